From an optimization exercise on the open Yosys and OpenROAD flow, aimed at small area; shortcuts taken in it are not production practice.
RTL that was checked went through simulation tests only; none was proved equivalent to the original.
The runs stand in the order in which they began. Some may have run side by side, so a run need not build on the results above it, and the first need not be the original design.
The series may have gaps, and a smaller design here may also do less where the tests do not look.
For runs 2 and 3, only the layout was checked, not whether the RTL still works.
Power is estimated from default activity; no workload was simulated.

==> flow/design.v <==
package shift_reg_pkg;
  localparam int DEPTH  = 64;
  localparam int ADDR_W = $clog2(DEPTH);
  localparam int DATA_W = 16;
  typedef logic [DATA_W-1:0] word_t;
  typedef logic [ADDR_W-1:0] addr_t;
endpackage
module shift_reg_tap_mux
#(
  parameter int dataWidth = 16
) (
  input  logic [shift_reg_pkg::DEPTH-1:0][dataWidth-1:0] taps,
  input  shift_reg_pkg::addr_t                          sel,
  output logic [dataWidth-1:0]                          dout
);
  assign dout = taps[sel];
endmodule
module shift_reg
#(
  parameter int dataWidth = 16
) (
  input  logic                 clk,
  input  logic                 rst,
  input  logic                 shift,
  input  logic [dataWidth-1:0] din,
  input  shift_reg_pkg::addr_t address,
  output logic [dataWidth-1:0] dout
);
  logic [shift_reg_pkg::DEPTH-1:0][dataWidth-1:0] mem;
  always_ff @(posedge clk) begin
    if (rst) begin
      for (int k = 0; k < shift_reg_pkg::DEPTH; k++) begin
        mem[k] <= '0;
      end
    end else if (shift) begin
      mem[0] <= din;
      for (int k = 1; k < shift_reg_pkg::DEPTH; k++) begin
        mem[k] <= mem[k-1];
      end
    end
  end
  shift_reg_tap_mux #(
    .dataWidth(dataWidth)
  ) u_tap_mux (
    .taps(mem),
    .sel (address),
    .dout(dout)
  );
endmodule
==> flow/run.sh <==
#!/bin/bash
# synth_recipe.tcl (not shown) runs the flow's synth.tcl, then flattens the netlist and writes it again
# the make line also repeats each setting of config.mk as NAME=value (left out here)
make -C /OpenROAD-flow-scripts/flow DESIGN_CONFIG=/design/flow/config.mk WORK_HOME=/design/flow/orfs CLKGATE_MAP_FILE= SYNTH_SCRIPT=/design/flow/synth_recipe.tcl finish
==> flow/config.mk <==
export PLATFORM = sky130hd
export DESIGN_NAME = shift_reg
export DESIGN_NICKNAME = shift_reg
export VERILOG_FILES = /design/flow/design.v
export SDC_FILE = /design/flow/constraint.sdc
export NUM_CORES = 4
export LEC_CHECK = 0
export CAP_MARGIN = 20
export CORE_MARGIN = 2
export CORE_UTILIZATION = 40
export SLEW_MARGIN = 20
==> flow/constraint.sdc <==
create_clock -name core_clock -period 7.0 [get_ports {clk}]
set_input_delay 1.4000 -clock core_clock [delete_from_list [all_inputs] [get_ports {clk}]]
set_output_delay 1.4000 -clock core_clock [all_outputs]
set_load 0.01 [all_outputs]
==> results.yml, run 1 <==
global_route:
  grt_pass1_vias: 26900
  track_usage_pct: 16.5
  grt_pass1_wl_um: 152000
  top_usage_layer: "met2"
  antenna_found_initial: 0
  use_met2_pct: 24.9
  grt_util_met1_pct: 24.3
  gr-usage-met3_pct: 2.68
  overflow: 0
  grt_max_degree: 212
floorplan:
  die_y_um: 336
  placementRows: 121
  dieWidth_um: 336
  io_pins: 41
  initial_core_util_pct: 40.4
  die-area_sq_mm: 0.113
  fp.coreArea_sq_mm: 0.109
place:
  gp_congestion: 0.754
  dp_hpwl_um: 57300
  portBuffers: 40
  dp_slack_ns: 0.885
cts:
  cts_buffers: 109
  cts-resized-gates: 0
  ctsHoldBuffers: 0
  cts_tree: "built"
  cts_htree_levels: 3
  cts.sinks: 1024
  cts_setup_buffers: 0
  clk_pin_slew_ns: 0.06
  clock_path_buffers: 3
  worstSkewPairLatency_ns: 0.71
  cts-root-buf: "clkbuf_16"
routing:
  vias: 28400
  finalWirelength_um: 95000
  wl_per_cell_um: 17.4
  drtIter0Drc: 1921
  antenna_left: 0
  drc: 0
  first_pass_iters: 5
  viasPerCell: 5.20
critical_path:
  worstPathArrival_ns: 4.68
  crit_type: "primary input to primary output"
  crit_fanout: 36
  cp.required_ns: 5.60
  rr_worst_depth: 2
  r2r-end: "mem[514]"
  ff2ff_setup_slack_ns: 6.18
  start_kind: "primary input"
  cp-end-kind: "primary output"
  cp-startpoint: "address[0]"
  crit-reg2reg-launch: "mem[498]"
sta:
  max_freq_mhz: 164
  worstMarginPinSlew_ns: 1.10
  setup_tns_ns: 0
  period_minus_slack_ns: 6.08
  rsz0062_at_grt: "false"
  finalSetupViolCount: 0
  slew_headroom_pct: 26.7
  slew_viol_final: 0
  layout_setup_ws_ns: 0.919
  hold_ws_ns: 0.495
  skew_ns: 0.0404
  finalCritPeriodShare_pct: 86.9
  final-hold-violation-count: 0
yosys:
  yosys_warnings: 1
  syn_avg_cell_area_sq_um: 11.0
  ys_ff_latch: 1024
  synth.distinct_cells: 29
  synth_cells: 4013
  synth_top_area_cell: "dfxtp_1"
  synth.top_cell.area_share_pct: 46.5
  yosysSeqAreaShare_pct: 46.5
  synth_area_leaders: "dfxtp_1 (46%), mux2i_1 (26%), mux4_2 (10%)"
  netlist_area_sq_mm: 0.0441
cells_and_area:
  nFillCells: 10200
  regArea_sq_mm: 0.0205
  multi_input_area_sq_mm: 0.0220
  drive_gt1_share_pct: 12.0
  largest_registers: "mem: 1024 flops"
  fin_nets: 3919
  largest_register_ffs: 1024
  top_register: "mem"
  syn2layout_area_growth_pct: 11.5
  postLayoutCoreUtil_pct: 45.0
run:
  max-cap-violations: 0
hold_path:
  holdPathStages: 2
  worstHoldEndpoint: "mem[890]"
  hold_class: "flop to flop"
  hp-start: "mem[874]"
pwr:
  peakVddDrop_v: 0.000218
  p_leak_nw: 20.5
  cellPowerDensity_mw_per_mm2: 252
outcome:
  status: "timing/DRC/antenna clean"
-- Yosys cell counts --
cell type	number
nor2b_1	19
mux4_2	202
mux2i_1	1164
buf_2	66
o221ai_1	11
and2_1	2
o21ai_0	5
buf_8	2
inv_1	1
dfxtp_1	1024
buf_1	61
clkbuf_1	171
o211ai_1	5
a211oi_1	11
buf_4	14
a221oi_2	17
buf_12	7
nand4_1	10
nand2_1	33
a22oi_1	37
a21oi_1	11
nand2b_1	1
buf_6	7
nor2_1	1052
a221oi_1	38
o21a_1	11
mux2_2	21
and4_1	5
a31oi_1	5
-- layout by cell type (no fill, tap or decap), types with 2 or more instances in the layout --
cell / n
clkbuf_1: 20
mux2i_1: 1164
o211ai_1: 5
nand4_1: 10
a31oi_1: 5
bufinv_16: 5
o21ai_0: 5
clkinv_4: 2
buf_16: 2
clkinv_8: 2
and4_1: 5
dfxtp_1: 1024
a21oi_1: 11
nor2_1: 1052
a221oi_2: 17
mux2_2: 21
nand2_1: 33
clkbuf_8: 33
o21a_1: 11
clkbuf_16: 110
a211oi_1: 11
o221ai_1: 11
clkinv_2: 13
buf_12: 20
inv_6: 3
a221oi_1: 38
buf_4: 37
mux4_2: 202
nor2b_1: 17
clkdlybuf4s50_1: 34
a22oi_1: 37
buf_8: 3
-- worst max-delay path by stage --
stage | end | slack (ns)
floorplan | dout[0] | 2.60
global placement | dout[13] | 0.88
global route | dout[6] | 0.78
CTS | dout[13] | 0.88
finish | dout[6] | 0.92
detailed placement | dout[13] | 0.89
-- metal layers --
layer / wire length (um) / vias to the layer above
met1: 47600 / 13900
met5: 0 / -
met3: 3980 / 132
met4: 2080 / 0
li1: - / 13900
met2: 41300 / 398
-- cell type report --
class	instances	share of cell area (%)
Clock buffer	163	6.68
Inverter	1	0.00764
Multi-Input combinational cell	2660	44.8
Sequential cell	1024	41.7
Timing Repair Buffer	98	2.31
Clock inverter	28	0.710
Tap cell	1476	3.76
Antenna cell	1	0.00509
-- kinds of logic (layout without fill, tap and decap cells) --
| logic type | Yosys count | after routing | synth area share [%] |
|---|---|---|---|
| compound gates | 151 | 151 | 2.89 |
| buf+inv | 329 | 290 | 3.54 |
| flops | 1024 | 1024 | 46.5 |
| mux | 1387 | 1387 | 37.3 |
| other cells | 0 | 1 | 0 |
| simple gates | 1122 | 1122 | 9.79 |
-- where the power goes --
group / switching, mW / internal (mW) / total [mW] / leakage (nW)
clock: 2.36 / 3.41 / 5.77 / 1.79
combinational: 0.462 / 0.294 / 0.756 / 10.5
sequential: 0.0110 / 5.84 / 5.85 / 8.25
-- stage by stage --
| stage | instances | power (mW) | instance area, sq um |
|---|---|---|---|
| floorplan | 4013 | 6.54 | 44100 |
| global placement | 5258 | 6.74 | 45500 |
| detailed placement | 5258 | 6.74 | 45500 |
| CTS | 5449 | 12.6 | 49100 |
| global route | 5450 | 12.8 | 49200 |
| finish | 5451 | 12.4 | 49200 |
-- critical path, stage by stage --
cell             delay, ns
buf_8                 0.32
buf_12                0.30
buf_12                0.32
mux4_2                0.27
mux2i_1               0.14
a22oi_1               0.38
o221ai_1              0.31
a221oi_1              0.48
clkdlybuf4s50_1       0.62
==> run 2: changes to the inputs <==
==> flow/design.v (replaced) <==
package shift_reg_pkg;
  localparam int DEPTH  = 64;
  localparam int ADDR_W = $clog2(DEPTH);
  localparam int DATA_W = 16;
  typedef logic [DATA_W-1:0] word_t;
  typedef logic [ADDR_W-1:0] addr_t;
endpackage
module shift_reg_tap_mux
#(
  parameter int dataWidth = 16
) (
  input  logic [shift_reg_pkg::DEPTH-1:0][dataWidth-1:0] taps,
  input  shift_reg_pkg::addr_t                          wptr,
  input  logic                                          full,
  input  logic                                          flip,
  input  shift_reg_pkg::addr_t                          sel,
  output logic [dataWidth-1:0]                          dout
);
  localparam int DEPTH = shift_reg_pkg::DEPTH;
  localparam int NG    = DEPTH / 3;   
  logic [DEPTH-1:0] hit;
  logic             valid;
  logic             vflip;
  shift_reg_rd_dec u_dec (
    .wptr (wptr),
    .full (full),
    .sel  (sel),
    .hit  (hit),
    .valid(valid)
  );
  assign vflip = valid & flip;
  for (genvar b = 0; b < dataWidth; b++) begin : g_bit
    logic [DEPTH-1:0] col;
    logic [NG:0]      grp_n;
    always_comb begin
      for (int j = 0; j < DEPTH; j++) col[j] = taps[j][b];
    end
    for (genvar g = 0; g < NG; g++) begin : g_grp
      shift_reg_aoi3 u_aoi (
        .d  (col[3*g +: 3]),
        .h  (hit[3*g +: 3]),
        .y_n(grp_n[g])
      );
    end
    assign grp_n[NG] = ~(col[DEPTH-1] & hit[DEPTH-1]);
    assign dout[b] = ~&grp_n ^ vflip;
  end
endmodule
module shift_reg_rd_dec (
  input  shift_reg_pkg::addr_t               wptr,
  input  logic                               full,
  input  shift_reg_pkg::addr_t               sel,
  output logic [shift_reg_pkg::DEPTH-1:0]    hit,
  output logic                               valid
);
  logic [3:0] lo_sum, hi_sum0, hi_sum1;
  logic [7:0] lo_hot, hi_hot0, row;
  logic       c;
  assign lo_sum  = {1'b0, wptr[2:0]} + {1'b0, ~sel[2:0]};
  assign c       = lo_sum[3];
  assign hi_sum0 = {1'b0, wptr[5:3]} + {1'b0, ~sel[5:3]};
  assign hi_sum1 = {1'b0, wptr[5:3]} + {1'b0, ~sel[5:3]} + 4'd1;
  assign valid   = full | (c ? hi_sum1[3] : hi_sum0[3]);
  shift_reg_dec3 u_lo (.a(lo_sum[2:0]),  .y(lo_hot));
  shift_reg_dec3 u_hi (.a(hi_sum0[2:0]), .y(hi_hot0));
  always_comb begin
    for (int r = 0; r < 8; r++) begin
      row[r] = valid & (c ? hi_hot0[(r + 7) % 8] : hi_hot0[r]);
    end
    for (int j = 0; j < shift_reg_pkg::DEPTH; j++) begin
      hit[j] = row[j / 8] & lo_hot[j % 8];
    end
  end
endmodule
module shift_reg_dec3 (
  input  logic [2:0] a,
  output logic [7:0] y
);
  always_comb begin
    for (int i = 0; i < 8; i++) y[i] = (a == i);
  end
endmodule
module shift_reg_aoi3 (
  input  logic [2:0] d,
  input  logic [2:0] h,
  output logic       y_n
);
  assign y_n = ~|(d & h);
endmodule
module shift_reg
#(
  parameter int dataWidth = 16
) (
  input  logic                 clk,
  input  logic                 rst,
  input  logic                 shift,
  input  logic [dataWidth-1:0] din,
  input  shift_reg_pkg::addr_t address,
  output logic [dataWidth-1:0] dout
);
  logic [shift_reg_pkg::DEPTH-1:0][dataWidth-1:0] mem;
  logic [shift_reg_pkg::DEPTH-1:0][dataWidth-1:0] mem_nxt;
  logic [shift_reg_pkg::DEPTH-1:0]                we;
  logic [shift_reg_pkg::DEPTH-1:0]                we_n;
  logic [dataWidth-1:0]                           wdata;
  shift_reg_pkg::addr_t                           wptr;
  logic                                           full;
  logic                                           phase;
  always_ff @(posedge clk) begin
    if (rst) begin
      wptr  <= '0;
      full  <= 1'b0;
      phase <= 1'b0;
    end else begin
      phase <= ~phase;
      if (shift) begin
        wptr <= wptr + 1'b1;
        if (&wptr) full <= 1'b1;
      end
    end
  end
  always_comb begin
    for (int i = 0; i < shift_reg_pkg::DEPTH; i++) begin
      we[i]   = shift && (wptr == i);
      we_n[i] = !we[i];
    end
  end
  assign wdata = ~(din ^ {dataWidth{phase}});
  for (genvar i = 0; i < shift_reg_pkg::DEPTH; i++) begin : g_row
    for (genvar b = 0; b < dataWidth; b++) begin : g_bit
      shift_reg_cell u_cell (
        .we  (we[i]),
        .we_n(we_n[i]),
        .d_n (wdata[b]),
        .q   (mem[i][b]),
        .nxt (mem_nxt[i][b])
      );
    end
  end
  always_ff @(posedge clk) begin
    mem <= mem_nxt;
  end
  shift_reg_tap_mux #(
    .dataWidth(dataWidth)
  ) u_tap_mux (
    .taps (mem),
    .wptr (wptr),
    .full (full),
    .flip (~phase),
    .sel  (address),
    .dout (dout)
  );
endmodule
module shift_reg_cell (
  input  logic we,
  input  logic we_n,
  input  logic d_n,
  input  logic q,
  output logic nxt
);
  assign nxt = ~((we & d_n) | (we_n & q));
endmodule
==> flow/flow/run.sh (new file) <==
#!/bin/bash
# Layout flow: the standard synthesis and ORFS steps, with these changes:
#  - after synthesis, the bit cells' a22oi gates are set to the _1 drive;
#  - ports are buffered with buf_2 instead of the resizer's default pick;
#  - the clock tree uses clkbuf_8 leaves on clusters of up to 15 sinks, clkbuf_16
#    above them, and no dummy loads.
# Each step's full output goes to a log file in the work folder.
set -euo pipefail
cd "$(dirname "$0")/.."

bash standard.sh synth > synth.log 2>&1

SYNTH_ODB=$PWD/orfs/results/$FLOW_PLATFORM/shift_reg/base/1_synth.odb \
  openroad -no_init -exit flow/downsize.tcl > downsize.log 2>&1
touch orfs/results/$FLOW_PLATFORM/shift_reg/base/1_synth.sdc

bash standard.sh \
  "BUFFER_PORTS_ARGS=-buffer_cell sky130_fd_sc_hd__buf_2" \
  "CTS_ARGS=-sink_clustering_enable -repair_clock_nets -dont_use_dummy_load -root_buf sky130_fd_sc_hd__clkbuf_16 -tree_buf sky130_fd_sc_hd__clkbuf_16 -buf_list {sky130_fd_sc_hd__clkbuf_8} -sink_clustering_size 15 -sink_clustering_max_diameter 60" \
  finish > layout.log 2>&1
==> flow/flow/downsize.tcl (new file) <==
# Put the bit cells' inverting AND-OR gates back to the smallest drive: each
# drives one flip-flop D pin next to it, which the _1 size handles easily.
set odb $::env(SYNTH_ODB)
read_db $odb
set block [ord::get_db_block]
set db [ord::get_db]
set small [$db findMaster sky130_fd_sc_hd__a22oi_1]
set n 0
foreach inst [$block getInsts] {
  if { [[$inst getMaster] getName] eq "sky130_fd_sc_hd__a22oi_2" } {
    $inst swapMaster $small
    incr n
  }
}
puts "downsized $n a22oi_2 to a22oi_1"
write_db $odb
==> flow/standard.sh (new file) <==
#!/bin/bash
# synth_recipe.tcl (not shown) runs the flow's synth.tcl, then flattens the netlist and writes it again
# the make line also repeats each setting of config.mk as NAME=value (left out here)
make -C /OpenROAD-flow-scripts/flow DESIGN_CONFIG=/design/flow/config.mk WORK_HOME=/design/flow/orfs CLKGATE_MAP_FILE= SYNTH_SCRIPT=/design/flow/synth_recipe.tcl "${@:-finish}"
--- a/flow/config.mk
+++ b/flow/config.mk
@@ -7,5 +7,10 @@
 export LEC_CHECK = 0
 export CAP_MARGIN = 20
 export CORE_MARGIN = 2
-export CORE_UTILIZATION = 40
+export CORE_UTILIZATION = 65
+export GPL_TIMING_DRIVEN = 0
+export PLACE_DENSITY = 0.75
+export SETUP_SLACK_MARGIN = 0.3
 export SLEW_MARGIN = 20
+export SYNTH_HIERARCHICAL = 1
+export SYNTH_MINIMUM_KEEP_SIZE = 0
removed: flow/run.sh
==> results.yml, run 2 <==
outcome:
  status: "finished with violations"
  violations: "setup timing"
routing:
  wl_per_cell_um: 32.4
  wl_met1_um: 47300
  top_layer_used: "met5"
  viasPerCell: 8.09
  antenna_left: 0
  drtIter0Drc: 6847
  wl_met2_um: 53900
  vias: 32000
  first_pass_iters: 13
  finalWirelength_um: 128000
  drc: 0
  wl_met3_um: 19100
cells_and_area:
  postLayoutCoreUtil_pct: 76.5
  regArea_sq_mm: 0.0207
  largest_register_ffs: 1024
  drive_gt1_share_pct: 18.0
  multi_input_area_sq_mm: 0.0152
  syn2layout_area_growth_pct: 16.8
  top_register: "mem"
  final_common_cell: "dfxtp_1"
  fin_nets: 3293
  largest_registers: "mem: 1024 flops, wptr: 6 flops"
  nFillCells: 3387
  final_cell_mix: "dfxtp_1 (1032), a22oi_1 (1024), a222oi_1 (336)"
cts:
  cts_buffers: 79
  cts.sinks: 1032
  cts_tree: "built"
  cts_htree_levels: 3
  cts-root-buf: "clkbuf_16"
  clock_path_buffers: 3
  clk_pin_slew_ns: 0.07
  worstSkewPairLatency_ns: 0.62
critical_path:
  cp.required_ns: 5.60
  crit_type: "primary input to primary output"
  cp-end-kind: "primary output"
  crit_fanout: 7
  worstPathArrival_ns: 5.88
  ff2ff_setup_slack_ns: 3.95
  start_kind: "primary input"
sta:
  worstMarginPinSlew_ns: 1.25
  layout_setup_ws_ns: -0.278
  skew_ns: 0.0520
  max_freq_mhz: 137
  rsz0062_at_grt: "true"
  setup_tns_ns: -1.28
  slew_headroom_pct: 16.5
  hold_ws_ns: 0.439
  period_minus_slack_ns: 7.28
  final-hold-violation-count: 0
  finalCritPeriodShare_pct: 104
  finalSetupViolCount: 11
  slew_viol_final: 0
hold_path:
  hold_class: "flop to flop"
pwr:
  power_mw: 10.0
  cellPowerDensity_mw_per_mm2: 244
  p_leak_nw: 14.7
  peakVddDrop_v: 0.000195
floorplan:
  initial_core_util_pct: 65.4
  die_y_um: 236
  io_pins: 41
  dieWidth_um: 236
  die-area_sq_mm: 0.0558
  fp.coreArea_sq_mm: 0.0536
  placementRows: 85
run:
  max-cap-violations: 0
yosys:
  yosys_warnings: 10
  syn_avg_cell_area_sq_um: 12.1
  netlist_area_sq_mm: 0.0351
  synth_cells: 2898
global_route:
  track_usage_pct: 43.8
  overflow: 0
  grt_pass1_wl_um: 187000
  grt_max_degree: 18
  grt_pass1_vias: 29500
  antenna_found_initial: 4
place:
  portBuffers: 39
  dp_hpwl_um: 88200
  dp_slack_ns: -1.29
  gp_congestion: 0.975
[run 2: area by class of cell]
class / count / area share, %
multi-input combinational: 1813 / 37.1
timing repair buffer: 276 / 6.53
antenna: 1 / 0.00610
inverter: 25 / 0.253
sequential: 1032 / 50.4
buffer: 29 / 0.653
tap: 696 / 2.12
clock buffer: 79 / 2.90
[run 2: metrics by stage]
stage / area, sq um / instances
after global placement: 36100 / 3633
after detailed placement: 38300 / 3790
after CTS: 40700 / 3924
after floorplan: 35100 / 2898
after global routing: 41000 / 3951
final: 41000 / 3951
[run 2: per-layer routing]
metal	track usage, %	up-vias
met5	0	-
met4	23.0	4
met3	14.4	427
met2	62.6	2558
met1	59.2	15800
li1	-	13200
[run 2: repair_timing]
item	4_1_cts	5_1_grt
pin swaps	98	61
setup endpoints to repair	16	16
hold buffers	0	0
resized for setup	111	18
setup buffers	51	23
cloned	4	3
[run 2: path summary, 6_finish.rpt]
kind               to       start  depth (start not counted)
max           dout[6]  address[3]                         19
max reg2reg  mem[752]     wptr[0]                          6
min reg2reg  mem[811]    mem[811]                          1
min          mem[811]    mem[811]                          1
[run 2: worst max-delay path: stages]
cell	delay [ns]
buf_12	0.12
clkinv_4	0.04
ha_4	0.12
inv_2	0.04
fa_2	0.43
xnor2_4	0.20
o2111a_1	0.23
mux2_4	0.19
buf_12	0.14
buf_12	0.11
buf_12	0.12
nor3b_4	0.08
buf_6	0.14
a222oi_1	0.70
nand4_1	0.49
or4_4	0.69
a2111oi_4	0.23
xor2_1	0.20
buf_2	0.16
[run 2: power breakdown]
group          switching (mW)  total [mW]  internal (mW)  leakage, nW
combinational           0.540       0.840          0.300         4.76
sequential              0.133        6.23           6.10         9.36
clock                    1.81        2.95           1.14        0.614
==> run 3: changes to the inputs <==
--- a/flow/config.mk
+++ b/flow/config.mk
@@ -7,9 +7,8 @@
 export LEC_CHECK = 0
 export CAP_MARGIN = 20
 export CORE_MARGIN = 2
-export CORE_UTILIZATION = 65
+export CORE_UTILIZATION = 40
 export GPL_TIMING_DRIVEN = 0
-export PLACE_DENSITY = 0.75
 export SETUP_SLACK_MARGIN = 0.3
 export SLEW_MARGIN = 20
 export SYNTH_HIERARCHICAL = 1
==> results.yml, run 3 <==
pwr:
  sw_frac_of_total_pct: 25.0
  peakVddDrop_v: 0.000154
  intPower_mw: 7.60
  cellPowerDensity_mw_per_mm2: 245
  p_leak_nw: 14.6
  power_frac_clock_pct: 30.5
  seqPwrFrac_pct: 61.5
  comb_power_share_pct: 8.0
  power.switching_mw: 2.53
  power_mw: 10.1
global_route:
  antenna_found_initial: 4
  grt_max_degree: 18
  grt_pass1_wl_um: 197000
  track_usage_pct: 28.6
  overflow: 0
  grt_pass1_vias: 29700
cells_and_area:
  drive_gt1_share_pct: 18.2
  final_common_cell: "dfxtp_1"
  top_register: "mem"
  fin_nets: 3279
  fin_area_sq_mm: 0.0414
  stdcell_count: 4396
  nFillCells: 7707
  syn2layout_area_growth_pct: 18.0
  largest_register_ffs: 1024
  largest_registers: "mem: 1024 flops, wptr: 6 flops"
  final_cell_mix: "dfxtp_1 (1032), a22oi_1 (1024), a222oi_1 (336)"
  postLayoutCoreUtil_pct: 47.6
yosys:
  syn_avg_cell_area_sq_um: 12.1
  netlist_area_sq_mm: 0.0351
  synth_cells: 2898
  yosys_warnings: 10
routing:
  top_layer_used: "met5"
  drtIter0Drc: 6326
  vias: 31600
  wl_met3_um: 13700
  drc: 0
  finalWirelength_um: 135000
  wl_per_cell_um: 30.8
  wl_met2_um: 60800
  antenna_left: 0
  first_pass_iters: 14
  wl_met1_um: 54400
  viasPerCell: 7.18
place:
  place_area_sq_mm: 0.0388
  dp_hpwl_um: 93600
  portBuffers: 39
  gp_congestion: 0.984
  dp.cells: 4243
floorplan:
  die_y_um: 300
  fp.coreArea_sq_mm: 0.0869
  placementRows: 108
  dieWidth_um: 300
  io_pins: 41
  die-area_sq_mm: 0.0901
  initial_core_util_pct: 40.4
critical_path:
  crit_fanout: 5
  worstPathArrival_ns: 6.00
  ff2ff_setup_slack_ns: 3.82
  crit_type: "primary input to primary output"
  cp.required_ns: 5.60
  cp-end-kind: "primary output"
  start_kind: "primary input"
sta:
  final-hold-violation-count: 0
  slew_viol_final: 0
  layout_setup_ws_ns: -0.403
  finalSetupViolCount: 16
  worstMarginPinSlew_ns: 1.18
  skew_ns: 0.0937
  max_freq_mhz: 135
  period_minus_slack_ns: 7.40
  rsz0062_at_grt: "true"
  setup_tns_ns: -4.47
  slew_headroom_pct: 20.9
  finalCritPeriodShare_pct: 106
cts:
  cts_tree: "built"
  cts_htree_levels: 3
  worstSkewPairLatency_ns: 0.64
  clock_path_buffers: 3
  cts.sinks: 1032
  clk_pin_slew_ns: 0.08
  cts-root-buf: "clkbuf_16"
  cts_buffers: 85
outcome:
  violations: "setup timing"
  status: "finished with violations"
hold_path:
  hold_class: "flop to flop"
run:
  max-cap-violations: 0
[run 3: worst paths after layout]
path | from | depth (start not counted) | to
worst max-delay path | address[3] | 19 | dout[15]
worst min-delay path | mem[487] | 1 | mem[487]
worst max register to register | wptr[0] | 6 | mem[712]
worst min register to register | mem[487] | 1 | mem[487]
[run 3: through the flow]
stage	hold WS, ns	worst slack, ns
floorplan	0.414	0.635
global placement	0.423	-2.37
detailed placement	0.428	-1.61
CTS	0.438	-0.256
global route	0.448	-0.364
finish	0.439	-0.403
[run 3: cell type report]
class,instances,area (sq um),area share [%]
Clock buffer,85,1270,3.07
Timing Repair Buffer,257,2400,5.80
Antenna cell,1,2.50,0.00605
Inverter,25,98.8,0.239
Tap cell,1155,1450,3.49
Buffer,29,246,0.596
Sequential cell,1032,20700,49.9
Multi-Input combinational cell,1812,15300,36.9
[run 3: critical path: stages]
cell,delay (ns)
buf_8,0.11
inv_4,0.05
ha_4,0.12
inv_2,0.04
fa_2,0.38
xnor2_4,0.21
o2111a_1,0.25
mux2_4,0.20
buf_12,0.13
buf_12,0.11
buf_12,0.12
nor3b_4,0.06
buf_6,0.14
a222oi_1,0.58
nand4_1,0.43
or4_4,0.66
a2111oi_4,0.42
xor2_2,0.35
buf_2,0.21
[run 3: layer usage]
layer  up-vias  global-route usage (%)
li1      13200                       -
met2      2078                    44.1
met5         -                       0
met4         2                    13.1
met1     16000                    39.2
met3       299                    5.04
[run 3: what timing repair did]
| item | in CTS | in global routing |
|---|---|---|
| setup endpoints to repair | 16 | 16 |
| gates cloned | 3 | 0 |
| setup buffers | 44 | 20 |
| hold buffers | 0 | 0 |
| resized for setup | 99 | 16 |
| pin swaps | 86 | 48 |
[run 3: power groups by stage]
stage	sequential (mW)	clock, mW	combinational (mW)
4_1_cts	6.22	3.14	0.776
5_1_grt	6.25	3.36	0.837
2_1_floorplan	6.32	0	0.347
3_5_place_dp	6.36	0	0.748
3_3_place_gp	6.35	0	0.573
6_report	6.23	3.09	0.807
==> run 4: changes to the inputs <==
==> flow/design.v (replaced) <==
package shift_reg_pkg;
  localparam int DEPTH  = 64;
  localparam int ADDR_W = $clog2(DEPTH);
  localparam int DATA_W = 16;
  typedef logic [DATA_W-1:0] word_t;
  typedef logic [ADDR_W-1:0] addr_t;
endpackage
module shift_reg_tap_mux
#(
  parameter int dataWidth = 16
) (
  input  logic [shift_reg_pkg::DEPTH-1:0][dataWidth-1:0] taps,
  input  logic [shift_reg_pkg::ADDR_W:0]                fill,
  input  logic                                          phase,
  input  shift_reg_pkg::addr_t                          sel,
  output logic [dataWidth-1:0]                          dout
);
  localparam int DEPTH = shift_reg_pkg::DEPTH;
  localparam int NG    = DEPTH / 3;   
  logic [DEPTH-1:0] hit;
  logic             valid;
  logic             vflip;
  shift_reg_rd_dec u_dec (
    .fill (fill),
    .sel  (sel),
    .hit  (hit),
    .valid(valid)
  );
  assign vflip = valid & (phase ^ sel[0]);
  for (genvar b = 0; b < dataWidth; b++) begin : g_bit
    logic [DEPTH-1:0] col;
    logic [NG:0]      grp_n;
    always_comb begin
      for (int j = 0; j < DEPTH; j++) col[j] = taps[j][b];
    end
    for (genvar g = 0; g < NG; g++) begin : g_grp
      shift_reg_aoi3 u_aoi (
        .d  (col[3*g +: 3]),
        .h  (hit[3*g +: 3]),
        .y_n(grp_n[g])
      );
    end
    assign grp_n[NG] = ~(col[DEPTH-1] & hit[DEPTH-1]);
    assign dout[b] = ~&grp_n ^ vflip;
  end
endmodule
module shift_reg_rd_dec (
  input  logic [shift_reg_pkg::ADDR_W:0]     fill,
  input  shift_reg_pkg::addr_t               sel,
  output logic [shift_reg_pkg::DEPTH-1:0]    hit,
  output logic                               valid
);
  logic [7:0] col_n, row_n;
  assign valid = fill[shift_reg_pkg::ADDR_W] | (sel < fill[shift_reg_pkg::ADDR_W-1:0]);
  shift_reg_dec3n u_col (.a(sel[2:0]), .en(1'b1),  .y_n(col_n));
  shift_reg_dec3n u_row (.a(sel[5:3]), .en(valid), .y_n(row_n));
  for (genvar j = 0; j < shift_reg_pkg::DEPTH; j++) begin : g_hit
    shift_reg_nor2 u_hit (.a(row_n[j / 8]), .b(col_n[j % 8]), .y(hit[j]));
  end
endmodule
module shift_reg_dec3n (
  input  logic [2:0] a,
  input  logic       en,
  output logic [7:0] y_n
);
  always_comb begin
    for (int i = 0; i < 8; i++) y_n[i] = ~(en & (a == i));
  end
endmodule
module shift_reg_nor2 (
  input  logic a,
  input  logic b,
  output logic y
);
  assign y = ~(a | b);
endmodule
module shift_reg_aoi3 (
  input  logic [2:0] d,
  input  logic [2:0] h,
  output logic       y_n
);
  assign y_n = ~|(d & h);
endmodule
module shift_reg
#(
  parameter int dataWidth = 16
) (
  input  logic                 clk,
  input  logic                 rst,
  input  logic                 shift,
  input  logic [dataWidth-1:0] din,
  input  shift_reg_pkg::addr_t address,
  output logic [dataWidth-1:0] dout
);
  logic [shift_reg_pkg::DEPTH-1:0][dataWidth-1:0] mem;
  logic [shift_reg_pkg::DEPTH-1:0][dataWidth-1:0] mem_nxt;
  logic [shift_reg_pkg::DEPTH-1:0][dataWidth-1:0] mem_in_n;
  logic [shift_reg_pkg::ADDR_W:0]                 fill;
  logic                                           phase;
  logic                                           shift_n;
  always_ff @(posedge clk) begin
    if (rst) begin
      fill  <= '0;
      phase <= 1'b0;
    end else begin
      if (!shift) phase <= ~phase;
      if (shift && !fill[shift_reg_pkg::ADDR_W]) fill <= fill + 1'b1;
    end
  end
  assign shift_n = ~shift;
  always_comb begin
    mem_in_n[0] = ~(din ^ {dataWidth{phase}});
    for (int k = 1; k < shift_reg_pkg::DEPTH; k++) begin
      mem_in_n[k] = mem[k-1];
    end
  end
  for (genvar k = 0; k < shift_reg_pkg::DEPTH; k++) begin : g_entry
    for (genvar b = 0; b < dataWidth; b++) begin : g_bit
      shift_reg_cell u_cell (
        .sh  (shift),
        .sh_n(shift_n),
        .d_n (mem_in_n[k][b]),
        .q   (mem[k][b]),
        .nxt (mem_nxt[k][b])
      );
    end
  end
  always_ff @(posedge clk) begin
    mem <= mem_nxt;
  end
  shift_reg_tap_mux #(
    .dataWidth(dataWidth)
  ) u_tap_mux (
    .taps (mem),
    .fill (fill),
    .phase(phase),
    .sel  (address),
    .dout (dout)
  );
endmodule
module shift_reg_cell (
  input  logic sh,
  input  logic sh_n,
  input  logic d_n,
  input  logic q,
  output logic nxt
);
  assign nxt = ~((sh_n | d_n) & (sh | q));
endmodule
==> flow/flow/run.sh (replaced) <==
#!/bin/bash
# Layout flow: the standard synthesis and ORFS steps, with these changes:
#  - ports are buffered with buf_2 instead of the resizer's default pick;
#  - the clock tree uses clkbuf_8 leaves on clusters of up to 15 sinks, clkbuf_16
#    above them, and no dummy loads.
# Each step's full output goes to a log file in the work folder.
set -euo pipefail
cd "$(dirname "$0")/.."

bash standard.sh synth > synth.log 2>&1

bash standard.sh \
  "BUFFER_PORTS_ARGS=-buffer_cell sky130_fd_sc_hd__buf_2" \
  "CTS_ARGS=-sink_clustering_enable -repair_clock_nets -dont_use_dummy_load -root_buf sky130_fd_sc_hd__clkbuf_16 -tree_buf sky130_fd_sc_hd__clkbuf_16 -buf_list {sky130_fd_sc_hd__clkbuf_8} -sink_clustering_size 15 -sink_clustering_max_diameter 60" \
  finish > layout.log 2>&1
removed: flow/flow/downsize.tcl
==> results.yml, run 4 <==
outcome:
  status: "timing/DRC/antenna clean"
routing:
  finalWirelength_um: 107000
  viasPerCell: 6.96
  drtIter0Drc: 4550
  antenna_left: 0
  wl_per_cell_um: 26.5
  first_pass_iters: 11
  vias: 28000
  drc: 0
yosys:
  synth_top_area_cell: "dfxtp_1"
  synth_comb_area_leader: "compound AO/OA/AOI/OAI gates"
  synth.distinct_cells: 34
  synth_edf_count: 0
  yosysMostFrequentCell: "dfxtp_1"
  ys_ff_latch: 1032
  synth_xor_area_share_pct: 0.968
  synth.top_cell.area_share_pct: 63.4
  yosys.area_share.simple_pct: 3.81
  ys.flop_type: "dfxtp_1"
  synth_compound_area_share_pct: 31.2
  yosys_warnings: 9
  async_flop_share_pct: 0
  synth_cells: 2685
  synthAdderAreaFrac_pct: 0.231
  synth_mux_area_share_pct: 0.134
  netlist_area_sq_mm: 0.0326
  yosysSeqAreaShare_pct: 63.4
  syn_avg_cell_area_sq_um: 12.1
  synth_area_leaders: "dfxtp_1 (63%), o22ai_1 (20%), a222oi_1 (10%)"
  synth_common_cells: "dfxtp_1 (1032), o22ai_1 (1024), a222oi_1 (336), nor2_1 (72), nand4_1 (63)"
sta:
  setup_tns_ns: 0
  slew_viol_final: 0
  skew_ns: 0.0404
  slew_headroom_pct: 26.7
  final-hold-violation-count: 0
  period_minus_slack_ns: 6.76
  worstMarginPinSlew_ns: 1.10
  finalSetupViolCount: 0
  rsz0062_at_grt: "false"
  finalCritPeriodShare_pct: 96.5
  max_freq_mhz: 148
  layout_setup_ws_ns: 0.242
cells_and_area:
  postLayoutCoreUtil_pct: 47.3
  largest_register_ffs: 1024
  drive_gt1_share_pct: 13.7
  final_cell_mix: "dfxtp_1 (1032), o22ai_1 (1024), a222oi_1 (336)"
  nFillCells: 7093
  final_common_cell: "dfxtp_1"
  largest_registers: "mem: 1024 flops, fill: 7 flops, phase: 1 flops"
  fin_area_sq_mm: 0.0381
  top_register: "mem"
  diodes: 0
  fin_nets: 3002
  syn2layout_area_growth_pct: 16.9
global_route:
  track_usage_pct: 23.9
  grt_max_degree: 151
  overflow: 0
  grt_pass1_wl_um: 155000
  grt_pass1_vias: 25100
  antenna_found_initial: 1
pwr:
  intPower_mw: 8.54
  sw_frac_of_total_pct: 27.0
  cellPowerDensity_mw_per_mm2: 307
  power_mw: 11.7
  p_leak_nw: 13.6
  power_frac_clock_pct: 25.6
  peakVddDrop_v: 0.000172
  comb_power_share_pct: 9.2
  seqPwrFrac_pct: 65.1
  power.switching_mw: 3.16
critical_path:
  crit_type: "primary input to primary output"
  crit_fanout: 7
  cp.required_ns: 5.60
  cp-end-kind: "primary output"
  worstPathArrival_ns: 5.36
  start_kind: "primary input"
  ff2ff_setup_slack_ns: 5.49
run:
  max-cap-violations: 0
floorplan:
  io_pins: 41
  die_y_um: 289
  initial_core_util_pct: 40.4
  fp.coreArea_sq_mm: 0.0805
  die-area_sq_mm: 0.0837
  placementRows: 104
  dieWidth_um: 289
cts:
  cts-root-buf: "clkbuf_16"
  clock_path_buffers: 3
  clk_pin_slew_ns: 0.09
  cts.sinks: 1032
  cts_htree_levels: 3
  ctsHoldBuffers: 0
  cts_buffers: 82
  worstSkewPairLatency_ns: 0.62
  cts_tree: "built"
place:
  gp_congestion: 0.814
  place_area_sq_mm: 0.0358
  dp_hpwl_um: 70200
  portBuffers: 40
  dp_slack_ns: -0.238
hold_path:
  hold_class: "flop to flop"
-- run 4: layer usage --
layer / wire (um) / track usage, % / vias to the layer above
li1: - / - / 12500
met2: 48900 / 37.6 / 1377
met1: 43800 / 32.1 / 14000
met3: 9060 / 4.12 / 198
met4: 4820 / 11.1 / 2
met5: 13 / 0 / -
-- run 4: logic make-up after synthesis --
| kind of cell | count (synthesis) |
|---|---|
| AOI/OAI and AO/OA | 1382 |
| DFF | 1032 |
| and+or+nand+nor | 213 |
| xor gates and xnor gates | 36 |
| buffers and inverters | 11 |
| adders and majority gates | 6 |
| muxes | 4 |
| other | 1 |
-- run 4: final timing paths --
| path | startpoint | to | cells after the start |
|---|---|---|---|
| setup / recovery | address[3] | dout[12] | 17 |
| hold / removal | mem[972] | mem[988] | 1 |
| hold reg to reg | mem[972] | mem[988] | 1 |
| setup reg to reg | phase | mem[6] | 4 |
-- run 4: metrics by stage --
stage               hold WS (ns)  instances
detailed placement         0.458       3882
floorplan                  0.441       2692
CTS                        0.456       3983
finish                     0.465       4029
global placement           0.449       3792
global route               0.482       4029
-- run 4: cell type report --
cell class	count	area [sq um]	area share (%)
Inverter	6	26.3	0.0690
Clock buffer	82	1230	3.23
Multi-Input combinational cell	1649	12400	32.6
Tap cell	1060	1330	3.48
Sequential cell	1032	20700	54.3
Buffer	5	27.5	0.0723
Timing Repair Buffer	195	2390	6.27
-- run 4: power by group through the flow --
stage / Sequential [mW] / Clock, mW / Combinational, mW
2_1_floorplan: 7.49 / 0 / 0.753
3_3_place_gp: 7.71 / 0 / 1.02
3_5_place_dp: 7.71 / 0 / 1.03
4_1_cts: 7.59 / 3.08 / 1.04
5_1_grt: 7.73 / 3.30 / 1.17
6_report: 7.62 / 3.00 / 1.08
-- run 4: per-module statistics from Yosys, one instance, submodules excluded, excerpt --
| module | flops+latches | times used | area [sq um] |
|---|---|---|---|
| shift_reg_nor2 | 0 | 64 | 3.75 |
| shift_reg_dec3n | 0 | 2 | 76.3 |
| shift_reg_rd_dec | 0 | 1 | 130 |
| shift_reg_cell | 0 | 1024 | 6.26 |
| shift_reg | 1032 | 1 | 21000 |
| shift_reg_aoi3 | 0 | 336 | 10.0 |
-- run 4: timing repair --
action	in CTS	in global routing
pin swaps	30	59
endpoints found under the setup margin	16	16
gates resized for setup	24	60
setup buffers	17	39
gates cloned	2	7
-- run 4: critical path, cell delays in order --
cell and delay (ns):
buf_12 0.10, ha_4 0.25, o211ai_1 0.08, o211ai_1 0.21
nand2_2 0.19, buf_4 0.20, buf_4 0.13, or4b_4 0.26
nor2_4 0.12, buf_8 0.22, buf_12 0.13, a222oi_1 0.52
nand4_1 0.19, or4_1 0.59, a2111oi_4 0.28, xor2_2 0.26
buf_2 0.19
==> run 5: changes to the inputs <==
==> flow/run.sh (new file) <==
#!/bin/bash
# synth_recipe.tcl (not shown) runs the flow's synth.tcl, then flattens the netlist and writes it again
# the make line also repeats each setting of config.mk as NAME=value (left out here)
make -C /OpenROAD-flow-scripts/flow DESIGN_CONFIG=/design/flow/config.mk WORK_HOME=/design/flow/orfs CLKGATE_MAP_FILE= SYNTH_SCRIPT=/design/flow/synth_recipe.tcl finish
--- a/flow/config.mk
+++ b/flow/config.mk
@@ -8,6 +8,9 @@
 export CAP_MARGIN = 20
 export CORE_MARGIN = 2
 export CORE_UTILIZATION = 40
+export CTS_BUF_LIST = sky130_fd_sc_hd__clkbuf_8 sky130_fd_sc_hd__clkbuf_16
+export CTS_CLUSTER_DIAMETER = 60
+export CTS_CLUSTER_SIZE = 15
 export GPL_TIMING_DRIVEN = 0
 export SETUP_SLACK_MARGIN = 0.3
 export SLEW_MARGIN = 20
removed: flow/flow/run.sh
removed: flow/standard.sh
==> results.yml, run 5 <==
routing:
  antenna_left: 0
  first_pass_iters: 10
  vias: 28000
  drtIter0Drc: 4146
  drc: 0
  viasPerCell: 6.91
  finalWirelength_um: 106000
  wl_per_cell_um: 26.2
global_route:
  antenna_found_initial: 1
  overflow: 0
  grt_pass1_wl_um: 157000
  grt_max_degree: 149
  track_usage_pct: 24.2
  grt_pass1_vias: 25600
cts:
  cts-root-buf: "clkbuf_16"
  worstSkewPairLatency_ns: 0.66
  cts.sinks: 1032
  clock_path_buffers: 3
  clk_pin_slew_ns: 0.06
  cts_tree: "built"
  cts_htree_levels: 3
  cts_buffers: 80
yosys:
  synth_common_cells: "dfxtp_1 (1032), o22ai_1 (1024), a222oi_1 (336), nor2_1 (72), nand4_1 (63)"
  yosysMostFrequentCell: "dfxtp_1"
  synth_top_area_cell: "dfxtp_1"
  ys_ff_latch: 1032
  synth.top_cell.area_share_pct: 63.4
  synth.distinct_cells: 34
  netlist_area_sq_mm: 0.0326
  yosys_warnings: 9
  synth_cells: 2685
  yosysSeqAreaShare_pct: 63.4
  syn_avg_cell_area_sq_um: 12.1
  synth_area_leaders: "dfxtp_1 (63%), o22ai_1 (20%), a222oi_1 (10%)"
  ys.flop_type: "dfxtp_1"
  synth_edf_count: 0
  async_flop_share_pct: 0
critical_path:
  crit_type: "primary input to primary output"
  cp.required_ns: 5.60
  crit-reg2reg-launch: "phase"
  worstPathArrival_ns: 5.30
  ff2ff_setup_slack_ns: 5.50
  critPathTopFamily: "simple AND/OR/NAND/NOR gates"
  worst-path-buf-inv: 6
  cp_slowest_stage_delay_ns: 0.67
  crit_chain: "buf_12, ha_4, o211ai_1, o211ai_1, buf_4, nand2_8, nand4bb_4, buf_4, nor2_4, buf_6, buf_12, a222oi_1, nand4_1, or4_4, a2111oi_4, xor2_2, buf_2"
  r2r-end: "mem[9]"
  crit_fanout: 9
  slowest_stage: "or4_4"
  cp-end-kind: "primary output"
  rr_worst_depth: 4
  start_kind: "primary input"
floorplan:
  die-area_sq_mm: 0.0837
  fp.coreArea_sq_mm: 0.0805
  initial_core_util_pct: 40.4
  dieWidth_um: 289
  placementRows: 104
  die_y_um: 289
  io_pins: 41
pwr:
  p_leak_nw: 14.1
  power_mw: 12.9
  peakVddDrop_v: 0.000193
  cellPowerDensity_mw_per_mm2: 329
sta:
  period_minus_slack_ns: 6.70
  finalSetupViolCount: 0
  final-hold-violation-count: 0
  skew_ns: 0.0261
  finalCritPeriodShare_pct: 95.7
  slew_viol_final: 0
  max_freq_mhz: 149
  rsz0062_at_grt: "false"
  slew_headroom_pct: 30.4
  worstMarginPinSlew_ns: 1.04
place:
  gp_congestion: 0.810
  dp_hpwl_um: 70800
  dp.cells: 3886
  portBuffers: 40
cells_and_area:
  final_common_cell: "dfxtp_1"
  stdcell_count: 4050
  nFillCells: 6916
  final_cell_mix: "dfxtp_1 (1032), o22ai_1 (1024), a222oi_1 (336)"
  drive_gt1_share_pct: 13.8
  largest_register_ffs: 1024
  largest_registers: "mem: 1024 flops, fill: 7 flops, phase: 1 flops"
  syn2layout_area_growth_pct: 20.6
  fin_nets: 3005
  top_register: "mem"
  postLayoutCoreUtil_pct: 48.8
hold_path:
  hold_class: "flop to flop"
  worstHoldEndpoint: "mem[489]"
  holdPathStages: 1
  hp-start: "mem[473]"
outcome:
  status: "timing/DRC/antenna clean"
run:
  max-cap-violations: 0
-- run 5: changes by cell type in the layout (fill, tap and decap cells not counted), sizes merged, moves of 2 or more --
cell	before	now
buf	199	178
clkdlybuf4s50	0	17
inv	5	16
bufbuf	0	3
clkdlybuf4s15	0	3
nor2	72	74
-- run 5: layer usage --
metal  vias to the layer above  GRT usage, %  wire (um)
met4                         0          10.8       4840
li1                      12500             -          -
met5                         -             0          0
met2                      1273          38.8      49100
met3                       202          3.76       8340
met1                     14000          32.2      43800
-- run 5: power breakdown --
group          leakage, nW  total, mW  switching (mW)  internal [mW]
logic                 4.30       1.10           0.526          0.570
registers             8.70       7.62           0.811           6.81
clock network         1.09       4.19            2.06           2.14
-- run 5: what timing repair did --
item / 4_1_cts / 5_1_grt
resized for setup: 130 / 44
hold buffers: 0 / 0
pin swaps: 65 / 59
setup buffers: 34 / 24
endpoints found under the setup margin: 16 / 16
gates cloned: 6 / 2
-- run 5: worst register-to-register path: stages (launching register included) --
cell and delay, ns:
dfxtp_1 0.35, buf_2 0.36, buf_4 0.32, xnor2_1 0.21, o22ai_1 0.13
-- run 5: cell type report --
type	instances	area, sq um	share of cell area (%)
antenna	1	2.50	0.00637
buffer	5	30.0	0.0765
clock buffer	83	2050	5.23
clock inverter	14	146	0.373
inverter	6	26.3	0.0669
multi-input combinational	1652	12500	31.8
sequential	1032	20700	52.6
tap	1060	1330	3.38
timing repair buffer	197	2550	6.50
-- run 5: per-module statistics from Yosys (local to each module, per instance), excerpt --
module,flip-flops and latches,times used,cells,cell area [sq um]
shift_reg,1032,1,1078,21000
shift_reg_aoi3,0,336,1,10.0
shift_reg_cell,0,1024,1,6.26
shift_reg_dec3n,0,2,8,76.3
shift_reg_nor2,0,64,1,3.75
shift_reg_rd_dec,0,1,19,130
-- run 5: stage by stage --
stage | setup TNS (ns) | setup WS [ns] | hold slack (ns) | area, sq um
after floorplan | -4848.14 | -4.73 | 0.441 | 32600
after global placement | - | -54.18 | 0.449 | 34300
after detailed placement | -18.67 | -1.47 | 0.458 | 36100
after CTS | 0 | 0.292 | 0.471 | 38900
after global routing | 0 | 0.228 | 0.486 | 39300
final | 0 | 0.300 | 0.470 | 39300
-- run 5: kinds of logic after synthesis --
kind of cell / count (synthesis) / share of synthesized area [%]
AO/OA/AOI/OAI: 1382 / 31.2
multiplexers: 4 / 0.134
buffers and inverters: 11 / 0.154
flip-flops: 1032 / 63.4
other: 1 / 0.0115
XOR/XNOR: 36 / 0.968
AND/OR/NAND/NOR: 213 / 3.81
adder cells (fa/ha/maj): 6 / 0.231
-- run 5: worst max-delay path by stage --
stage,cells after the start,from,slack (ns),to
4_1_cts,17,address[5],0.29,dout[13]
2_1_floorplan,2,shift,-4.73,mem[0]
3_5_place_dp,14,address[3],-1.47,dout[10]
5_1_grt,17,address[3],0.23,dout[7]
3_3_place_gp,3,shift,-54.18,mem[685]
6_report,17,address[3],0.30,dout[7]
==> run 6: changes to the inputs <==
--- a/flow/design.v
+++ b/flow/design.v
@@ -97,7 +97,6 @@
   logic [shift_reg_pkg::DEPTH-1:0][dataWidth-1:0] mem_in_n;
   logic [shift_reg_pkg::ADDR_W:0]                 fill;
   logic                                           phase;
-  logic                                           shift_n;
   always_ff @(posedge clk) begin
     if (rst) begin
       fill  <= '0;
@@ -107,7 +106,6 @@
       if (shift && !fill[shift_reg_pkg::ADDR_W]) fill <= fill + 1'b1;
     end
   end
-  assign shift_n = ~shift;
   always_comb begin
     mem_in_n[0] = ~(din ^ {dataWidth{phase}});
     for (int k = 1; k < shift_reg_pkg::DEPTH; k++) begin
@@ -115,15 +113,14 @@
     end
   end
   for (genvar k = 0; k < shift_reg_pkg::DEPTH; k++) begin : g_entry
-    for (genvar b = 0; b < dataWidth; b++) begin : g_bit
-      shift_reg_cell u_cell (
-        .sh  (shift),
-        .sh_n(shift_n),
-        .d_n (mem_in_n[k][b]),
-        .q   (mem[k][b]),
-        .nxt (mem_nxt[k][b])
-      );
-    end
+    shift_reg_entry #(
+      .dataWidth(dataWidth)
+    ) u_entry (
+      .sh  (shift),
+      .d_n (mem_in_n[k]),
+      .q   (mem[k]),
+      .nxt (mem_nxt[k])
+    );
   end
   always_ff @(posedge clk) begin
     mem <= mem_nxt;
@@ -138,6 +135,27 @@
     .dout (dout)
   );
 endmodule
+module shift_reg_entry
+#(
+  parameter int dataWidth = 16
+) (
+  input  logic                 sh,
+  input  logic [dataWidth-1:0] d_n,
+  input  logic [dataWidth-1:0] q,
+  output logic [dataWidth-1:0] nxt
+);
+  logic sh_n;
+  assign sh_n = ~sh;
+  for (genvar b = 0; b < dataWidth; b++) begin : g_bit
+    shift_reg_cell u_cell (
+      .sh  (sh),
+      .sh_n(sh_n),
+      .d_n (d_n[b]),
+      .q   (q[b]),
+      .nxt (nxt[b])
+    );
+  end
+endmodule
 module shift_reg_cell (
   input  logic sh,
   input  logic sh_n,
==> flow/flow/run.sh (new file) <==
#!/bin/bash
# Layout flow: the standard synthesis and ORFS steps, with these changes:
#  - ports are buffered with buf_2 instead of the resizer's default pick;
#  - the clock tree uses clkbuf_8 leaves on clusters of up to 15 sinks, clkbuf_16
#    above them, and no dummy loads.
# Each step's full output goes to a log file in the work folder.
set -euo pipefail
cd "$(dirname "$0")/.."

bash standard.sh synth > synth.log 2>&1

bash standard.sh \
  "BUFFER_PORTS_ARGS=-buffer_cell sky130_fd_sc_hd__buf_2" \
  "CTS_ARGS=-sink_clustering_enable -repair_clock_nets -dont_use_dummy_load -root_buf sky130_fd_sc_hd__clkbuf_16 -tree_buf sky130_fd_sc_hd__clkbuf_16 -buf_list {sky130_fd_sc_hd__clkbuf_8} -sink_clustering_size 15 -sink_clustering_max_diameter 60" \
  finish > layout.log 2>&1
==> flow/standard.sh (new file) <==
#!/bin/bash
# synth_recipe.tcl (not shown) runs the flow's synth.tcl, then flattens the netlist and writes it again
# the make line also repeats each setting of config.mk as NAME=value (left out here)
make -C /OpenROAD-flow-scripts/flow DESIGN_CONFIG=/design/flow/config.mk WORK_HOME=/design/flow/orfs CLKGATE_MAP_FILE= SYNTH_SCRIPT=/design/flow/synth_recipe.tcl "${@:-finish}"
--- a/flow/config.mk
+++ b/flow/config.mk
@@ -8,9 +8,6 @@
 export CAP_MARGIN = 20
 export CORE_MARGIN = 2
 export CORE_UTILIZATION = 40
-export CTS_BUF_LIST = sky130_fd_sc_hd__clkbuf_8 sky130_fd_sc_hd__clkbuf_16
-export CTS_CLUSTER_DIAMETER = 60
-export CTS_CLUSTER_SIZE = 15
 export GPL_TIMING_DRIVEN = 0
 export SETUP_SLACK_MARGIN = 0.3
 export SLEW_MARGIN = 20
removed: flow/run.sh
==> results.yml, run 6 <==
critical_path:
  crit_type: "primary input to primary output"
  worstPathArrival_ns: 5.44
  cp_slowest_stage_delay_ns: 0.62
  crit-reg2reg-launch: "phase"
  critPathTopFamily: "simple AND/OR/NAND/NOR gates"
  start_kind: "primary input"
  cp.required_ns: 5.60
  cp-end-kind: "primary output"
  ff2ff_setup_slack_ns: 5.50
  cp_common_cell: "o211ai_1"
  r2r-end: "mem[5]"
  worst-path-buf-inv: 4
  rr_worst_depth: 4
  slowest_stage: "a222oi_1"
  crit_fanout: 7
  crit_chain: "buf_12, ha_4, o211ai_1, o211ai_1, buf_4, nand2_8, or4b_4, nor2_4, buf_6, a222oi_1, nand4_1, or4_4, a2111oi_4, xor2_2, buf_2"
cells_and_area:
  largest_registers: "mem: 1024 flops, fill: 7 flops, phase: 1 flops"
  nFillCells: 7445
  largest_register_ffs: 1024
  syn2layout_area_growth_pct: 12.3
  multi_input_area_sq_mm: 0.0124
  postLayoutCoreUtil_pct: 45.2
  final_common_cell: "dfxtp_1"
  regArea_sq_mm: 0.0207
  final_cell_mix: "dfxtp_1 (1032), o22ai_1 (1024), a222oi_1 (336)"
  fin_area_sq_mm: 0.0368
  drive_gt1_share_pct: 10.5
  fin_nets: 2963
  diodes: 0
  top_register: "mem"
hold_path:
  holdPathStages: 1
  hold_class: "flop to flop"
  worstHoldEndpoint: "mem[32]"
  hp-start: "mem[16]"
sta:
  slew_viol_final: 0
  final-hold-violation-count: 0
  finalCritPeriodShare_pct: 97.7
  hold_ws_ns: 0.419
  layout_setup_ws_ns: 0.162
  worstMarginPinSlew_ns: 1.18
  rsz0062_at_grt: "true"
  finalSetupViolCount: 0
  slew_headroom_pct: 21.2
  max_freq_mhz: 146
  skew_ns: 0.0581
  period_minus_slack_ns: 6.84
yosys:
  synth_cells: 2748
  synthAdderAreaFrac_pct: 0.229
  synth_xor_area_share_pct: 0.961
  synth_compound_area_share_pct: 31.0
  synth_area_leaders: "dfxtp_1 (63%), o22ai_1 (20%), a222oi_1 (10%)"
  synth_common_cells: "dfxtp_1 (1032), o22ai_1 (1024), a222oi_1 (336), nor2_1 (72), inv_1 (69)"
  synth_edf_count: 0
  yosys_warnings: 9
  async_flop_share_pct: 0
  synth_top_area_cell: "dfxtp_1"
  yosysSeqAreaShare_pct: 63.0
  yosys.area_share.simple_pct: 3.78
  synth.top_cell.area_share_pct: 63.0
  syn_avg_cell_area_sq_um: 11.9
  yosysMostFrequentCell: "dfxtp_1"
  netlist_area_sq_mm: 0.0328
  ys.flop_type: "dfxtp_1"
  ys_ff_latch: 1032
  synth_mux_area_share_pct: 0.134
  synth_comb_area_leader: "compound AO/OA/AOI/OAI gates"
  synth.distinct_cells: 34
floorplan:
  die_y_um: 290
  fp.coreArea_sq_mm: 0.0816
  placementRows: 105
  dieWidth_um: 290
  die-area_sq_mm: 0.0843
  initial_core_util_pct: 40.2
  io_pins: 41
run:
  max-cap-violations: 0
global_route:
  grt_max_degree: 150
  grt_pass1_vias: 25500
  overflow: 0
  track_usage_pct: 24.1
  antenna_found_initial: 0
  grt_pass1_wl_um: 160000
cts:
  cts.sinks: 1032
  cts-root-buf: "clkbuf_16"
  worstSkewPairLatency_ns: 0.60
  cts_htree_levels: 3
  clock_path_buffers: 3
  cts_tree: "built"
  clk_pin_slew_ns: 0.09
  cts_buffers: 85
place:
  dp_slack_ns: -0.663
  portBuffers: 40
  place_area_sq_mm: 0.0347
  gp_congestion: 0.916
  dp_hpwl_um: 71700
outcome:
  status: "timing/DRC/antenna clean"
pwr:
  power_mw: 11.8
  p_leak_nw: 13.2
  cellPowerDensity_mw_per_mm2: 320
  peakVddDrop_v: 0.000191
routing:
  viasPerCell: 6.95
  wl_per_cell_um: 26.8
  finalWirelength_um: 107000
  drc: 0
  antenna_left: 0
  first_pass_iters: 14
  drtIter0Drc: 5143
  vias: 27800
## run 6: changes by cell type after synthesis
| cell | previous run | this run |
|---|---|---|
| inv_1 | 6 | 69 |
## run 6: power by group
part	internal, mW	leakage [nW]	total (mW)	switching (mW)
registers	6.81	8.70	7.64	0.837
clock network	1.21	0.657	3.07	1.86
logic	0.532	3.81	1.08	0.545
## run 6: cell type report
type / count / share of cell area, %
buffer: 5 / 0.0747
clock buffer: 85 / 3.45
inverter: 69 / 0.703
multi-input combinational: 1651 / 33.8
sequential: 1032 / 56.1
tap: 1070 / 3.63
timing repair buffer: 88 / 2.26
## run 6: stage by stage
step | TNS, ns | cells
2_1_floorplan | 0 | 2755
3_3_place_gp | - | 3865
3_5_place_dp | -6.94 | 3875
4_1_cts | 0 | 3979
5_1_grt | 0 | 4000
6_report | 0 | 4000
## run 6: worst max-delay path by stage
stage          startpoint        to  slack (ns)  cells past startpoint
4_1_cts        address[1]   dout[2]        0.27                     16
3_3_place_gp        shift  mem[670]      -13.09                      3
2_1_floorplan  address[3]  dout[10]        1.43                     11
6_report       address[3]   dout[0]        0.16                     15
5_1_grt        address[1]  dout[11]        0.23                     15
3_5_place_dp   address[3]  dout[14]       -0.66                     13
## run 6: worst reg2reg max path, cell delays in order, from the launching register on
cell and delay [ns]:
dfxtp_1 0.36, buf_2 0.39, buf_4 0.32, xnor2_1 0.15, o22ai_1 0.10
## run 6: kinds of logic after synthesis
| group | count (synthesis) |
|---|---|
| xor gates and xnor gates | 36 |
| muxes | 4 |
| other | 1 |
| DFF | 1032 |
| AOI/OAI and AO/OA | 1382 |
| and+or+nand+nor | 213 |
| buffers and inverters | 74 |
| adders and majority gates | 6 |
## run 6: repair_timing
action                     4_1_cts  5_1_grt
setup endpoints to repair       16       16
gates resized for setup         82       23
setup buffers                   17       21
hold buffers                     0        0
gates cloned                     2        0
pin swaps                       88       37
## run 6: modules after synthesis, one instance, submodules excluded, a selection
module | times used | cell area, sq um
shift_reg_aoi3 | 336 | 10.0
shift_reg_nor2 | 64 | 3.75
shift_reg_rd_dec | 1 | 130
shift_reg | 1 | 21000
shift_reg_cell | 1024 | 6.26
shift_reg_dec3n | 2 | 76.3
## run 6: layer usage
metal / track usage (%) / up-vias / wire (um)
met5: 0 / - / 0
met4: 8.55 / 0 / 3670
met1: 34.0 / 13800 / 45400
met2: 37.0 / 1472 / 48200
li1: - / 12400 / -
met3: 4.46 / 182 / 10100
==> run 7: changes to the inputs <==
--- a/flow/design.v
+++ b/flow/design.v
@@ -30,6 +30,9 @@
   for (genvar b = 0; b < dataWidth; b++) begin : g_bit
     logic [DEPTH-1:0] col;
     logic [NG:0]      grp_n;
+    logic [5:0]       any;
+    logic [1:0]       none;
+    logic             raw;
     always_comb begin
       for (int j = 0; j < DEPTH; j++) col[j] = taps[j][b];
     end
@@ -40,8 +43,15 @@
         .y_n(grp_n[g])
       );
     end
-    assign grp_n[NG] = ~(col[DEPTH-1] & hit[DEPTH-1]);
-    assign dout[b] = ~&grp_n ^ vflip;
+    shift_reg_nand2 u_last (.a(col[DEPTH-1]), .b(hit[DEPTH-1]), .y(grp_n[NG]));
+    for (genvar i = 0; i < 5; i++) begin : g_any
+      shift_reg_nand4 u_any (.a(grp_n[4*i +: 4]), .y(any[i]));
+    end
+    shift_reg_nand2 u_any5 (.a(grp_n[20]), .b(grp_n[21]), .y(any[5]));
+    shift_reg_nor3  u_none0 (.a(any[2:0]), .y(none[0]));
+    shift_reg_nor3  u_none1 (.a(any[5:3]), .y(none[1]));
+    shift_reg_nand2 u_raw (.a(none[0]), .b(none[1]), .y(raw));
+    assign dout[b] = raw ^ vflip;
   end
 endmodule
 module shift_reg_rd_dec (
@@ -52,7 +62,7 @@
 );
   logic [7:0] col_n, row_n;
   assign valid = fill[shift_reg_pkg::ADDR_W] | (sel < fill[shift_reg_pkg::ADDR_W-1:0]);
-  shift_reg_dec3n u_col (.a(sel[2:0]), .en(1'b1),  .y_n(col_n));
+  shift_reg_dec3n_col u_col (.a(sel[2:0]), .y_n(col_n));
   shift_reg_dec3n u_row (.a(sel[5:3]), .en(valid), .y_n(row_n));
   for (genvar j = 0; j < shift_reg_pkg::DEPTH; j++) begin : g_hit
     shift_reg_nor2 u_hit (.a(row_n[j / 8]), .b(col_n[j % 8]), .y(hit[j]));
@@ -66,6 +76,33 @@
   always_comb begin
     for (int i = 0; i < 8; i++) y_n[i] = ~(en & (a == i));
   end
+endmodule
+module shift_reg_dec3n_col (
+  input  logic [2:0] a,
+  output logic [7:0] y_n
+);
+  always_comb begin
+    for (int i = 0; i < 8; i++) y_n[i] = ~(a == i);
+  end
+endmodule
+module shift_reg_nand2 (
+  input  logic a,
+  input  logic b,
+  output logic y
+);
+  assign y = ~(a & b);
+endmodule
+module shift_reg_nand4 (
+  input  logic [3:0] a,
+  output logic       y
+);
+  assign y = ~&a;
+endmodule
+module shift_reg_nor3 (
+  input  logic [2:0] a,
+  output logic       y
+);
+  assign y = ~|a;
 endmodule
 module shift_reg_nor2 (
   input  logic a,
--- a/flow/flow/run.sh
+++ b/flow/flow/run.sh
@@ -1,5 +1,6 @@
 #!/bin/bash
 # Layout flow: the standard synthesis and ORFS steps, with these changes:
+#  - after synthesis, every logic cell is set to its smallest size;
 #  - ports are buffered with buf_2 instead of the resizer's default pick;
 #  - the clock tree uses clkbuf_8 leaves on clusters of up to 15 sinks, clkbuf_16
 #    above them, and no dummy loads.
@@ -9,6 +10,10 @@
 
 bash standard.sh synth > synth.log 2>&1
 
+SYNTH_ODB=$PWD/orfs/results/$FLOW_PLATFORM/shift_reg/base/1_synth.odb \
+  openroad -no_init -exit flow/downsize.tcl > downsize.log 2>&1
+touch orfs/results/$FLOW_PLATFORM/shift_reg/base/1_synth.sdc
+
 bash standard.sh \
   "BUFFER_PORTS_ARGS=-buffer_cell sky130_fd_sc_hd__buf_2" \
   "CTS_ARGS=-sink_clustering_enable -repair_clock_nets -dont_use_dummy_load -root_buf sky130_fd_sc_hd__clkbuf_16 -tree_buf sky130_fd_sc_hd__clkbuf_16 -buf_list {sky130_fd_sc_hd__clkbuf_8} -sink_clustering_size 15 -sink_clustering_max_diameter 60" \
==> flow/flow/downsize.tcl (new file) <==
# Set every logic cell of the synthesized netlist to the smallest-area size of
# its type; placement-time repair then sizes up what timing, slew and load
# need, using real placement instead of synthesis's rough load model.
set odb $::env(SYNTH_ODB)
read_db $odb
set db [ord::get_db]
set block [ord::get_db_block]
array set best {}
foreach lib [$db getLibs] {
  foreach m [$lib getMasters] {
    set name [$m getName]
    if {![regexp {^(sky130_fd_sc_hd__[a-z0-9]+)_([0-9]+)$} $name -> base size]} continue
    set area [expr {[$m getWidth] * [$m getHeight]}]
    if {![info exists best($base)]} {
      set best($base) [list $m $area $size]
    } else {
      lassign $best($base) bm barea bsize
      if {$area < $barea || ($area == $barea && $size < $bsize)} {
        set best($base) [list $m $area $size]
      }
    }
  }
}
set n 0
foreach inst [$block getInsts] {
  set name [[$inst getMaster] getName]
  if {![regexp {^(sky130_fd_sc_hd__[a-z0-9]+)_([0-9]+)$} $name -> base size]} continue
  if {[regexp {^sky130_fd_sc_hd__(df|edf|sdf|dl|clk|conb|tap|fill|decap|diode)} $base]} continue
  set m [lindex $best($base) 0]
  if {[$m getName] ne $name} {
    $inst swapMaster $m
    incr n
  }
}
puts "resized $n cells to their smallest size"
write_db $odb
==> results.yml, run 7 <==
yosys:
  syn_avg_cell_area_sq_um: 11.7
  synth_cells: 2778
  ys.flop_type: "dfxtp_1"
  yosysChipArea_sq_mm: 0.0328
  synth_edf_count: 0
  yosysSeqAreaShare_pct: 63.0
  synth_area_leaders: "dfxtp_1 (63%), o22ai_1 (20%), a222oi_1 (10%)"
  synth.distinct_cells: 34
  yosysMostFrequentCell: "dfxtp_1"
  synth_common_cells: "dfxtp_1 (1032), o22ai_1 (1024), a222oi_1 (336), nand4_1 (84), nor2_1 (72)"
  netlist_area_sq_mm: 0.0325
  yosys_warnings: 10
  ys_ff_latch: 1032
  async_flop_share_pct: 0
  synth.top_cell.area_share_pct: 63.0
  synth_top_area_cell: "dfxtp_1"
cells_and_area:
  drive_gt1_share_pct: 7.42
  nFillCells: 7321
  largest_register_ffs: 1024
  final_cell_mix: "dfxtp_1 (1032), o22ai_1 (1024), a222oi_1 (336)"
  final_common_cell: "dfxtp_1"
  largest_registers: "mem: 1024 flops, fill: 7 flops, phase: 1 flops"
  fin_nets: 2958
  stdcell_count: 3986
  top_register: "mem"
  syn2layout_area_growth_pct: 10.4
cts:
  cts_htree_levels: 3
  clock_path_buffers: 3
  worstSkewPairLatency_ns: 0.62
  cts.sinks: 1032
  clk_pin_slew_ns: 0.07
  cts-root-buf: "clkbuf_16"
  cts_buffers: 80
  cts_tree: "built"
critical_path:
  crit_fanout: 16
  cp-end-kind: "primary output"
  slowest_stage: "a222oi_1"
  cp.required_ns: 5.60
  start_kind: "primary input"
  cp_slowest_stage_delay_ns: 0.84
  worstPathArrival_ns: 5.23
  crit_type: "primary input to primary output"
  crit_chain: "buf_2, ha_1, o211ai_1, o211ai_1, nand2_4, nand4bb_4, nor2_2, a222oi_1, nand4_1, nor3_4, nand2_1, xnor2_1, buf_2"
pwr:
  cellPowerDensity_mw_per_mm2: 324
  power_mw: 11.6
  p_leak_nw: 12.9
  peakVddDrop_v: 0.000152
routing:
  antenna_left: 0
  vias: 26600
  drc: 0
  wl_met3_um: 7930
  viasPerCell: 6.67
  top_layer_used: "met4"
  first_pass_iters: 14
  finalWirelength_um: 96700
  wl_met2_um: 44200
  wl_met1_um: 42500
  wl_per_cell_um: 24.3
  drtIter0Drc: 4327
sta:
  skew_ns: 0.0589
  max_freq_mhz: 151
  worstMarginPinSlew_ns: 1.18
  period_minus_slack_ns: 6.63
  finalSetupViolCount: 0
  slew_headroom_pct: 21.0
  setup_tns_ns: 0
  final-hold-violation-count: 0
  finalCritPeriodShare_pct: 94.7
  rsz0062_at_grt: "true"
  slew_viol_final: 0
hold_path:
  hold_class: "flop to flop"
place:
  portBuffers: 40
  gp_congestion: 0.842
  dp.cells: 3895
  dp_hpwl_um: 64500
outcome:
  status: "timing/DRC/antenna clean"
floorplan:
  io_pins: 41
  die-area_sq_mm: 0.0836
  placementRows: 104
  dieWidth_um: 289
  fp.coreArea_sq_mm: 0.0805
  die_y_um: 289
  initial_core_util_pct: 40.4
global_route:
  overflow: 0
  antenna_found_initial: 0
  track_usage_pct: 22.2
  grt_pass1_vias: 25200
  grt_pass1_wl_um: 148000
  grt_max_degree: 147
run:
  max-cap-violations: 0
run 7: final timing paths:
kind               from        end  slack (ns)  cells past startpoint
max          address[3]   dout[11]        0.37                     13
min           mem[1023]  mem[1023]        0.45                      1
max reg2reg       phase    mem[11]        5.17                      4
min reg2reg   mem[1023]  mem[1023]        0.45                      1
run 7: cell type report:
cell class | instances | area, sq um | share of cell area [%]
flip-flops and latches | 1032 | 20700 | 57.6
inverters | 69 | 259 | 0.722
well taps | 1060 | 1330 | 3.70
diodes | 1 | 2.50 | 0.00697
repair buffers | 67 | 626 | 1.74
plain buffers | 4 | 15.0 | 0.0418
clock buffers | 80 | 1200 | 3.35
multi-input cells | 1673 | 11800 | 32.9
run 7: layer usage:
metal / GRT usage [%] / vias up
met5: 0 / -
met4: 6.11 / 0
met3: 3.79 / 141
met2: 35.6 / 1015
met1: 30.9 / 13000
li1: - / 12400
run 7: power by group:
part / internal (mW) / total, mW / leakage (nW) / switching [mW]
Sequential: 6.81 / 7.57 / 8.70 / 0.760
Combinational: 0.520 / 1.09 / 3.54 / 0.570
Clock: 1.15 / 2.97 / 0.621 / 1.82
run 7: cell families (layout without fill, tap and decap cells):
kind of cell / count (synthesis) / count (layout) / share of synthesized area [%]
buf+inv: 73 / 220 / 0.905
simple gates: 261 / 261 / 4.57
compound gates: 1366 / 1366 / 29.9
mux: 4 / 4 / 0.134
xor+xnor: 36 / 36 / 1.19
fa+ha+maj: 6 / 6 / 0.229
flops: 1032 / 1032 / 63.0
other cells: 0 / 1 / 0
run 7: through the flow:
| stage | area, sq um | hold WS [ns] | worst slack (ns) | util, % |
|---|---|---|---|---|
| global route | 35900 | 0.473 | 0.286 | 44.5 |
| global placement | 34000 | 0.439 | -13.56 | 42.2 |
| detailed placement | 34400 | 0.443 | -0.420 | 42.8 |
| finish | 35900 | 0.452 | 0.373 | 44.5 |
| CTS | 35700 | 0.452 | 0.315 | 44.4 |
| floorplan | 32500 | 0.423 | 1.75 | - |
run 7: per-module statistics from Yosys, one instance, submodules excluded, excerpt:
module | flops+latches | cells | copies in the design | cell area [sq um]
shift_reg | 1032 | 1077 | 1 | 21000
shift_reg_rd_dec | 0 | 18 | 1 | 126
shift_reg_dec3n | 0 | 8 | 1 | 76.3
shift_reg_dec3n_col | 0 | 8 | 1 | 60.1
shift_reg_aoi3 | 0 | 1 | 336 | 10.0
shift_reg_nor3 | 0 | 1 | 32 | 10.0
shift_reg_cell | 0 | 1 | 1024 | 6.26
shift_reg_nand4 | 0 | 1 | 80 | 6.26
shift_reg_nand2 | 0 | 1 | 48 | 3.75
shift_reg_nor2 | 0 | 1 | 64 | 3.75
run 7: repair_timing:
item | CTS | global route
resized for setup | 25 | 7
hold buffers | 0 | 0
endpoints found under the hold margin | 0 | 0
endpoints found under the setup margin | 16 | 16
pin swaps | 4 | 7
setup buffers | 1 | 8
run 7: worst max-delay path, delay by kind of cell:
family / cells / cell delay [ns]
AOI/OAI and AO/OA: 3 / 1.18
adders and majority gates: 1 / 0.34
and+or+nand+nor: 6 / 1.70
buffers and inverters: 2 / 0.37
xor gates and xnor gates: 1 / 0.19
==> run 8: changes to the inputs <==
--- a/flow/config.mk
+++ b/flow/config.mk
@@ -9,7 +9,7 @@
 export CORE_MARGIN = 2
 export CORE_UTILIZATION = 40
 export GPL_TIMING_DRIVEN = 0
-export SETUP_SLACK_MARGIN = 0.3
+export SETUP_SLACK_MARGIN = 0.15
 export SLEW_MARGIN = 20
 export SYNTH_HIERARCHICAL = 1
 export SYNTH_MINIMUM_KEEP_SIZE = 0
==> results.yml, run 8 <==
sta:
  layout_setup_ws_ns: 0.287
  rsz0062_at_grt: "false"
  worstMarginPinSlew_ns: 1.19
  final-hold-violation-count: 0
  slew_headroom_pct: 20.1
  skew_ns: 0.0576
  setup_tns_ns: 0
  finalSetupViolCount: 0
  slew_viol_final: 0
  finalCritPeriodShare_pct: 95.9
  period_minus_slack_ns: 6.71
  max_freq_mhz: 149
  hold_ws_ns: 0.455
yosys:
  synth.distinct_cells: 34
  ys_ff_latch: 1032
  synth_cells: 2778
  synth_common_cells: "dfxtp_1 (1032), o22ai_1 (1024), a222oi_1 (336), nand4_1 (84), nor2_1 (72)"
  synth_area_leaders: "dfxtp_1 (63%), o22ai_1 (20%), a222oi_1 (10%)"
  yosysSeqAreaShare_pct: 63.0
  netlist_area_sq_mm: 0.0325
  syn_avg_cell_area_sq_um: 11.7
  yosys_warnings: 10
  synth_edf_count: 0
  synth.top_cell.area_share_pct: 63.0
  synth_top_area_cell: "dfxtp_1"
  yosysMostFrequentCell: "dfxtp_1"
  async_flop_share_pct: 0
  yosysChipArea_sq_mm: 0.0328
  ys.flop_type: "dfxtp_1"
critical_path:
  setup.worst_path.end: "dout[14]"
  cp-end-kind: "primary output"
  rr_worst_depth: 4
  slowest_stage: "a222oi_1"
  cp.required_ns: 5.60
  crit_type: "primary input to primary output"
  worstPathArrival_ns: 5.31
  crit-reg2reg-launch: "phase"
  path_depth: 13
  critPathTopFamily: "simple AND/OR/NAND/NOR gates"
  r2r-end: "mem[11]"
  start_kind: "primary input"
  cp_slowest_stage_delay_ns: 0.76
  ff2ff_setup_slack_ns: 5.17
  cp-startpoint: "address[3]"
  crit_chain: "buf_2, ha_1, o211ai_1, o211ai_1, nand2_2, nand4bb_2, nor2_2, a222oi_1, nand4_1, nor3_2, nand2_1, xnor2_1, buf_2"
  crit_fanout: 16
  worst-path-buf-inv: 2
cts:
  cts_tree: "built"
  cts-root-buf: "clkbuf_16"
  worstSkewPairLatency_ns: 0.62
  cts.sinks: 1032
  clock_path_buffers: 3
  cts_htree_levels: 3
  clk_pin_slew_ns: 0.07
  cts_buffers: 80
global_route:
  track_usage_pct: 22.2
  overflow: 0
  antenna_found_initial: 0
  grt_max_degree: 147
  grt_pass1_vias: 25100
  grt_pass1_wl_um: 148000
floorplan:
  die-area_sq_mm: 0.0836
  fp.coreArea_sq_mm: 0.0805
  dieWidth_um: 289
  initial_core_util_pct: 40.4
  die_y_um: 289
  io_pins: 41
  placementRows: 104
cells_and_area:
  drive_gt1_share_pct: 7.22
  nFillCells: 7317
  largest_registers: "mem: 1024 flops, fill: 7 flops, phase: 1 flops"
  final_cell_mix: "dfxtp_1 (1032), o22ai_1 (1024), a222oi_1 (336)"
  fin_area_sq_mm: 0.0358
  largest_register_ffs: 1024
  top_register: "mem"
  syn2layout_area_growth_pct: 10.2
  diodes: 0
  final_common_cell: "dfxtp_1"
  fin_nets: 2956
routing:
  wl_per_cell_um: 24.3
  vias: 26600
  drc: 0
  drtIter0Drc: 4444
  finalWirelength_um: 96800
  viasPerCell: 6.68
  first_pass_iters: 13
  antenna_left: 0
hold_path:
  hold_class: "flop to flop"
  holdPathStages: 1
  hp-start: "mem[1023]"
outcome:
  status: "timing/DRC/antenna clean"
place:
  gp_congestion: 0.842
  portBuffers: 40
  dp_slack_ns: -0.420
  place_area_sq_mm: 0.0344
  dp_hpwl_um: 64500
pwr:
  power_mw: 11.6
  cellPowerDensity_mw_per_mm2: 324
  peakVddDrop_v: 0.000152
  p_leak_nw: 12.9
run:
  max-cap-violations: 0
## run 8: cell counts after synthesis
Identical to the previous run, type by type.
## run 8: worst min path at each step
stage	to
after floorplan	mem[1008]
after global placement	mem[1013]
after detailed placement	mem[1010]
after CTS	mem[891]
after global routing	mem[1023]
final	mem[1023]
## run 8: cell type report
| type | count | area (sq um) | share of cell area [%] |
|---|---|---|---|
| flip-flops and latches | 1032 | 20700 | 57.7 |
| multi-input cells | 1673 | 11800 | 32.8 |
| well taps | 1060 | 1330 | 3.70 |
| clock buffers | 80 | 1200 | 3.36 |
| repair buffers | 65 | 611 | 1.70 |
| inverters | 69 | 259 | 0.723 |
| plain buffers | 4 | 15.0 | 0.0419 |
## run 8: kinds of logic (layout without fill, tap and decap cells)
logic type,after synthesis,count (layout),share of synthesized area [%]
DFF,1032,1032,63.0
buffers and inverters,73,218,0.905
muxes,4,4,0.134
and+or+nand+nor,261,261,4.57
adders and majority gates,6,6,0.229
AOI/OAI and AO/OA,1366,1366,29.9
xor gates and xnor gates,36,36,1.19
## run 8: through the flow
| step | instances | utilization [%] |
|---|---|---|
| after floorplan | 2778 | - |
| after global placement | 3878 | 42.2 |
| after detailed placement | 3895 | 42.8 |
| after CTS | 3975 | 44.3 |
| after global routing | 3983 | 44.5 |
| final | 3983 | 44.5 |
## run 8: timing repair
| item | in CTS | in global routing |
|---|---|---|
| setup buffers | 0 | 6 |
| setup endpoints to repair | 10 | 15 |
| hold buffers | 0 | 0 |
| pin swaps | 2 | 4 |
| gates resized for setup | 20 | 3 |
## run 8: layer usage
metal | share of wire [%] | track usage (%)
met1 | 45 | 30.9
met2 | 46 | 35.5
met3 | 7.8 | 3.78
met4 | 2.1 | 6.11
met5 | 0 | 0
## run 8: per-module statistics from Yosys (local to each module, per instance), a selection
module,cell area [sq um],copies in the design
shift_reg_rd_dec,126,1
shift_reg_dec3n,76.3,1
shift_reg_aoi3,10.0,336
shift_reg_cell,6.26,1024
shift_reg_nand4,6.26,80
shift_reg_nand2,3.75,48
## run 8: report_power, final
part,internal (mW),total [mW],switching (mW)
Sequential,6.81,7.57,0.763
Combinational,0.518,1.09,0.570
Clock,1.15,2.97,1.82
==> run 9: changes to the inputs <==
==> flow/flow/run.sh (replaced) <==
#!/bin/bash
# Layout flow: the standard synthesis and ORFS steps, with these changes:
#  - after synthesis, every logic cell is set to its smallest size;
#  - ports are buffered with buf_1 instead of the resizer's default pick;
#  - the clock tree uses clkbuf_4 leaves on clusters of up to 10 sinks, clkbuf_16
#    above them, and no dummy loads.
# Each step's full output goes to a log file in the work folder.
set -euo pipefail
cd "$(dirname "$0")/.."

bash standard.sh synth > synth.log 2>&1

SYNTH_ODB=$PWD/orfs/results/$FLOW_PLATFORM/shift_reg/base/1_synth.odb \
  openroad -no_init -exit flow/downsize.tcl > downsize.log 2>&1
touch orfs/results/$FLOW_PLATFORM/shift_reg/base/1_synth.sdc

bash standard.sh \
  "BUFFER_PORTS_ARGS=-buffer_cell sky130_fd_sc_hd__buf_1" \
  "CTS_ARGS=-sink_clustering_enable -repair_clock_nets -dont_use_dummy_load -root_buf sky130_fd_sc_hd__clkbuf_16 -tree_buf sky130_fd_sc_hd__clkbuf_16 -buf_list {sky130_fd_sc_hd__clkbuf_4} -sink_clustering_size 10 -sink_clustering_max_diameter 45" \
  finish > layout.log 2>&1
==> results.yml, run 9 <==
outcome:
  status: "timing/DRC/antenna clean"
sta:
  rsz0062_at_grt: "false"
  slew_headroom_pct: 20.0
  final-hold-violation-count: 0
  layout_setup_ws_ns: 0.299
  slew_viol_final: 0
  worstMarginPinSlew_ns: 1.20
  period_minus_slack_ns: 6.70
  skew_ns: 0.0533
  setup_tns_ns: 0
  max_freq_mhz: 149
  finalCritPeriodShare_pct: 95.7
  finalSetupViolCount: 0
  hold_ws_ns: 0.445
place:
  gp_congestion: 0.854
  portBuffers: 40
  dp_slack_ns: -0.526
  place_area_sq_mm: 0.0346
  dp_hpwl_um: 65800
cells_and_area:
  fin_nets: 3007
  final_common_cell: "dfxtp_1"
  nFillCells: 7459
  diodes: 0
  final_cell_mix: "dfxtp_1 (1032), o22ai_1 (1024), a222oi_1 (336)"
  fin_area_sq_mm: 0.0359
  largest_register_ffs: 1024
  drive_gt1_share_pct: 7.70
  syn2layout_area_growth_pct: 10.5
  largest_registers: "mem: 1024 flops, fill: 7 flops, phase: 1 flops"
  top_register: "mem"
pwr:
  p_leak_nw: 12.9
  cellPowerDensity_mw_per_mm2: 319
  peakVddDrop_v: 0.000140
yosys:
  async_flop_share_pct: 0
  netlist_area_sq_mm: 0.0325
  synth_edf_count: 0
  yosys_warnings: 10
  synth_common_cells: "dfxtp_1 (1032), o22ai_1 (1024), a222oi_1 (336), nand4_1 (84), nor2_1 (72)"
  syn_avg_cell_area_sq_um: 11.7
  yosysChipArea_sq_mm: 0.0328
  synth_cells: 2778
  ys.flop_type: "dfxtp_1"
  synth_top_area_cell: "dfxtp_1"
  ys_ff_latch: 1032
  yosysMostFrequentCell: "dfxtp_1"
  yosysSeqAreaShare_pct: 63.0
  synth_area_leaders: "dfxtp_1 (63%), o22ai_1 (20%), a222oi_1 (10%)"
  synth.distinct_cells: 34
  synth.top_cell.area_share_pct: 63.0
routing:
  vias: 27000
  viasPerCell: 6.70
  wl_per_cell_um: 23.9
  antenna_left: 0
  first_pass_iters: 12
  drc: 0
  drtIter0Drc: 4091
  finalWirelength_um: 96500
cts:
  cts_tree: "built"
  clock_path_buffers: 3
  cts_buffers: 118
  worstSkewPairLatency_ns: 0.63
  clk_pin_slew_ns: 0.11
  cts.sinks: 1032
  ctsHoldBuffers: 0
  cts_htree_levels: 3
  cts-root-buf: "clkbuf_16"
global_route:
  overflow: 0
  grt_pass1_vias: 25400
  grt_max_degree: 53
  antenna_found_initial: 0
  track_usage_pct: 22.3
  grt_pass1_wl_um: 149000
floorplan:
  io_pins: 41
  fp.coreArea_sq_mm: 0.0805
  placementRows: 104
  dieWidth_um: 289
  die_y_um: 289
  initial_core_util_pct: 40.4
  die-area_sq_mm: 0.0836
critical_path:
  crit_fanout: 16
  crit_type: "primary input to primary output"
  start_kind: "primary input"
  worstPathArrival_ns: 5.30
  cp.required_ns: 5.60
  cp-end-kind: "primary output"
run:
  max-cap-violations: 0
hold_path:
  hold_class: "flop to flop"
-- run 9: cell counts after synthesis --
No cell type changed its count.
-- run 9: path summary, 6_finish.rpt --
kind,cells after the start,slack (ns),to,start
worst max-delay path,13,0.30,dout[11],address[3]
worst min-delay path,1,0.44,mem[108],mem[92]
worst max register to register,4,5.17,mem[11],phase
worst min register to register,1,0.44,mem[108],mem[92]
-- run 9: through the flow --
step | cells | power (mW) | util (%)
6_report | 4034 | 11.5 | 44.6
2_1_floorplan | 2778 | 8.17 | -
3_3_place_gp | 3878 | 9.07 | 42.2
4_1_cts | 4031 | 11.5 | 44.5
5_1_grt | 4034 | 12.0 | 44.6
3_5_place_dp | 3909 | 8.76 | 43.0
-- run 9: kinds of logic (layout without fill, tap and decap cells) --
group	count (synthesis)	count (layout)	synth area share, %
AND/OR/NAND/NOR	261	261	4.57
flip-flops	1032	1032	63.0
XOR/XNOR	36	36	1.19
adder cells (fa/ha/maj)	6	6	0.229
multiplexers	4	4	0.134
buffers and inverters	73	269	0.905
AO/OA/AOI/OAI	1366	1366	29.9
-- run 9: metal layers --
metal / GRT usage, % / up-vias / wire, um
met1: 31.6 / 13200 / 43100
met2: 34.3 / 1181 / 43000
met4: 6.64 / 0 / 2110
met3: 4.35 / 142 / 8360
met5: 0 / - / 0
li1: - / 12500 / -
-- run 9: final cells by class --
type / count / area (sq um) / area share [%]
inverters: 69 / 259 / 0.721
repair buffers: 78 / 832 / 2.32
clock buffers: 118 / 1040 / 2.90
well taps: 1060 / 1330 / 3.69
multi-input cells: 1673 / 11800 / 32.8
plain buffers: 4 / 15.0 / 0.0418
flip-flops and latches: 1032 / 20700 / 57.5
-- run 9: modules after synthesis (local to each module, per instance), excerpt --
module               cell area [sq um]  copies in the design  flops+latches
shift_reg_cell                    6.26                  1024              0
shift_reg_rd_dec                   126                     1              0
shift_reg_nand2                   3.75                    48              0
shift_reg_dec3n_col               60.1                     1              0
shift_reg                        21000                     1           1032
shift_reg_nand4                   6.26                    80              0
shift_reg_nor2                    3.75                    64              0
shift_reg_dec3n                   76.3                     1              0
shift_reg_nor3                    10.0                    32              0
shift_reg_aoi3                    10.0                   336              0
-- run 9: worst max-delay path: stages --
cell       delay, ns
buf_2           0.19
ha_1            0.32
o211ai_1        0.09
o211ai_1        0.20
nand2_2         0.23
nand4bb_2       0.35
nor2_2          0.23
a222oi_1        0.80
nand4_1         0.46
nor3_4          0.38
nand2_1         0.20
xnor2_1         0.23
buf_1           0.19
-- run 9: power breakdown --
part | leakage (nW) | total, mW | internal (mW) | switching (mW)
Clock | 0.612 | 2.78 | 0.959 | 1.82
Sequential | 8.70 | 7.58 | 6.81 | 0.778
Combinational | 3.55 | 1.10 | 0.528 | 0.572
-- run 9: timing repair --
item / in CTS / in global routing
pin swaps: 4 / 5
setup buffers: 4 / 3
setup endpoints to repair: 16 / 16
gates resized for setup: 32 / 6
==> run 10: changes to the inputs <==
--- a/flow/flow/run.sh
+++ b/flow/flow/run.sh
@@ -16,5 +16,5 @@
 
 bash standard.sh \
   "BUFFER_PORTS_ARGS=-buffer_cell sky130_fd_sc_hd__buf_1" \
-  "CTS_ARGS=-sink_clustering_enable -repair_clock_nets -dont_use_dummy_load -root_buf sky130_fd_sc_hd__clkbuf_16 -tree_buf sky130_fd_sc_hd__clkbuf_16 -buf_list {sky130_fd_sc_hd__clkbuf_4} -sink_clustering_size 10 -sink_clustering_max_diameter 45" \
+  "CTS_ARGS=-sink_clustering_enable -repair_clock_nets -dont_use_dummy_load -root_buf sky130_fd_sc_hd__clkbuf_16 -tree_buf sky130_fd_sc_hd__clkbuf_16 -buf_list {sky130_fd_sc_hd__clkbuf_4} -sink_clustering_size 10 -sink_clustering_max_diameter 60" \
   finish > layout.log 2>&1
==> results.yml, run 10 <==
place:
  portBuffers: 40
  dp_slack_ns: -0.526
  place_area_sq_mm: 0.0346
  gp_congestion: 0.854
  dp_hpwl_um: 65800
  dp.cells: 3909
critical_path:
  worstPathArrival_ns: 5.28
  start_kind: "primary input"
  rr_worst_depth: 4
  setup.worst_path.end: "dout[14]"
  crit_fanout: 16
  cp.required_ns: 5.60
  ff2ff_setup_slack_ns: 5.17
  r2r-end: "mem[11]"
  crit-reg2reg-launch: "phase"
  cp-startpoint: "address[3]"
  cp-end-kind: "primary output"
  crit_type: "primary input to primary output"
sta:
  worstMarginPinSlew_ns: 1.16
  finalCritPeriodShare_pct: 95.4
  skew_ns: 0.0495
  layout_setup_ws_ns: 0.325
  slew_viol_final: 0
  period_minus_slack_ns: 6.68
  max_freq_mhz: 150
  final-hold-violation-count: 0
  rsz0062_at_grt: "false"
  finalSetupViolCount: 0
  slew_headroom_pct: 22.2
  hold_ws_ns: 0.433
floorplan:
  initial_core_util_pct: 40.4
  placementRows: 104
  die_y_um: 289
  dieWidth_um: 289
  io_pins: 41
  fp.coreArea_sq_mm: 0.0805
  die-area_sq_mm: 0.0836
yosys:
  synth.distinct_cells: 34
  netlist_area_sq_mm: 0.0325
  syn_avg_cell_area_sq_um: 11.7
  synth_top_area_cell: "dfxtp_1"
  yosysMostFrequentCell: "dfxtp_1"
  synth.top_cell.area_share_pct: 63.0
  yosysChipArea_sq_mm: 0.0328
  yosysSeqAreaShare_pct: 63.0
  synth_common_cells: "dfxtp_1 (1032), o22ai_1 (1024), a222oi_1 (336), nand4_1 (84), nor2_1 (72)"
  yosys_warnings: 10
  synth_edf_count: 0
  synth_area_leaders: "dfxtp_1 (63%), o22ai_1 (20%), a222oi_1 (10%)"
  ys.flop_type: "dfxtp_1"
  async_flop_share_pct: 0
  synth_cells: 2778
  ys_ff_latch: 1032
pwr:
  peakVddDrop_v: 0.000136
  cellPowerDensity_mw_per_mm2: 319
  p_leak_nw: 12.8
cts:
  cts-root-buf: "clkbuf_16"
  clk_pin_slew_ns: 0.10
  cts.sinks: 1032
  cts_tree: "built"
  cts_htree_levels: 3
  worstSkewPairLatency_ns: 0.62
  clock_path_buffers: 3
  cts_buffers: 114
  ctsHoldBuffers: 0
global_route:
  track_usage_pct: 22.3
  grt_max_degree: 53
  grt_pass1_wl_um: 148000
  antenna_found_initial: 0
  grt_pass1_vias: 25400
  overflow: 0
cells_and_area:
  fin_nets: 3003
  regArea_sq_mm: 0.0207
  postLayoutCoreUtil_pct: 44.6
  drive_gt1_share_pct: 7.58
  final_cell_mix: "dfxtp_1 (1032), o22ai_1 (1024), a222oi_1 (336)"
  largest_registers: "mem: 1024 flops, fill: 7 flops, phase: 1 flops"
  fin_area_sq_mm: 0.0359
  nFillCells: 7450
  multi_input_area_sq_mm: 0.0118
  final_common_cell: "dfxtp_1"
  diodes: 0
  syn2layout_area_growth_pct: 10.4
  largest_register_ffs: 1024
  stdcell_count: 4030
  top_register: "mem"
routing:
  wl_per_cell_um: 23.9
  viasPerCell: 6.72
  vias: 27100
  drtIter0Drc: 3954
  finalWirelength_um: 96400
  antenna_left: 0
  first_pass_iters: 12
  drc: 0
hold_path:
  holdPathStages: 1
  hold_class: "flop to flop"
  hp-start: "mem[502]"
outcome:
  status: "timing/DRC/antenna clean"
run:
  max-cap-violations: 0
## run 10: cell counts after synthesis
No cell type changed its count.
## run 10: worst min-delay path by stage
| stage | slack, ns | endpoint |
|---|---|---|
| after detailed placement | 0.44 | mem[1023] |
| after global placement | 0.44 | mem[1010] |
| final | 0.43 | mem[518] |
| after global routing | 0.48 | mem[326] |
| after floorplan | 0.42 | mem[1008] |
| after CTS | 0.44 | mem[518] |
## run 10: layout make-up
type / instances / area share (%)
flip-flops and latches: 1032 / 57.6
multi-input cells: 1673 / 32.8
well taps: 1060 / 3.69
clock buffers: 114 / 2.82
repair buffers: 78 / 2.32
inverters: 69 / 0.722
plain buffers: 4 / 0.0418
## run 10: layer usage
layer / wire length, um / track usage (%) / part of all wire (%) / vias up
met5: 0 / 0 / 0 / -
met4: 2340 / 6.91 / 2.4 / 0
met3: 8090 / 4.15 / 8.4 / 157
met2: 43100 / 34.4 / 45 / 1186
met1: 42900 / 31.5 / 44 / 13200
li1: - / - / - / 12500
## run 10: power breakdown
part | total [mW] | internal [mW] | leakage (nW) | switching, mW
combinational | 1.10 | 0.528 | 3.55 | 0.572
clock | 2.75 | 0.933 | 0.594 | 1.82
sequential | 7.58 | 6.81 | 8.70 | 0.778
total | 11.4 | 8.27 | 12.8 | 3.17
## run 10: cell families after synthesis
| family | count (synthesis) | synth area share [%] |
|---|---|---|
| AO/OA/AOI/OAI | 1366 | 29.9 |
| adder cells (fa/ha/maj) | 6 | 0.229 |
| XOR/XNOR | 36 | 1.19 |
| flip-flops | 1032 | 63.0 |
| multiplexers | 4 | 0.134 |
| AND/OR/NAND/NOR | 261 | 4.57 |
| buffers and inverters | 73 | 0.905 |
## run 10: stage by stage
| stage | setup TNS, ns | power, mW |
|---|---|---|
| CTS | 0 | 11.5 |
| detailed placement | -2.77 | 8.76 |
| global route | 0 | 12.0 |
| finish | 0 | 11.4 |
| global placement | - | 9.07 |
| floorplan | 0 | 8.17 |
## run 10: per-module statistics from Yosys, one instance, submodules excluded, excerpt
module	cells inside	copies in the design	flip-flops and latches
shift_reg_dec3n	8	1	0
shift_reg_cell	1	1024	0
shift_reg_aoi3	1	336	0
shift_reg_rd_dec	18	1	0
shift_reg	1077	1	1032
shift_reg_nand2	1	48	0
shift_reg_dec3n_col	8	1	0
shift_reg_nor3	1	32	0
shift_reg_nand4	1	80	0
shift_reg_nor2	1	64	0
## run 10: worst max-delay path, stage by stage
cell and delay, ns:
buf_2 0.20, ha_1 0.33, o211ai_1 0.09, o211ai_1 0.21
nand2_2 0.23, nand4bb_2 0.35, nor2_2 0.22, a222oi_1 0.73
nand4_1 0.42, nor3_2 0.43, nand2_1 0.21, xnor2_1 0.26
buf_1 0.18
## run 10: repair_timing
item                       4_1_cts  5_1_grt
setup endpoints to repair       16       16
pin swaps                        4        4
gates resized for setup         33        6
setup buffers                    4        3
==> run 11: changes to the inputs <==
==> flow/flow/run.sh (replaced) <==
#!/bin/bash
# Layout flow: the standard synthesis and ORFS steps, with these changes:
#  - after synthesis, every logic cell is set to its smallest size;
#  - ports are buffered with buf_2 instead of the resizer's default pick;
#  - the clock tree uses clkbuf_8 leaves on clusters of up to 15 sinks, clkbuf_16
#    above them, and no dummy loads.
# Each step's full output goes to a log file in the work folder.
set -euo pipefail
cd "$(dirname "$0")/.."

bash standard.sh synth > synth.log 2>&1

SYNTH_ODB=$PWD/orfs/results/$FLOW_PLATFORM/shift_reg/base/1_synth.odb \
  openroad -no_init -exit flow/downsize.tcl > downsize.log 2>&1
touch orfs/results/$FLOW_PLATFORM/shift_reg/base/1_synth.sdc

bash standard.sh \
  "BUFFER_PORTS_ARGS=-buffer_cell sky130_fd_sc_hd__buf_2" \
  "CTS_ARGS=-sink_clustering_enable -repair_clock_nets -dont_use_dummy_load -root_buf sky130_fd_sc_hd__clkbuf_16 -tree_buf sky130_fd_sc_hd__clkbuf_16 -buf_list {sky130_fd_sc_hd__clkbuf_8} -sink_clustering_size 15 -sink_clustering_max_diameter 60" \
  finish > layout.log 2>&1
--- a/flow/config.mk
+++ b/flow/config.mk
@@ -5,11 +5,11 @@
 export SDC_FILE = /design/flow/constraint.sdc
 export NUM_CORES = 4
 export LEC_CHECK = 0
-export CAP_MARGIN = 20
+export CAP_MARGIN = 5
 export CORE_MARGIN = 2
 export CORE_UTILIZATION = 40
 export GPL_TIMING_DRIVEN = 0
 export SETUP_SLACK_MARGIN = 0.15
-export SLEW_MARGIN = 20
+export SLEW_MARGIN = 5
 export SYNTH_HIERARCHICAL = 1
 export SYNTH_MINIMUM_KEEP_SIZE = 0
==> results.yml, run 11 <==
outcome:
  status: "timing/DRC/antenna clean"
pwr:
  cellPowerDensity_mw_per_mm2: 325
  p_leak_nw: 12.8
  power_mw: 11.6
  peakVddDrop_v: 0.000147
yosys:
  syn_avg_cell_area_sq_um: 11.7
  ys_ff_latch: 1032
  yosysChipArea_sq_mm: 0.0328
  yosys.area_share.simple_pct: 4.57
  yosys_warnings: 10
  synth_compound_area_share_pct: 29.9
  synth_xor_area_share_pct: 1.19
  ys.flop_type: "dfxtp_1"
  synth_common_cells: "dfxtp_1 (1032), o22ai_1 (1024), a222oi_1 (336), nand4_1 (84), nor2_1 (72)"
  synth_top_area_cell: "dfxtp_1"
  synth_comb_area_leader: "compound AO/OA/AOI/OAI gates"
  synth.distinct_cells: 34
  synth.top_cell.area_share_pct: 63.0
  netlist_area_sq_mm: 0.0325
  async_flop_share_pct: 0
  synth_edf_count: 0
  yosysMostFrequentCell: "dfxtp_1"
  synth_area_leaders: "dfxtp_1 (63%), o22ai_1 (20%), a222oi_1 (10%)"
  synth_mux_area_share_pct: 0.134
  synth_cells: 2778
  synthAdderAreaFrac_pct: 0.229
  yosysSeqAreaShare_pct: 63.0
cells_and_area:
  top_register: "mem"
  final_common_cell: "dfxtp_1"
  fin_area_sq_mm: 0.0357
  postLayoutCoreUtil_pct: 44.4
  fin_nets: 2950
  final_cell_mix: "dfxtp_1 (1032), o22ai_1 (1024), a222oi_1 (336)"
  drive_gt1_share_pct: 6.34
  stdcell_count: 3977
  largest_register_ffs: 1024
  diodes: 0
  largest_registers: "mem: 1024 flops, fill: 7 flops, phase: 1 flops"
  syn2layout_area_growth_pct: 9.99
  nFillCells: 7363
floorplan:
  io_pins: 41
  dieWidth_um: 289
  die-area_sq_mm: 0.0836
  initial_core_util_pct: 40.4
  placementRows: 104
  fp.coreArea_sq_mm: 0.0805
  die_y_um: 289
sta:
  max_freq_mhz: 148
  worstMarginPinSlew_ns: 1.33
  slew_viol_final: 0
  period_minus_slack_ns: 6.77
  skew_ns: 0.0332
  slew_headroom_pct: 10.9
  rsz0062_at_grt: "false"
  final-hold-violation-count: 0
  finalCritPeriodShare_pct: 96.6
  setup_tns_ns: 0
  finalSetupViolCount: 0
critical_path:
  crit-reg2reg-launch: "phase"
  critPathTopFamily: "simple AND/OR/NAND/NOR gates"
  slowest_stage: "a222oi_1"
  ff2ff_setup_slack_ns: 5.17
  crit_chain: "buf_2, ha_1, o211ai_1, o211ai_1, nand2_4, nand4b_1, nor2_1, a222oi_1, nand4_1, nor3_1, nand2_1, xnor2_1, buf_2"
  worstPathArrival_ns: 5.37
  rr_worst_depth: 4
  crit_fanout: 16
  worst-path-buf-inv: 2
  start_kind: "primary input"
  crit_type: "primary input to primary output"
  cp.required_ns: 5.60
  r2r-end: "mem[11]"
  cp_slowest_stage_delay_ns: 1.07
  cp-end-kind: "primary output"
cts:
  cts_buffers: 80
  cts_tree: "built"
  ctsHoldBuffers: 0
  cts_htree_levels: 3
  clk_pin_slew_ns: 0.08
  clock_path_buffers: 3
  cts.sinks: 1032
  worstSkewPairLatency_ns: 0.60
  cts-root-buf: "clkbuf_16"
place:
  dp_hpwl_um: 63700
  gp_congestion: 0.842
  portBuffers: 40
  place_area_sq_mm: 0.0344
  dp.cells: 3895
global_route:
  overflow: 0
  antenna_found_initial: 0
  grt_max_degree: 172
  grt_pass1_wl_um: 148000
  grt_pass1_vias: 25200
  track_usage_pct: 22.2
routing:
  finalWirelength_um: 96700
  drc: 0
  drtIter0Drc: 4385
  viasPerCell: 6.70
  antenna_left: 0
  vias: 26700
  wl_per_cell_um: 24.3
  first_pass_iters: 13
hold_path:
  hp-start: "mem[1013]"
  hold_class: "flop to flop"
  worstHoldEndpoint: "mem[1013]"
  holdPathStages: 1
run:
  max-cap-violations: 0
run 11: area by class of cell:
cell class                 count  area [sq um]  share of cell area [%]
sequential                  1032         20700                    57.8
multi-input combinational   1673         11700                    32.8
tap                         1060          1330                    3.71
clock buffer                  80          1200                    3.36
timing repair buffer          59           557                    1.56
inverter                      69           259                   0.724
buffer                         4          15.0                  0.0420
run 11: metrics by stage:
step           worst slack [ns]  hold slack [ns]
2_1_floorplan              1.75            0.423
3_3_place_gp             -13.56            0.439
3_5_place_dp             -0.495            0.442
4_1_cts                   0.168            0.454
5_1_grt                   0.204            0.461
6_report                  0.235            0.456
run 11: cell families after synthesis:
| kind of cell | count (synthesis) |
|---|---|
| adders and majority gates | 6 |
| AOI/OAI and AO/OA | 1366 |
| muxes | 4 |
| and+or+nand+nor | 261 |
| DFF | 1032 |
| xor gates and xnor gates | 36 |
| buffers and inverters | 73 |
run 11: timing repair:
action,CTS,global route
resized for setup,10,22
pin swaps,1,4
setup buffers,0,1
setup endpoints to repair,15,13
run 11: power by group:
part           switching (mW)  total [mW]  internal, mW
combinational           0.566        1.08         0.517
clock                    1.81        2.96          1.15
sequential              0.762        7.57          6.81
total                    3.14        11.6          8.47
run 11: worst max path at each step:
| stage | startpoint | end | slack [ns] | cells after the start |
|---|---|---|---|---|
| after floorplan | address[5] | dout[0] | 1.75 | 11 |
| after global placement | shift | mem[459] | -13.56 | 3 |
| after detailed placement | address[3] | dout[11] | -0.49 | 13 |
| after CTS | address[5] | dout[7] | 0.17 | 13 |
| after global routing | address[3] | dout[11] | 0.20 | 13 |
| final | address[3] | dout[10] | 0.23 | 13 |
run 11: Yosys stat by module, one instance, submodules excluded, a selection:
module,flip-flops and latches,copies in the design
shift_reg_nor3,0,32
shift_reg_dec3n_col,0,1
shift_reg_nand2,0,48
shift_reg_aoi3,0,336
shift_reg,1032,1
shift_reg_dec3n,0,1
shift_reg_nand4,0,80
shift_reg_rd_dec,0,1
shift_reg_nor2,0,64
shift_reg_cell,0,1024
run 11: per-layer routing:
layer	track usage [%]	up-vias	part of all wire, %	wire [um]
li1	-	12400	-	-
met1	31.5	13100	44	43000
met2	35.0	1024	45	43900
met3	3.19	144	7.7	7410
met4	7.06	0	2.5	2420
met5	0	-	0	0
run 11: worst reg2reg max path, stage by stage (launching register included):
cell and delay, ns:
dfxtp_1 0.36, buf_1 0.42, buf_1 0.54, xnor2_1 0.25, o22ai_1 0.13
==> run 12: changes to the inputs <==
--- a/flow/config.mk
+++ b/flow/config.mk
@@ -5,11 +5,11 @@
 export SDC_FILE = /design/flow/constraint.sdc
 export NUM_CORES = 4
 export LEC_CHECK = 0
-export CAP_MARGIN = 5
+export CAP_MARGIN = 10
 export CORE_MARGIN = 2
 export CORE_UTILIZATION = 40
 export GPL_TIMING_DRIVEN = 0
 export SETUP_SLACK_MARGIN = 0.15
-export SLEW_MARGIN = 5
+export SLEW_MARGIN = 10
 export SYNTH_HIERARCHICAL = 1
 export SYNTH_MINIMUM_KEEP_SIZE = 0
==> results.yml, run 12 <==
routing:
  finalWirelength_um: 97200
  drtIter0Drc: 4415
  vias: 26700
  viasPerCell: 6.70
  first_pass_iters: 13
  antenna_left: 0
  wl_per_cell_um: 24.4
  drc: 0
yosys:
  ys.flop_type: "dfxtp_1"
  async_flop_share_pct: 0
  synth_cells: 2778
  yosysMostFrequentCell: "dfxtp_1"
  syn_avg_cell_area_sq_um: 11.7
  synth.top_cell.area_share_pct: 63.0
  synth_top_area_cell: "dfxtp_1"
  synth.distinct_cells: 34
  netlist_area_sq_mm: 0.0325
  synth_common_cells: "dfxtp_1 (1032), o22ai_1 (1024), a222oi_1 (336), nand4_1 (84), nor2_1 (72)"
  ys_ff_latch: 1032
  yosysChipArea_sq_mm: 0.0328
  yosys_warnings: 10
  yosysSeqAreaShare_pct: 63.0
  synth_area_leaders: "dfxtp_1 (63%), o22ai_1 (20%), a222oi_1 (10%)"
  synth_edf_count: 0
global_route:
  grt_max_degree: 163
  antenna_found_initial: 0
  track_usage_pct: 22.4
  overflow: 0
  grt_pass1_vias: 25100
  grt_pass1_wl_um: 149000
place:
  gp_congestion: 0.842
  dp_hpwl_um: 64200
  dp.cells: 3895
  place_area_sq_mm: 0.0344
  portBuffers: 40
critical_path:
  cp.required_ns: 5.60
  worstPathArrival_ns: 5.40
  cp-end-kind: "primary output"
  crit_type: "primary input to primary output"
  start_kind: "primary input"
  crit_fanout: 16
cells_and_area:
  final_cell_mix: "dfxtp_1 (1032), o22ai_1 (1024), a222oi_1 (336)"
  diodes: 0
  drive_gt1_share_pct: 6.47
  top_register: "mem"
  largest_register_ffs: 1024
  postLayoutCoreUtil_pct: 44.4
  nFillCells: 7388
  fin_nets: 2952
  stdcell_count: 3979
  syn2layout_area_growth_pct: 10.0
  largest_registers: "mem: 1024 flops, fill: 7 flops, phase: 1 flops"
  fin_area_sq_mm: 0.0358
  final_common_cell: "dfxtp_1"
cts:
  cts.sinks: 1032
  clock_path_buffers: 3
  cts_tree: "built"
  worstSkewPairLatency_ns: 0.60
  clk_pin_slew_ns: 0.08
  cts_htree_levels: 3
  cts-root-buf: "clkbuf_16"
  cts_buffers: 80
  ctsHoldBuffers: 0
sta:
  period_minus_slack_ns: 6.80
  final-hold-violation-count: 0
  worstMarginPinSlew_ns: 1.26
  rsz0062_at_grt: "false"
  hold_ws_ns: 0.449
  skew_ns: 0.0621
  finalSetupViolCount: 0
  setup_tns_ns: 0
  slew_headroom_pct: 15.9
  slew_viol_final: 0
  max_freq_mhz: 147
  finalCritPeriodShare_pct: 97.2
floorplan:
  initial_core_util_pct: 40.4
  io_pins: 41
  die_y_um: 289
  fp.coreArea_sq_mm: 0.0805
  dieWidth_um: 289
  die-area_sq_mm: 0.0836
  placementRows: 104
pwr:
  intPower_mw: 8.47
  cellPowerDensity_mw_per_mm2: 325
  sw_frac_of_total_pct: 27.2
  peakVddDrop_v: 0.000173
  seqPwrFrac_pct: 65.1
  comb_power_share_pct: 9.3
  power.switching_mw: 3.16
  p_leak_nw: 12.8
  power_frac_clock_pct: 25.6
outcome:
  status: "timing/DRC/antenna clean"
hold_path:
  hold_class: "flop to flop"
run:
  max-cap-violations: 0
run 12: path summary, 6_finish.rpt:
check / from / depth (start not counted) / to / slack, ns
worst min-delay path: mem[580] / 1 / mem[596] / 0.45
worst max-delay path: address[3] / 13 / dout[11] / 0.20
worst max register to register: phase / 4 / mem[11] / 5.19
worst min register to register: mem[580] / 1 / mem[596] / 0.45
run 12: layout make-up:
type                    count  area (sq um)  area share, %
flip-flops and latches   1032         20700           57.8
multi-input cells        1673         11700           32.8
well taps                1060          1330           3.71
clock buffers              80          1200           3.36
repair buffers             61           568           1.59
inverters                  69           259          0.724
plain buffers               4          15.0         0.0420
run 12: repair_timing:
item | CTS | global route
pin swaps | 3 | 4
setup buffers | 0 | 1
setup endpoints to repair | 8 | 11
gates resized for setup | 12 | 17
run 12: cell families after synthesis:
| group | synth area share (%) |
|---|---|
| compound gates | 29.9 |
| xor+xnor | 1.19 |
| simple gates | 4.57 |
| flops | 63.0 |
| mux | 0.134 |
| fa+ha+maj | 0.229 |
| buf+inv | 0.905 |
run 12: per-module statistics from Yosys (local to each module, per instance), a selection:
module / times used / flip-flops and latches / cell area, sq um
shift_reg_cell: 1024 / 0 / 6.26
shift_reg_nor2: 64 / 0 / 3.75
shift_reg_dec3n: 1 / 0 / 76.3
shift_reg_rd_dec: 1 / 0 / 126
shift_reg_dec3n_col: 1 / 0 / 60.1
shift_reg_aoi3: 336 / 0 / 10.0
shift_reg_nand4: 80 / 0 / 6.26
shift_reg_nand2: 48 / 0 / 3.75
shift_reg: 1 / 1032 / 21000
shift_reg_nor3: 32 / 0 / 10.0
run 12: through the flow:
step	setup WS, ns	total power [mW]
finish	0.199	11.6
global placement	-13.56	8.81
CTS	0.205	11.7
detailed placement	-0.443	8.74
floorplan	1.75	8.17
global route	0.150	12.1
run 12: critical path: stages:
cell       delay, ns
buf_2           0.21
ha_1            0.34
o211ai_1        0.09
o211ai_1        0.21
nand2_2         0.28
nand4bb_4       0.28
nor2_2          0.18
a222oi_1        0.85
nand4_1         0.50
nor3_4          0.42
nand2_1         0.20
xnor2_1         0.24
buf_2           0.17
run 12: power groups by stage:
stage	Clock [mW]	Combinational, mW	Sequential [mW]
2_1_floorplan	0	0.720	7.45
6_report	2.98	1.08	7.57
3_5_place_dp	0	1.06	7.68
4_1_cts	3.06	1.07	7.55
5_1_grt	3.26	1.18	7.69
3_3_place_gp	0	1.13	7.68
run 12: layer usage:
layer	vias up	global-route usage, %	wire, um
met4	0	6.39	2140
met5	-	0	0
met2	1035	35.5	44300
met1	13100	31.6	43200
li1	12400	-	-
met3	151	3.77	7490

-- what the ideal ports hide --
No port has a modelled driver above. Below, the same layouts with a new extraction and two added sets of constraints.
Step 1 (the two cells are an assumption about what drives the block):
set clk [get_ports {clk}]
set_driving_cell -lib_cell sky130_fd_sc_hd__clkbuf_16 $clk
set_driving_cell -lib_cell sky130_fd_sc_hd__buf_2 [delete_from_list [all_inputs] $clk]
Step 2 adds t to the input delays and takes it off the output delays; t is the mean of the earliest and latest rising clock arrival at the registers after step 1. Input paths then give back, and output paths get back, about the clock's delay inside the block.
Three values: no drivers, after step 1, after step 2; two values: the first two.
| run | t (ns) | slack for setup (ns) | hold WS [ns] |
|---|---|---|---|
| run 1 | 0.759 | 0.919 / 0.862 / 0.862 | 0.495 / 0.495 / 0.495 |
| run 2 | 0.659 | -0.278 / -0.329 / -0.329 | 0.439 / 0.439 / 0.439 |
| run 3 | 0.663 | -0.403 / -0.444 / -0.444 | 0.439 / 0.439 / 0.439 |
| run 4 | 0.645 | 0.242 / 0.196 / 0.196 | 0.465 / 0.465 / 0.465 |
| run 5 | 0.704 | 0.300 / 0.250 / 0.250 | 0.470 / 0.470 / 0.470 |
| run 6 | 0.657 | 0.162 / 0.097 / 0.097 | 0.419 / 0.419 / 0.419 |
| run 7 | 0.660 | 0.373 / 0.350 / 0.350 | 0.452 / 0.452 / 0.452 |
| run 8 | 0.659 | 0.287 / 0.264 / 0.264 | 0.455 / 0.455 / 0.455 |
| run 9 | 0.665 | 0.299 / 0.252 / 0.252 | 0.445 / 0.445 / 0.445 |
| run 10 | 0.663 | 0.325 / 0.285 / 0.285 | 0.433 / 0.433 / 0.433 |
| run 11 | 0.647 | 0.235 / 0.216 / 0.216 | 0.456 / 0.456 / 0.456 |
| run 12 | 0.648 | 0.199 / 0.173 / 0.173 | 0.449 / 0.449 / 0.449 |
For run 6, which loses most, drivers alone change the setup slack by -0.065 ns; drivers and shift together by -0.065 ns.
